Context: an optimization exercise on an open-source flow, tuned for small area. The choices shown serve that exercise and are no tape-out recipe.
Function was checked by simulation only, so behaviour that the tests miss may differ from the original.
The runs stand in the order in which they began. Some may have run side by side, so a run need not build on the results above it, and the first need not be the original design.
Some runs may be left out. An edit can pass the tests and still lose a function that they never use.
Power and IR drop assume default switching activity.

File: flow/constraint.sdc
create_clock -name core_clock -period 6.0 [get_ports {clk}]
set_input_delay 1.2000 -clock core_clock [delete_from_list [all_inputs] [get_ports {clk}]]
set_output_delay 1.2000 -clock core_clock [all_outputs]
set_load 0.01 [all_outputs]
File: flow/config.mk
export PLATFORM = sky130hd
export DESIGN_NAME = fhe_ctrl_top
export DESIGN_NICKNAME = fhe_ctrl_top
export VERILOG_FILES = /design/flow/design.v
export SDC_FILE = /design/flow/constraint.sdc
export NUM_CORES = 4
export LEC_CHECK = 0
export CAP_MARGIN = 20
export CORE_MARGIN = 2
export CORE_UTILIZATION = 40
export SLEW_MARGIN = 20
File: flow/run.sh
#!/bin/bash
# synth_recipe.tcl (not shown) runs the flow's synth.tcl, then flattens the netlist and writes it again
# the make line also repeats each setting of config.mk as NAME=value (left out here)
make -C /OpenROAD-flow-scripts/flow DESIGN_CONFIG=/design/flow/config.mk WORK_HOME=/design/flow/orfs CLKGATE_MAP_FILE= SYNTH_SCRIPT=/design/flow/synth_recipe.tcl finish
File: flow/design.v
package fhe_ctrl_pkg;
	localparam int AXIL_ADDR_WIDTH = 32;	 
	localparam int AXIL_DATA_WIDTH = 32;
	localparam int REG_ADDR_WIDTH  = 8;	 
	localparam int LWE_BIT_WIDTH   = 10;
	localparam int KEY_ADDR_WIDTH  = 20;	 
	localparam int NUM_GATES       = 6;	 
	localparam logic [REG_ADDR_WIDTH-1:0] ADDR_RLWE_Q        = 8'h00;	 
	localparam logic [REG_ADDR_WIDTH-1:0] ADDR_BARRETT_M     = 8'h08;	 
	localparam logic [REG_ADDR_WIDTH-1:0] ADDR_BARRETT_K2    = 8'h10;
	localparam logic [REG_ADDR_WIDTH-1:0] ADDR_RLWE_LEN      = 8'h14;
	localparam logic [REG_ADDR_WIDTH-1:0] ADDR_LOG2_RLWE_LEN = 8'h18;
	localparam logic [REG_ADDR_WIDTH-1:0] ADDR_LWE_Q_MASK    = 8'h1C;
	localparam logic [REG_ADDR_WIDTH-1:0] ADDR_EMBED_FACTOR  = 8'h20;
	localparam logic [REG_ADDR_WIDTH-1:0] ADDR_BOUND1_BASE   = 8'h24;	 
	localparam logic [REG_ADDR_WIDTH-1:0] ADDR_INST_IN       = 8'h40;	 
	localparam logic [REG_ADDR_WIDTH-1:0] ADDR_FIFO_STATE    = 8'h44;	 
	localparam logic [AXIL_DATA_WIDTH-1:0] READ_MISS_WORD = 32'hDEAD_BEEF;
	typedef enum logic [1:0] {
		op_bootstrap_init = 2'b00,
		op_bootstrap      = 2'b01,
		op_rlwe_subs      = 2'b10,
		op_rlwe_mult_rgsw = 2'b11
	} opcode_t;
	typedef struct packed {
		logic                       en;
		logic [REG_ADDR_WIDTH-1:0]  addr;
		logic [AXIL_DATA_WIDTH-1:0] data;
	} reg_wr_t;
	typedef struct packed {
		logic [63:0] q;		 
		logic [63:0] barrett_m;	 
		logic [6:0]  k2;	 
		logic [11:0] length;	 
		logic [3:0]  log2_len;
	} rlwe_cfg_t;
	typedef struct packed {
		logic [LWE_BIT_WIDTH-1:0]                lwe_q_mask;	 
		logic [3:0]                              embed_factor;
		logic [NUM_GATES-1:0][LWE_BIT_WIDTH-1:0] bound1;
		logic [NUM_GATES-1:0][LWE_BIT_WIDTH-1:0] bound2;
	} lwe_cfg_t;
	typedef struct packed {
		logic rob_empty;
		logic key_empty;
		logic in_empty;		 
		logic out_empty;	 
		logic rob_full;
		logic key_full;
		logic in_full;
		logic out_full;
	} fifo_status_t;
	typedef struct packed {
		opcode_t                  opcode;
		logic [2:0]               gate;
		logic [LWE_BIT_WIDTH-1:0] init_value;
		logic [3:0]               subs_factor;
	} rob_cmd_t;
	typedef struct packed {
		opcode_t                   opcode;
		logic [KEY_ADDR_WIDTH-1:0] base_addr;
	} key_cmd_t;
endpackage
`timescale 1ns/100ps
module fhe_ctrl_top #(
	parameter int INST_ID_WIDTH = 6
) (
	input  logic                       clk,
	input  logic                       rstn,
	input  logic [fhe_ctrl_pkg::AXIL_ADDR_WIDTH-1:0] awaddr,
	input  logic                       awvalid,
	output logic                       awready,
	input  logic [fhe_ctrl_pkg::AXIL_DATA_WIDTH-1:0] wdata,
	input  logic                       wvalid,
	output logic                       wready,
	output logic [1:0]                 bresp,
	output logic                       bvalid,
	input  logic                       bready,
	input  logic [fhe_ctrl_pkg::AXIL_ADDR_WIDTH-1:0] araddr,
	input  logic                       arvalid,
	output logic                       arready,
	output logic [fhe_ctrl_pkg::AXIL_DATA_WIDTH-1:0] rdata,
	output logic [1:0]                 rresp,
	output logic                       rvalid,
	input  logic                       rready,
	input  fhe_ctrl_pkg::fifo_status_t               fifo_status,
	output fhe_ctrl_pkg::rlwe_cfg_t                  rlwe_cfg,
	output fhe_ctrl_pkg::lwe_cfg_t                   lwe_cfg,
	output logic                       inst_wr_en,
	output fhe_ctrl_pkg::rob_cmd_t                   rob_cmd,
	output fhe_ctrl_pkg::key_cmd_t                   key_cmd,
	output logic [INST_ID_WIDTH-1:0]   inst_id
);
	logic w_strb;	 
	logic w_resp;	 
	logic slverr;
	always_ff @(posedge clk) begin
		if (!rstn) begin
			w_strb <= 1'b0;
			w_resp <= 1'b0;
		end else begin
			w_strb <= !w_strb && !w_resp && awvalid && wvalid;
			w_resp <= w_strb || (w_resp && !bready);
		end
	end
	assign awready = w_strb;
	assign wready  = w_strb;
	assign bvalid  = w_resp;
	logic [7:0]  wa;
	logic [31:0] d;
	assign wa = awaddr[7:0];
	assign d  = wdata;
	logic inst_hit, fifo_full, inst_refused;
	assign inst_hit     = w_strb && (wa == fhe_ctrl_pkg::ADDR_INST_IN);
	assign fifo_full    = fifo_status.rob_full || fifo_status.key_full;
	assign inst_wr_en   = inst_hit && !fifo_full;
	assign inst_refused = inst_hit && fifo_full;
	always_ff @(posedge clk) begin
		slverr <= inst_refused || (slverr && w_resp);
	end
	assign bresp = {slverr, 1'b0};
	assign rob_cmd = {d[31:30], d[29:27], d[26:17], d[29:26]};
	assign key_cmd = {d[31:30], (d[31:30] == 2'b00) ? {3'b0, d[16:0]} : d[19:0]};
	always_ff @(posedge clk) begin
		if (!rstn) begin
			inst_id <= '0;
		end else if (inst_wr_en) begin
			inst_id <= inst_id + 1'b1;
		end
	end
	logic [31:0] q_lo, q_hi, m_lo, m_hi;
	logic [6:0]  k2;
	logic [11:0] len;
	logic [3:0]  log2_len;
	logic [9:0]  mask;
	logic [3:0]  embed;
	logic [5:0][9:0] b1;
	logic [14:0] sel, set, keep;
	always_comb begin
		for (int r = 0; r < 15; r++) begin
			sel[r]  = (wa == 8'(4 * r));
			set[r]  = rstn && w_strb && sel[r];
			keep[r] = rstn && !(w_strb && sel[r]);
		end
	end
	always_ff @(posedge clk) begin
		q_lo     <= (d       & {32{set[0]}}) | (q_lo     & {32{keep[0]}});
		q_hi     <= (d       & {32{set[1]}}) | (q_hi     & {32{keep[1]}});
		m_lo     <= (d       & {32{set[2]}}) | (m_lo     & {32{keep[2]}});
		m_hi     <= (d       & {32{set[3]}}) | (m_hi     & {32{keep[3]}});
		k2       <= (d[6:0]  & {7{set[4]}})  | (k2       & {7{keep[4]}});
		len      <= (d[11:0] & {12{set[5]}}) | (len      & {12{keep[5]}});
		log2_len <= (d[3:0]  & {4{set[6]}})  | (log2_len & {4{keep[6]}});
		mask     <= (d[9:0]  & {10{set[7]}}) | (mask     & {10{keep[7]}});
		embed    <= (d[3:0]  & {4{set[8]}})  | (embed    & {4{keep[8]}});
		for (int g = 0; g < 6; g++) begin
			b1[g] <= (d[9:0] & {10{set[9+g]}}) | (b1[g] & {10{keep[9+g]}});
		end
	end
	assign rlwe_cfg = {q_hi, q_lo, m_hi, m_lo, k2, len, log2_len};
	logic [5:0][9:0] b2;
	logic [9:0] h;
	logic [10:0] c;
	assign h = {1'b0, mask[9:1]};
	always_comb begin
		for (int g = 0; g < 6; g++) begin
			c[0] = mask[0];
			for (int j = 0; j < 10; j++) begin
				b2[g][j] = (b1[g][j] ^ h[j] ^ c[j]) & mask[j];
				c[j+1]   = (b1[g][j] & h[j]) | (c[j] & (b1[g][j] ^ h[j]));
			end
		end
	end
	assign lwe_cfg = {mask, embed, b1, b2};
	logic r_addr;	 
	logic r_data;	 
	logic [31:0] rdata_q;
	logic [7:0]  ra;
	logic [31:0] rd;
	always_ff @(posedge clk) begin
		if (!rstn) begin
			r_addr <= 1'b0;
			r_data <= 1'b0;
		end else begin
			r_addr <= !r_addr && !r_data && arvalid;
			r_data <= r_addr || (r_data && !rready);
		end
	end
	assign ra = araddr[7:0];
	always_comb begin
		rd = 32'hDEAD_BEEF;
		case (ra)
			8'h00: rd = q_lo;
			8'h04: rd = q_hi;
			8'h08: rd = m_lo;
			8'h0C: rd = m_hi;
			8'h10: rd = {25'b0, k2};
			8'h14: rd = {20'b0, len};
			8'h18: rd = {28'b0, log2_len};
			8'h1C: rd = {22'b0, mask};
			8'h20: rd = {28'b0, embed};
			8'h24: rd = {22'b0, b1[0]};
			8'h28: rd = {22'b0, b1[1]};
			8'h2C: rd = {22'b0, b1[2]};
			8'h30: rd = {22'b0, b1[3]};
			8'h34: rd = {22'b0, b1[4]};
			8'h38: rd = {22'b0, b1[5]};
			8'h44: rd = {24'b0, fifo_status};
			default: ;
		endcase
	end
	always_ff @(posedge clk) begin
		if (r_addr) rdata_q <= rd;
	end
	assign arready = r_addr;
	assign rvalid  = r_data;
	assign rdata   = rdata_q;
	assign rresp   = 2'b00;
endmodule
==> results.sh, run 1 <==
export IMPL_clock_sinks=268
export IMPL_status="complete, no violations"
export IMPL_routed_wl_mm=52.1
export IMPL_syn2layout_area_growth_pct=47.2
export IMPL_cp_max_fo=8
export IMPL_maxCapViolCount=0
export IMPL_cts_buffer_depth=3
export IMPL_whs_ns=0.500
export IMPL_core_um2=30600
export IMPL_syn_avg_cell_area_um2=11.0
export IMPL_seq_area_frac_synth_pct=45.8
export IMPL_setup_viol=0
export IMPL_skew_ns=0.00828
export IMPL_gr_total_overflow=0
export IMPL_grtUsageMet3_pct=5.07
export IMPL_ios=485
export IMPL_max_freq_ghz=0.170
export IMPL_nNetsFinal=1704
export IMPL_post_place_ws_ns=-0.162
export IMPL_ant_nets=0
export IMPL_dp_hpwl_mm=37.6
export IMPL_drive_gt1_share_pct=13.6
export IMPL_grtUsageMet2_pct=49.8
export IMPL_crit_top_cell="fa_2"
export IMPL_grt_max_degree=35
export IMPL_tightest_slew_ns=1.18
export IMPL_criticalPathCategory="flop to output pin"
export IMPL_place_congestion=0.935
export IMPL_ys_warn_count=1
export IMPL_synth_edf_count=32
export IMPL_top_usage_layer="met2"
export IMPL_power_leakage_nw=6.10
export IMPL_synth_seq_cells=268
export IMPL_crit_buf_inv=1
export IMPL_rsz0062_at_grt="true"
export IMPL_place_port_buffers=433
export IMPL_vias=11400
export IMPL_syn_area_um2=12400
export IMPL_async_flop_share_pct=0
export IMPL_htreeDepth=1
export IMPL_layout_commonest_cell="clkdlybuf4s50_1"
export IMPL_worst_setup_path_end_kind="output pin"
export IMPL_cts_root_buf="clkbuf_16"
export IMPL_post_route_drc_count=0
export IMPL_die_y_um=180
export IMPL_hold_path_class="flop to flop"
export IMPL_slew_viol_final=0
export IMPL_grt_pass1_wl_mm=76.1
export IMPL_mostFrequentLayoutCells="clkdlybuf4s50_1, dfxtp_1, a22o_1"
export IMPL_synth_top_area_share_pct=38.1
export IMPL_antenna_found_initial=2
export IMPL_p_total_w=0.00400
export IMPL_start_util_pct=40.6
export IMPL_cp_start_kind="flop"
export IMPL_slew_limit_headroom_pct=20.5
export IMPL_cts_made_buffers=30
export IMPL_min_period_ns=5.90
export IMPL_arrival_ns=4.70
export IMPL_synth_flop_cell="dfxtp_1"
export IMPL_firstDrtPassIters=6
export IMPL_grt_pass1_vias=11100
export IMPL_cts_tree="built"
export IMPL_cp_required_ns=4.80
export IMPL_detail_route_iter0_violations=1230
export IMPL_cp_slowest_cell="fa_2"
export IMPL_slowest_delay_ns=0.41
export IMPL_wire_per_inst_um=26.6
export IMPL_clock_latency_ns=0.56
export IMPL_post_drt_via_cell_ratio=5.84
export IMPL_grt_total_usage_pct=30.9
export IMPL_std_cell_rows=64
export IMPL_die_w_um=180
export IMPL_cellPowerDensity_nw_per_um2=219
export IMPL_cts_setup_buffers=0
export IMPL_synthCells=1130
export IMPL_finalCritPeriodShare_pct=98.3
export IMPL_die_area_um2=32400
export IMPL_cts_clk_slew_worst_paths_ns=0.06
export IMPL_yosysTopAreaCell="dfxtp_1"
export IMPL_ys_types=70
export IMPL_timing_final_ws_setup_ns=0.102
export IMPL_crit_chain="ha_4, a21oi_1, fa_2, fa_2, fa_2, fa_2, fa_2, fa_2, fa_2, fa_1, xor2_1, nor2_1, buf_2"
export IMPL_synthTopCellsByArea="dfxtp_1, a22o_1, fa_1"
export IMPL_grt_use_met1_pct=42.5
export IMPL_ir_drop_mv=0.199
export IMPL_finalHoldViolCount=0
export IMPL_crit_family="adder cells"
where the power goes:
group | leakage, nW | internal, W | switching (W)
logic | 3.42 | 0.000105 | 0.000167
registers | 2.17 | 0.00182 | 0.00000461
clock network | 0.511 | 0.00115 | 0.000758
total | 6.10 | 0.00307 | 0.000930
sequential cells by signal, indices dropped and copies added, names as in the netlist:
name,count
embed,4
r_addr,1
log2_len,4
b1,60
len,12
slverr,1
w_resp,1
inst_id,6
q_lo,32
q_hi,32
mask,10
m_hi,32
m_lo,32
rdata_q,32
k2,7
w_strb,1
r_data,1
worst register-to-register path, delay by kind of cell, from the launching register on:
kind	cells	cell delay, ns
simple gates	3	1.66
flops	1	0.50
compound gates	1	0.26
metrics by stage:
| step | cell area [um^2] | cells | TNS, ns | utilization, % |
|---|---|---|---|---|
| final | 18300 | 1960 | 0 | 59.7 |
| after global routing | 18300 | 1959 | -0.0704 | 59.7 |
| after CTS | 18200 | 1956 | -0.228 | 59.4 |
| after detailed placement | 17000 | 1900 | -0.876 | 55.7 |
| after global placement | 17000 | 1900 | -0.471 | 55.7 |
| after floorplan | 12400 | 1132 | 0 | - |
per-layer routing:
metal / wire, um / vias to the layer above
met5: 0 / -
met4: 1690 / 0
met3: 4500 / 89
met2: 24000 / 647
met1: 21900 / 5693
li1: - / 5009
cells by family after synthesis:
group | after synthesis | share of synthesized area, %
other | 1 | 0.0302
adders and majority gates | 55 | 8.45
xor gates and xnor gates | 12 | 0.847
and+or+nand+nor | 224 | 10.3
DFF | 268 | 45.8
AOI/OAI and AO/OA | 371 | 24.6
muxes | 28 | 2.53
buffers and inverters | 171 | 7.38
what timing repair did:
item | 4_1_cts | 5_1_grt
pin swaps | 15 | 15
setup endpoints to repair | 18 | 15
resized for setup | 94 | 5
endpoints found under the hold margin | 0 | 0
hold buffers | 0 | 0
area by class of cell:
| cell class | count | area, um^2 |
|---|---|---|
| multi-input cells | 693 | 6090 |
| diodes | 2 | 5.00 |
| fillers | 2586 | 12300 |
| repair buffers | 489 | 4730 |
| inverters | 56 | 210 |
| clock inverters | 13 | 150 |
| flip-flops and latches | 268 | 5690 |
| well taps | 396 | 495 |
| clock buffers | 43 | 881 |
cells in the mapped netlist (5+ instances only):
cell and number:
dfxtp_1 236, a22o_1 225, nor2_1 74, a22oi_1 62, inv_1 55, fa_1 48, buf_4 47, clkbuf_1 35
nand2_1 33, edfxtp_1 32, nand3_1 26, nor2b_1 26, buf_2 24, mux2i_1 19, a21boi_1 12, o21ai_0 12
a21oi_1 10, and2_1 9, buf_6 9, o22ai_1 8, ha_1 7, mux2_2 7, nand4_1 7, xor2_1 7
a221o_1 6, a21boi_0 5, o21ai_1 5, or4_1 5, xnor2_1 5
path summary, 6_finish.rpt:
| check | startpoint | to | slack (ns) | cells after the start |
|---|---|---|---|---|
| hold reg to reg | r_data$_SDFF_PN0_ | r_addr$_SDFF_PN0_ | 0.50 | 1 |
| setup reg to reg | w_strb$_SDFF_PN0_ | q_lo[14]$_DFF_P_ | 3.52 | 4 |
| setup / recovery | mask[1]$_DFF_P_ | lwe_cfg[39] | 0.10 | 13 |
| hold / removal | r_data$_SDFF_PN0_ | r_addr$_SDFF_PN0_ | 0.50 | 1 |
==> run 2: changes to the inputs <==
==> flow/flow/run.sh (new file) <==
#!/bin/bash
# Standard ORFS layout (standard.sh, unchanged synthesis), with the
# port buffers made of the smallest buffer cell and power recovery (gate
# downsizing on paths with slack) after global routing.
set -euo pipefail
bash standard.sh \
	"BUFFER_PORTS_ARGS=-buffer_cell sky130_fd_sc_hd__buf_1" \
	RECOVER_POWER=100 \
	finish > standard_flow.log 2>&1
==> flow/standard.sh (new file) <==
#!/bin/bash
# synth_recipe.tcl (not shown) runs the flow's synth.tcl, then flattens the netlist and writes it again
# the make line also repeats each setting of config.mk as NAME=value (left out here)
make -C /OpenROAD-flow-scripts/flow DESIGN_CONFIG=/design/flow/config.mk WORK_HOME=/design/flow/orfs CLKGATE_MAP_FILE= SYNTH_SCRIPT=/design/flow/synth_recipe.tcl "${@:-finish}"
removed: flow/run.sh
==> results.sh, run 2 <==
export IMPL_cp_required_ns=4.80
export IMPL_rr_worst_depth=2
export IMPL_slew_limit_headroom_pct=-89.7
export IMPL_syn_avg_cell_area_um2=11.0
export IMPL_finalCritPeriodShare_pct=98.2
export IMPL_dp_hpwl_mm=34.5
export IMPL_skew_ns=0.0103
export IMPL_fin_util_pct=49.9
export IMPL_ys_warn_count=1
export IMPL_whs_ns=0.492
export IMPL_place_port_buffers=433
export IMPL_syn_area_um2=12400
export IMPL_firstDrtPassIters=6
export IMPL_maxCapViolCount=1
export IMPL_p_total_w=0.00376
export IMPL_clock_latency_ns=0.54
export IMPL_cts_made_buffers=29
export IMPL_power_leakage_nw=4.87
export IMPL_grt_pass1_vias=10700
export IMPL_cts_root_buf="clkbuf_16"
export IMPL_largest_reg_flops=60
export IMPL_cts_tree="built"
export IMPL_routed_wl_mm=49.4
export IMPL_crit_buf_inv=1
export IMPL_cts_clk_slew_worst_paths_ns=0.06
export IMPL_place_congestion=0.914
export IMPL_ys_types=70
export IMPL_criticalPathCategory="flop to output pin"
export IMPL_rsz0062_at_grt="true"
export IMPL_die_y_um=180
export IMPL_slew_viol_final=35
export IMPL_cp_start_kind="flop"
export IMPL_crit_top_cell="fa_2"
export IMPL_core_um2=30600
export IMPL_grt_max_degree=36
export IMPL_clock_sinks=268
export IMPL_violatedChecks="capacitance limit, slew limit"
export IMPL_instances_no_fill=1939
export IMPL_ant_nets=0
export IMPL_grt_pass1_wl_mm=72.0
export IMPL_synthCells=1130
export IMPL_rr_endpoint="r_addr$_SDFF_PN0_"
export IMPL_cts_buffer_depth=3
export IMPL_synth_flop_cell="dfxtp_1"
export IMPL_max_freq_ghz=0.170
export IMPL_post_route_drc_count=0
export IMPL_htreeDepth=1
export IMPL_whs_endpoint="r_addr$_SDFF_PN0_"
export IMPL_nNetsFinal=1684
export IMPL_min_period_ns=5.89
export IMPL_cp_max_fo=9
export IMPL_place_area_um2=14200
export IMPL_hold_path_class="flop to flop"
export IMPL_drive_gt1_share_pct=10.8
export IMPL_die_w_um=180
export IMPL_crit_chain="ha_1, a21oi_1, fa_2, fa_2, fa_2, fa_2, fa_1, fa_2, fa_1, fa_1, xor2_1, nor2_1, buf_2"
export IMPL_arrival_ns=4.69
export IMPL_ir_drop_mv=0.212
export IMPL_synth_most_common_cell="dfxtp_1"
export IMPL_finalHoldViolCount=0
export IMPL_std_cell_rows=64
export IMPL_slowest_delay_ns=0.40
export IMPL_setup_viol=0
export IMPL_hold_depth=1
export IMPL_syn2layout_area_growth_pct=22.9
export IMPL_status="complete, but fails checks"
export IMPL_hold_start="r_data$_SDFF_PN0_"
export IMPL_vias=11500
export IMPL_mostFrequentLayoutCells="buf_1, dfxtp_1, a22o_1"
export IMPL_largest_register="b1"
export IMPL_ios=485
export IMPL_async_flop_share_pct=0
export IMPL_detail_route_iter0_violations=1399
export IMPL_r2r_setup_slack_ns=3.17
export IMPL_synthTopCellsByArea="dfxtp_1, a22o_1, fa_1"
export IMPL_crit_family="adder cells"
export IMPL_layout_commonest_cell="buf_1"
export IMPL_antenna_found_initial=2
export IMPL_post_drt_via_cell_ratio=5.94
export IMPL_start_util_pct=40.6
export IMPL_grt_total_usage_pct=29.0
export IMPL_worstReg2RegStart="r_addr$_SDFF_PN0_"
export IMPL_cp_slowest_cell="fa_1"
export IMPL_die_area_um2=32400
export IMPL_gr_total_overflow=0
export IMPL_tightest_slew_ns=2.85
export IMPL_seq_area_frac_synth_pct=45.8
export IMPL_cp_depth=13
export IMPL_synth_edf_count=32
export IMPL_cellPowerDensity_nw_per_um2=246
export IMPL_synth_top_area_share_pct=38.1
export IMPL_design_area_um2=15200
export IMPL_wire_per_inst_um=25.5
export IMPL_synth_seq_cells=268
export IMPL_synthTopCellsByCount="dfxtp_1, a22o_1, nor2_1"
export IMPL_dp_cells=1877
export IMPL_worst_setup_path_end_kind="output pin"
export IMPL_yosysTopAreaCell="dfxtp_1"
==> run 2: worst max path at each step <==
stage                         start           to  slack, ns
floorplan           mask[1]$_DFF_P_  lwe_cfg[19]       0.62
global placement    mask[1]$_DFF_P_  lwe_cfg[39]       0.21
detailed placement  mask[1]$_DFF_P_  lwe_cfg[39]       0.22
CTS                 mask[1]$_DFF_P_  lwe_cfg[29]       0.02
global route        mask[1]$_DFF_P_  lwe_cfg[49]      -0.03
finish              mask[1]$_DFF_P_  lwe_cfg[29]       0.11
==> run 2: final cells by class <==
class,instances,area [um^2]
clock inverters,4,25.0
repair buffers,470,1910
inverters,56,214
well taps,396,495
fillers,2941,15300
clock buffers,49,882
diodes,3,7.51
multi-input cells,693,6020
flip-flops and latches,268,5690
==> run 2: routing by layer <==
layer | track usage, % | wire, um
met5 | 0 | 0
met4 | 8.10 | 1420
met3 | 4.89 | 4650
met2 | 46.4 | 22700
met1 | 40.7 | 20600
==> run 2: worst register-to-register path: stages (launching register included) <==
cell and delay [ns]:
dfxtp_1 0.33, clkbuf_1 2.02, nor4bb_1 0.24
==> run 2: through the flow <==
step	setup TNS [ns]	worst slack (ns)
6_report	0	0.105
5_1_grt	-0.0391	-0.0292
4_1_cts	0	0.0164
3_5_place_dp	0	0.218
3_3_place_gp	0	0.215
2_1_floorplan	0	0.623
==> run 2: what timing repair did <==
action | in CTS | in global routing
pin swaps | 3 | 8
gates resized for setup | 40 | 16
setup buffers | 4 | 1
setup endpoints to repair | 12 | 10
hold buffers | 0 | 0
==> run 2: kinds of logic after synthesis <==
family	after synthesis	synth area share, %
compound gates	371	24.6
flops	268	45.8
simple gates	224	10.3
buf+inv	171	7.38
fa+ha+maj	55	8.45
mux	28	2.53
xor+xnor	12	0.847
other cells	1	0.0302
==> run 2: where the power goes <==
group,switching (W),internal [W]
clock network,0.000720,0.000994
logic,0.000165,0.0000484
registers,0.00000450,0.00182
total,0.000889,0.00287
==> run 3: changes to the inputs <==
--- a/flow/design.v
+++ b/flow/design.v
@@ -167,7 +167,7 @@
 			c[0] = mask[0];
 			for (int j = 0; j < 10; j++) begin
 				b2[g][j] = (b1[g][j] ^ h[j] ^ c[j]) & mask[j];
-				c[j+1]   = (b1[g][j] & h[j]) | (c[j] & (b1[g][j] ^ h[j]));
+				c[j+1]   = (b1[g][j] | h[j]) & (b1[g][j] | c[j]) & (h[j] | c[j]);
 			end
 		end
 	end
==> flow/flow/run.sh (replaced) <==
#!/bin/bash
# The standard layout (standard.sh: unchanged synthesis, floorplan, power
# grid, placement, routing) with two changes:
#  - the port buffers that buffer_ports inserts are the smallest buffer cell
#    (every input and output port still gets its own buffer);
#  - clock tree synthesis without dummy loads, larger sink clusters and
#    the default clkbuf_16 buffers (the clock port still drives only the root buffer).
# make's full output goes to standard_flow.log; ORFS keeps each step's own
# log under orfs/logs/.
set -euo pipefail
bash standard.sh \
	"BUFFER_PORTS_ARGS=-buffer_cell sky130_fd_sc_hd__buf_1" \
	"CTS_ARGS=-sink_clustering_enable -repair_clock_nets -dont_use_dummy_load -sink_clustering_size 25 -sink_clustering_max_diameter 120" \
	finish > standard_flow.log 2>&1
--- a/flow/config.mk
+++ b/flow/config.mk
@@ -7,5 +7,5 @@
 export LEC_CHECK = 0
 export CAP_MARGIN = 20
 export CORE_MARGIN = 2
-export CORE_UTILIZATION = 40
+export CORE_UTILIZATION = 55
 export SLEW_MARGIN = 20
==> results.sh, run 3 <==
export IMPL_status="complete, but fails checks"
export IMPL_violatedChecks="setup timing"
export IMPL_power_leakage_nw=4.73
export IMPL_syn2layout_area_growth_pct=18.0
export IMPL_arrival_ns=4.90
export IMPL_dp_cells=1770
export IMPL_hold_path_class="flop to flop"
export IMPL_slew_viol_final=0
export IMPL_largest_register="b1"
export IMPL_die_area_um2=23500
export IMPL_dp_hpwl_mm=32.2
export IMPL_cts_clk_slew_worst_paths_ns=0.09
export IMPL_max_freq_ghz=0.164
export IMPL_clock_sinks=268
export IMPL_core_um2=21800
export IMPL_cts_root_buf="clkbuf_16"
export IMPL_worst_setup_path_end_kind="output pin"
export IMPL_r2r_setup_slack_ns=3.69
export IMPL_hold_depth=1
export IMPL_setup_viol=7
export IMPL_routed_wl_mm=45.2
export IMPL_seq_area_frac_synth_pct=46.5
export IMPL_mostFrequentLayoutCells="buf_1, dfxtp_1, a22o_1"
export IMPL_fin_util_pct=66.2
export IMPL_crit_chain="clkinvlp_4, buf_4, ha_2, or2_2, fa_2, fa_2, fa_2, fa_2, fa_2, fa_2, fa_2, inv_1, fa_1, and2_1, buf_1"
export IMPL_finalHoldViolCount=0
export IMPL_rr_worst_depth=4
export IMPL_cp_start_kind="flop"
export IMPL_crit_top_cell="fa_2"
export IMPL_cp_required_ns=4.80
export IMPL_whs_ns=0.441
export IMPL_ir_drop_mv=0.217
export IMPL_detail_route_iter0_violations=1337
export IMPL_htreeDepth=1
export IMPL_cp_max_fo=8
export IMPL_skew_ns=0.0288
export IMPL_rr_endpoint="m_hi[25]$_DFF_P_"
export IMPL_synthCells=1148
export IMPL_post_route_drc_count=0
export IMPL_synth_seq_cells=268
export IMPL_switching_share_pct=23.9
export IMPL_place_port_buffers=433
export IMPL_synth_edf_count=32
export IMPL_rsz0062_at_grt="true"
export IMPL_criticalPathCategory="flop to output pin"
export IMPL_die_w_um=153
export IMPL_finalCritPeriodShare_pct=102
export IMPL_tightest_slew_ns=1.25
export IMPL_firstDrtPassIters=7
export IMPL_ant_nets=0
export IMPL_maxCapViolCount=0
export IMPL_antenna_found_initial=3
export IMPL_ios=485
export IMPL_grt_pass1_wl_mm=66.8
export IMPL_syn_area_um2=12200
export IMPL_wire_per_inst_um=25.3
export IMPL_post_drt_via_cell_ratio=6.33
export IMPL_hold_start="r_data$_SDFF_PN0_"
export IMPL_nFillCells=1899
export IMPL_drive_gt1_share_pct=9.08
export IMPL_place_congestion=0.921
export IMPL_cellPowerDensity_nw_per_um2=208
export IMPL_cp_slowest_cell="fa_1"
export IMPL_yosysTopAreaCell="dfxtp_1"
export IMPL_instances_no_fill=1789
export IMPL_p_sw_w=0.000718
export IMPL_synth_most_common_cell="dfxtp_1"
export IMPL_clkPwrFrac_pct=32.7
export IMPL_postCtsHoldBufs=0
export IMPL_synth_flop_cell="dfxtp_1"
export IMPL_grt_pass1_vias=10600
export IMPL_p_int_w=0.00229
export IMPL_nNetsFinal=1677
export IMPL_cts_made_buffers=14
export IMPL_timing_final_ws_setup_ns=-0.100
export IMPL_min_period_ns=6.10
export IMPL_async_flop_share_pct=0
export IMPL_ys_warn_count=1
export IMPL_clock_latency_ns=0.50
export IMPL_syn_avg_cell_area_um2=10.7
export IMPL_start_util_pct=56.1
export IMPL_slew_limit_headroom_pct=16.4
export IMPL_layout_commonest_cell="buf_1"
export IMPL_synthTopCellsByCount="dfxtp_1, a22o_1, a22oi_1"
export IMPL_std_cell_rows=54
export IMPL_p_seq_share_pct=60.7
export IMPL_comb_power_share_pct=6.6
export IMPL_synth_top_area_share_pct=38.6
export IMPL_largest_reg_flops=60
export IMPL_seqCellArea_um2=5690
export IMPL_whs_endpoint="r_addr$_SDFF_PN0_"
export IMPL_gr_total_overflow=0
export IMPL_grt_total_usage_pct=37.0
export IMPL_multi_input_area_um2=5920
export IMPL_cts_buffer_depth=3
export IMPL_ys_types=58
export IMPL_die_y_um=153
export IMPL_vias=11300
export IMPL_p_total_w=0.00301
export IMPL_grt_max_degree=36
export IMPL_slowest_delay_ns=0.39
export IMPL_synthTopCellsByArea="dfxtp_1, a22o_1, fa_1"
export IMPL_diodes=0
export IMPL_cts_tree="built"
export IMPL_worstReg2RegStart="w_strb$_SDFF_PN0_"
run 3: worst max path at each step:
stage                       end       startpoint  slack (ns)  depth (start not counted)
global placement    lwe_cfg[28]  mask[1]$_DFF_P_        0.13                         14
CTS                 lwe_cfg[38]  mask[1]$_DFF_P_       -0.16                         14
floorplan           lwe_cfg[48]  mask[1]$_DFF_P_        0.20                         14
finish               lwe_cfg[8]  mask[1]$_DFF_P_       -0.10                         15
global route        lwe_cfg[18]  mask[1]$_DFF_P_       -0.22                         14
detailed placement  lwe_cfg[28]  mask[1]$_DFF_P_        0.05                         14
run 3: repair_timing:
item | in CTS | in global routing
gates cloned | 0 | 0
setup buffers | 3 | 1
setup endpoints to repair | 13 | 12
pin swaps | 3 | 3
gates resized for setup | 46 | 6
run 3: power groups by stage:
stage | clock network, W | logic, W | registers, W
6_report | 0.000984 | 0.000198 | 0.00183
5_1_grt | 0.00105 | 0.000206 | 0.00183
4_1_cts | 0.000989 | 0.000188 | 0.00183
2_1_floorplan | 0 | 0.0000996 | 0.00187
3_5_place_dp | 0 | 0.000188 | 0.00187
3_3_place_gp | 0 | 0.000187 | 0.00187
run 3: cells by family (layout without fill, tap and decap cells):
| family | count (synthesis) | count (layout) | synth area share [%] |
|---|---|---|---|
| compound gates | 377 | 377 | 25.2 |
| fa+ha+maj | 55 | 55 | 8.57 |
| xor+xnor | 10 | 10 | 0.716 |
| simple gates | 234 | 234 | 10.2 |
| other cells | 1 | 3 | 0.0306 |
| flops | 268 | 268 | 46.5 |
| buf+inv | 183 | 542 | 7.23 |
| mux | 20 | 20 | 1.67 |
run 3: critical path: cells and delay by family (launching register included):
family	cells	cell delay, ns
adders and majority gates	9	3.03
buffers and inverters	4	0.57
DFF	1	0.36
and+or+nand+nor	2	0.46
run 3: metal layers:
metal	share of wire, %	up-vias	track usage [%]	wire [um]
li1	-	4913	-	-
met1	40	5588	51.0	18000
met2	46	727	58.2	20700
met3	11	88	8.73	5100
met4	3.0	6	11.4	1380
met5	0.077	-	0	35
run 3: area by class of cell:
cell class	instances	share of cell area, %
Multi-Input combinational cell	699	41.0
Sequential cell	268	39.4
Timing Repair Buffer	465	13.1
Clock buffer	14	2.43
Tap cell	280	2.43
Inverter	63	1.66
run 3: per-stage QoR:
step / TNS [ns] / worst slack [ns] / cell area [um^2]
floorplan: 0 / 0.202 / 12200
global placement: 0 / 0.133 / 13900
detailed placement: 0 / 0.0528 / 13900
CTS: -0.793 / -0.161 / 14400
global route: -2.13 / -0.219 / 14400
finish: -0.425 / -0.100 / 14400
==> run 4: changes to the inputs <==
--- a/flow/design.v
+++ b/flow/design.v
@@ -167,7 +167,7 @@
 			c[0] = mask[0];
 			for (int j = 0; j < 10; j++) begin
 				b2[g][j] = (b1[g][j] ^ h[j] ^ c[j]) & mask[j];
-				c[j+1]   = (b1[g][j] | h[j]) & (b1[g][j] | c[j]) & (h[j] | c[j]);
+				c[j+1]   = (b1[g][j] & h[j]) | (c[j] & (b1[g][j] ^ h[j]));
 			end
 		end
 	end
==> results.sh, run 4 <==
export IMPL_synthTopCellsByCount="dfxtp_1, a22o_1, nor2_1"
export IMPL_synthTopCellsByArea="dfxtp_1, a22o_1, fa_1"
export IMPL_synth_flop_cell="dfxtp_1"
export IMPL_worstReg2RegStart="w_strb$_SDFF_PN0_"
export IMPL_htreeDepth=1
export IMPL_cts_tree="built"
export IMPL_wire_per_inst_um=25.3
export IMPL_ant_nets=0
export IMPL_timing_final_ws_setup_ns=0.0904
export IMPL_core_um2=22000
export IMPL_syn2layout_area_growth_pct=16.2
export IMPL_max_freq_ghz=0.169
export IMPL_cts_root_buf="clkbuf_16"
export IMPL_synth_most_common_cell="dfxtp_1"
export IMPL_die_area_um2=23800
export IMPL_finalCritPeriodShare_pct=98.5
export IMPL_skew_ns=0.0401
export IMPL_min_period_ns=5.91
export IMPL_arrival_ns=4.71
export IMPL_crit_chain="ha_1, a21oi_1, fa_2, fa_1, fa_2, fa_1, fa_2, fa_1, fa_1, fa_1, xor2_1, nor2_1, buf_2"
export IMPL_cts_buffer_depth=3
export IMPL_yosysTopAreaCell="dfxtp_1"
export IMPL_std_cell_rows=54
export IMPL_place_congestion=0.947
export IMPL_cp_max_fo=7
export IMPL_nNetsFinal=1659
export IMPL_antenna_found_initial=1
export IMPL_grt_total_usage_pct=36.0
export IMPL_async_flop_share_pct=0
export IMPL_routed_wl_mm=44.8
export IMPL_synth_compound_area_share_pct=24.6
export IMPL_comb_power_share_pct=6.5
export IMPL_post_place_ws_ns=0.135
export IMPL_switching_share_pct=23.9
export IMPL_mostFrequentLayoutCells="buf_1, dfxtp_1, a22o_1"
export IMPL_p_int_w=0.00229
export IMPL_crit_top_cell="fa_1"
export IMPL_synthCells=1130
export IMPL_ys_warn_count=1
export IMPL_worst_setup_path_end_kind="output pin"
export IMPL_grt_pass1_vias=10400
export IMPL_r2r_setup_slack_ns=3.49
export IMPL_synthSimpleGateAreaFrac_pct=10.3
export IMPL_gr_total_overflow=0
export IMPL_slew_limit_headroom_pct=18.5
export IMPL_postCtsHoldBufs=0
export IMPL_muxShareOfSynthArea_pct=2.53
export IMPL_die_w_um=154
export IMPL_cellPowerDensity_nw_per_um2=209
export IMPL_dp_cells=1753
export IMPL_detail_route_iter0_violations=1008
export IMPL_crit_path_start="mask[1]$_DFF_P_"
export IMPL_instances_no_fill=1772
export IMPL_criticalPathCategory="flop to output pin"
export IMPL_synth_seq_cells=268
export IMPL_cts_clk_slew_worst_paths_ns=0.10
export IMPL_maxCapViolCount=0
export IMPL_cp_slowest_cell="fa_1"
export IMPL_slowest_delay_ns=0.40
export IMPL_layout_commonest_cell="buf_1"
export IMPL_clock_latency_ns=0.49
export IMPL_rr_worst_depth=5
export IMPL_clock_sinks=268
export IMPL_post_drt_via_cell_ratio=6.34
export IMPL_synth_top_area_share_pct=38.1
export IMPL_tightest_slew_ns=1.22
export IMPL_synth_comb_area_leader="compound AO/OA/AOI/OAI gates"
export IMPL_firstDrtPassIters=6
export IMPL_crit_end="lwe_cfg[9]"
export IMPL_p_seq_share_pct=60.9
export IMPL_largest_register="b1"
export IMPL_rr_endpoint="q_hi[17]$_DFF_P_"
export IMPL_cp_start_kind="flop"
export IMPL_power_leakage_nw=4.55
export IMPL_synthAdderAreaFrac_pct=8.45
export IMPL_start_util_pct=56.5
export IMPL_seq_area_frac_synth_pct=45.8
export IMPL_grt_pass1_wl_mm=65.5
export IMPL_clkPwrFrac_pct=32.6
export IMPL_ys_types=70
export IMPL_synthXorXnorAreaFrac_pct=0.847
export IMPL_largest_reg_flops=60
export IMPL_ir_drop_mv=0.230
export IMPL_cp_required_ns=4.80
export IMPL_cts_made_buffers=14
export IMPL_rsz0062_at_grt="true"
export IMPL_synth_edf_count=32
export IMPL_grt_max_degree=36
export IMPL_p_sw_w=0.000720
export IMPL_finalHoldViolCount=0
export IMPL_vias=11200
export IMPL_dp_hpwl_mm=32.0
export IMPL_place_port_buffers=433
export IMPL_drive_gt1_share_pct=8.05
export IMPL_syn_avg_cell_area_um2=11.0
export IMPL_post_route_drc_count=0
export IMPL_setup_viol=0
export IMPL_die_y_um=154
export IMPL_syn_area_um2=12400
export IMPL_slew_viol_final=0
export IMPL_status="complete, no violations"
export IMPL_hold_path_class="flop to flop"
export IMPL_ios=485
## run 4: changes by cell type after synthesis, sizes merged, moves of 5 or more
cell and delta:
a221oi -5, clkbuf -14, inv -6, nor2b +8, or2 -7, and2 -13
nand2 -6, a22oi -9, nand3 -5, a222oi -6, buf +9, nor2 +9
a221o +6
## run 4: power groups by stage
| stage | clock [W] | combinational (W) | sequential, W |
|---|---|---|---|
| 6_report | 0.000981 | 0.000196 | 0.00183 |
| 5_1_grt | 0.00104 | 0.000205 | 0.00183 |
| 4_1_cts | 0.000985 | 0.000190 | 0.00183 |
| 3_5_place_dp | 0 | 0.000189 | 0.00187 |
| 3_3_place_gp | 0 | 0.000188 | 0.00187 |
| 2_1_floorplan | 0 | 0.000111 | 0.00187 |
## run 4: worst min path at each step
stage	startpoint	end	slack, ns	depth (start not counted)
final	r_data$_SDFF_PN0_	r_addr$_SDFF_PN0_	0.46	1
after global routing	r_data$_SDFF_PN0_	r_addr$_SDFF_PN0_	0.48	1
after CTS	r_data$_SDFF_PN0_	r_addr$_SDFF_PN0_	0.45	1
after detailed placement	r_data$_SDFF_PN0_	r_addr$_SDFF_PN0_	0.44	1
after global placement	r_data$_SDFF_PN0_	r_addr$_SDFF_PN0_	0.43	1
after floorplan	slverr$_DFF_P_	slverr$_DFF_P_	0.43	2
## run 4: stage by stage
stage / area (um^2) / utilization (%) / power (W) / hold slack (ns) / TNS (ns)
finish: 14400 / 65.7 / 0.00301 / 0.462 / 0
global route: 14400 / 65.7 / 0.00308 / 0.478 / -0.139
CTS: 14400 / 65.4 / 0.00301 / 0.454 / -0.0409
detailed placement: 13900 / 63.5 / 0.00206 / 0.438 / 0
global placement: 13900 / 63.5 / 0.00206 / 0.433 / 0
floorplan: 12400 / - / 0.00198 / 0.429 / 0
## run 4: area by class of cell
| class | count | area [um^2] |
|---|---|---|
| clock buffers | 14 | 350 |
| multi-input cells | 693 | 5960 |
| repair buffers | 460 | 1850 |
| well taps | 280 | 350 |
| diodes | 1 | 2.50 |
| fillers | 1922 | 7540 |
| flip-flops and latches | 268 | 5690 |
| inverters | 56 | 214 |
## run 4: metal layers
| metal | share of wire (%) | global-route usage, % | vias up | wire length (um) |
|---|---|---|---|---|
| li1 | - | - | 4881 | - |
| met1 | 40 | 49.9 | 5527 | 18000 |
| met2 | 46 | 57.0 | 739 | 20500 |
| met3 | 11 | 7.65 | 95 | 4820 |
| met4 | 3.4 | 11.0 | 0 | 1530 |
| met5 | 0 | 0 | - | 0 |
## run 4: critical path, delay by kind of cell, from the launching register on
family | cells | cell delay [ns]
buf+inv | 1 | 0.14
xor+xnor | 1 | 0.15
flops | 1 | 0.39
compound gates | 1 | 0.09
simple gates | 1 | 0.09
fa+ha+maj | 9 | 3.37
## run 4: cells by family after synthesis
family                   after synthesis
other                                  1
XOR/XNOR                              12
adder cells (fa/ha/maj)               55
AO/OA/AOI/OAI                        371
multiplexers                          28
buffers and inverters                171
AND/OR/NAND/NOR                      224
flip-flops                           268
## run 4: what timing repair did
| action | in CTS | in global routing |
|---|---|---|
| resized for setup | 24 | 12 |
| cloned | 0 | 0 |
| endpoints found under the setup margin | 12 | 11 |
| pin swaps | 0 | 1 |
| setup buffers | 2 | 2 |
==> run 5: changes to the inputs <==
==> flow/flow/run.sh (replaced) <==
#!/bin/bash
# Layout flow: the standard layout (standard.sh) with these changes:
#  1. after the standard synthesis, its combinational cells are re-mapped by
#     ABC for area (registers, full-adder and tie cells untouched; each full adder
#     is first rewritten as the identical ~fa(~a,~b,~c) so ABC can drop the
#     inverters synthesis put around the adder chains); the result is used
#     only if a SAT proof shows it equivalent to the standard netlist;
#  2. the port buffers from buffer_ports are the smallest buffer cell (every
#     input and output port still gets its own buffer);
#  3. clock tree synthesis without dummy loads and with larger sink clusters
#     (the clock port still drives only the root clock buffer).
# Each tool's output goes to its own log in this folder; ORFS keeps each
# step's log under orfs/logs/.
set -euo pipefail
W=$(pwd)
F=$W/flow
R=$W/orfs/results/$FLOW_PLATFORM/fhe_ctrl_top/base
LIB=$FLOW_HOME/platforms/$FLOW_PLATFORM/lib/sky130_fd_sc_hd__tt_025C_1v80.lib
YOSYS=$FLOW_HOME/../tools/install/yosys/bin/yosys
[ -x "$YOSYS" ] || YOSYS=$(command -v yosys)
KNOBS=(
	"BUFFER_PORTS_ARGS=-buffer_cell sky130_fd_sc_hd__buf_1"
	"CTS_ARGS=-sink_clustering_enable -repair_clock_nets -dont_use_dummy_load -sink_clustering_size 25 -sink_clustering_max_diameter 120"
)

bash standard.sh "${KNOBS[@]}" synth > synth_standard.log 2>&1

mkdir -p remap
cp "$R/1_2_yosys.v" remap/netlist_standard.v
if python3 "$F/fainv.py" remap/netlist_standard.v remap/netlist_fainv.v > remap/fainv.log 2>&1 &&
	python3 "$F/remap.py" "$YOSYS" "$LIB" "$FLOW_HOME/platforms/$FLOW_PLATFORM/config.mk" \
		remap/netlist_fainv.v remap/netlist_remap.v "$F/area.abc" remap/yosys_remap.log &&
	python3 "$F/equiv.py" "$YOSYS" "$LIB" remap/netlist_standard.v remap/netlist_remap.v remap remap/yosys_equiv.log; then
	echo "using the re-mapped netlist" > remap/status.txt
	cp remap/netlist_remap.v "$R/1_2_yosys.v"
	rm -f "$R/1_synth.odb" "$R/1_synth.sdc"
else
	echo "re-map failed or not proven; keeping the standard netlist" > remap/status.txt
fi

bash standard.sh "${KNOBS[@]}" finish > flow_standard.log 2>&1
==> flow/flow/area.abc (new file) <==
strash
&get -n
&st
&dch -f
&nf -a -R 1000
&put
==> flow/flow/buf1.v (new file) <==
module sky130_fd_sc_hd__buf_1(input A, output X);
  assign X = A;
endmodule
==> flow/flow/cutff.py (new file) <==
# Turn every flip-flop instance into a cut: its Q net becomes an input port,
# its D (and DE) nets output ports, so two netlists with the same registers
# can be compared combinationally.
import re, sys
src = open(sys.argv[1]).read()
ins, outs, assigns = [], [], []
def cut(m):
    cell, name, body = m.group(1), m.group(2), m.group(3)
    pins = dict((p, n.strip() + (" " if n.strip().startswith("\\") else "")) for p, n in re.findall(r"\.(\w+)\(([^()]*)\)", body))
    key = re.sub(r"[^A-Za-z0-9_]", "_", name)
    ins.append("ffq_" + key); assigns.append("  assign %s = ffq_%s;\n" % (pins["Q"], key))
    for p in ("D", "DE"):
        if p in pins:
            outs.append("ffd_%s_%s" % (p, key)); assigns.append("  assign ffd_%s_%s = %s;\n" % (p, key, pins[p]))
    return ""
src = re.sub(r"(sky130_fd_sc_hd__e?dfxtp_\d)\s+(\S+)\s*\((.*?)\);", cut, src, flags=re.S)
hdr = re.search(r"module fhe_ctrl_top\((.*?)\);", src, re.S)
newports = hdr.group(1) + ", " + ", ".join(ins + outs)
src = src.replace(hdr.group(0), "module fhe_ctrl_top(" + newports + ");", 1)
decl = "".join("  input %s;\n" % x for x in ins) + "".join("  output %s;\n" % x for x in outs)
src = src.replace("endmodule", decl + "".join(assigns) + "endmodule", 1)
open(sys.argv[2], "w").write(src)
==> flow/flow/equiv.py (new file) <==
# Combinational equivalence of two netlists that share their registers
# (registers cut into inputs and outputs); exits 0 only if proven.
# usage: equiv.py YOSYS LIB GOLD.v GATE.v WORKDIR LOG
import subprocess, sys
yosys, lib, gold, gate, work, log = sys.argv[1:7]
here = sys.path[0]
for src, dst in ((gold, work + "/eq_gold.v"), (gate, work + "/eq_gate.v")):
    subprocess.run([sys.executable, here + "/cutff.py", src, dst], check=True)
ys = f"""
read_liberty -ignore_miss_func {lib}
read_verilog {work}/eq_gold.v
rename fhe_ctrl_top gold
read_verilog {work}/eq_gate.v
rename fhe_ctrl_top gate
flatten
miter -equiv -flatten -make_outputs gold gate miter
hierarchy -top miter
sat -verify -prove trigger 0 miter
"""
with open(log, "w") as f:
    r = subprocess.run([yosys, "-p", ys], stdout=f, stderr=subprocess.STDOUT)
ok = r.returncode == 0 and "SAT proof finished - no model found: SUCCESS!" in open(log).read()
sys.exit(0 if ok else 1)
==> flow/flow/fainv.py (new file) <==
# Rewrite every full-adder cell fa(A,B,CIN) -> SUM,COUT as the identical
# ~fa(~A,~B,~CIN): inverters (plain assigns) on its three inputs and two
# outputs, for ABC to absorb into the surrounding logic.
import re, sys
src = open(sys.argv[1]).read()
n = [0]
extra = []
def fix(m):
    cell, name, body = m.group(1), m.group(2), m.group(3)
    def pin(pm):
        p, net = pm.group(1), pm.group(2).strip()
        n[0] += 1
        w = "fainv_%d" % n[0]
        extra.append("  wire %s;\n" % w)
        if p in ("A", "B", "CIN"):
            extra.append("  assign %s = ~%s;\n" % (w, net))
        else:
            extra.append("  assign %s = ~%s;\n" % (net, w))
        return ".%s(%s)" % (p, w)
    body = re.sub(r"\.(A|B|CIN|SUM|COUT)\(([^()]*)\)", pin, body)
    return "%s %s (%s);" % (cell, name, body)
out = re.sub(r"(sky130_fd_sc_hd__fa_\d+)\s+(\S+)\s*\((.*?)\);", fix, src, flags=re.S)
out = out.replace("endmodule", "".join(extra) + "endmodule", 1)
open(sys.argv[2], "w").write(out)
==> flow/flow/remap.py (new file) <==
# Re-map the combinational cells of the standard synthesis netlist with ABC
# for area, keeping every register (and the full-adder and tie cells) as they are.
# usage: remap.py YOSYS LIB CONFIG_MK IN.v OUT.v ABC_SCRIPT LOG
import re, subprocess, sys
yosys, lib, cfg, src, dst, script, log = sys.argv[1:8]
text = open(cfg).read()
m = re.search(r"DONT_USE_CELLS\s*\+?=\s*((?:[^\n]*\\\n)*[^\n]*)", text)
dont_use = re.findall(r"sky130_fd_sc_hd__\w+", m.group(1)) if m else []
here = sys.path[0]
ys = f"""
read_liberty -ignore_miss_func {lib}
read_verilog {src}
hierarchy -top fhe_ctrl_top
setattr -mod -set keep_hierarchy 1 sky130_fd_sc_hd__df* sky130_fd_sc_hd__edf* sky130_fd_sc_hd__fa_* sky130_fd_sc_hd__conb_1
flatten
simplemap
opt_clean
abc -liberty {lib} -script {script} {' '.join('-dont_use ' + c for c in dont_use)}
setattr -mod -set keep_hierarchy 1 sky130_fd_sc_hd__*
read_verilog {here}/buf1.v
flatten
opt_clean -purge
hilomap -singleton -hicell sky130_fd_sc_hd__conb_1 HI -locell sky130_fd_sc_hd__conb_1 LO
write_verilog -noattr -noexpr -nohex -nodec {dst}.all
"""
with open(log, "w") as f:
    subprocess.run([yosys, "-p", ys], stdout=f, stderr=subprocess.STDOUT, check=True)
t = open(dst + ".all").read()
top = re.search(r"module fhe_ctrl_top\b.*?endmodule\n", t, re.S).group(0)
open(dst, "w").write(top)
--- a/flow/config.mk
+++ b/flow/config.mk
@@ -8,4 +8,5 @@
 export CAP_MARGIN = 20
 export CORE_MARGIN = 2
 export CORE_UTILIZATION = 55
+export SETUP_SLACK_MARGIN = 0.1
 export SLEW_MARGIN = 20
==> results.sh, run 5 <==
export IMPL_status="complete, no violations"
export IMPL_cts_clk_slew_worst_paths_ns=0.10
export IMPL_finalHoldViolCount=0
export IMPL_ios=485
export IMPL_die_y_um=146
export IMPL_drive_gt1_share_pct=6.64
export IMPL_cts_made_buffers=14
export IMPL_vias=11000
export IMPL_place_congestion=0.923
export IMPL_gr_total_overflow=0
export IMPL_cellPowerDensity_nw_per_um2=216
export IMPL_nFillCells=1666
export IMPL_grt_max_degree=37
export IMPL_grt_pass1_vias=10100
export IMPL_hold_path_class="flop to flop"
export IMPL_criticalPathCategory="flop to output pin"
export IMPL_skew_ns=0.0247
export IMPL_arrival_ns=4.62
export IMPL_largest_register="b1"
export IMPL_whs_ns=0.446
export IMPL_nNetsFinal=1622
export IMPL_slowest_delay_ns=0.53
export IMPL_post_route_drc_count=0
export IMPL_tns_ns=0
export IMPL_routed_wl_mm=41.6
export IMPL_post_place_ws_ns=0.220
export IMPL_core_um2=20000
export IMPL_detail_route_iter0_violations=1274
export IMPL_htreeDepth=1
export IMPL_finalCritPeriodShare_pct=97.1
export IMPL_mostFrequentLayoutCells="buf_1, dfxtp_1, a22o_1"
export IMPL_crit_buf_inv=1
export IMPL_std_cell_rows=52
export IMPL_die_w_um=146
export IMPL_crit_top_cell="fa_2"
export IMPL_rsz0062_at_grt="true"
export IMPL_maxCapViolCount=0
export IMPL_syn_area_um2=11100
export IMPL_cts_root_buf="clkbuf_16"
export IMPL_ir_drop_mv=0.190
export IMPL_cts_tree="built"
export IMPL_crit_family="adder cells"
export IMPL_wire_per_inst_um=24.0
export IMPL_start_util_pct=55.6
export IMPL_max_freq_ghz=0.172
export IMPL_ant_nets=0
export IMPL_dp_hpwl_mm=29.0
export IMPL_die_area_um2=21400
export IMPL_place_port_buffers=433
export IMPL_synthCells=982
export IMPL_cts_buffer_depth=3
export IMPL_clock_sinks=268
export IMPL_setup_viol=0
export IMPL_layout_commonest_cell="buf_1"
export IMPL_power_leakage_nw=4.86
export IMPL_largest_reg_flops=60
export IMPL_cp_slowest_cell="fa_2"
export IMPL_tightest_slew_ns=1.11
export IMPL_slew_viol_final=0
export IMPL_antenna_found_initial=1
export IMPL_syn2layout_area_growth_pct=24.3
export IMPL_crit_chain="maj3_1, fa_1, fa_2, fa_1, fa_2, fa_2, fa_2, fa_2, fa_2, and2_0, buf_2"
export IMPL_min_period_ns=5.82
export IMPL_clock_latency_ns=0.49
export IMPL_syn_avg_cell_area_um2=11.4
export IMPL_ys_warn_count=1
export IMPL_cp_start_kind="flop"
export IMPL_grt_total_usage_pct=37.2
export IMPL_timing_final_ws_setup_ns=0.176
export IMPL_worst_setup_path_end_kind="output pin"
export IMPL_cp_required_ns=4.80
export IMPL_slew_limit_headroom_pct=25.8
export IMPL_firstDrtPassIters=7
export IMPL_post_drt_via_cell_ratio=6.33
export IMPL_grt_pass1_wl_mm=62.0
export IMPL_cp_max_fo=7
-- run 5: changes by cell type in the layout (fill, tap and decap cells not counted), sizes merged, moves of 16 or more --
cell / delta
nor2b: -19
a21boi: -16
inv: -54
a222oi: +27
nand2: +58
and2: +54
a22oi: -43
nor2: -25
-- run 5: per-layer routing --
metal	track usage (%)	vias to the layer above	part of all wire, %
li1	-	4796	-
met3	7.91	78	12
met4	10.7	2	2.6
met5	0	-	0.031
met2	58.5	757	46
met1	52.3	5329	39
-- run 5: cell type report --
class                           instances  area [um^2]  area share [%]
Clock buffer                           14          350            2.53
Sequential cell                       268         5700            41.1
Inverter                                1         3.75          0.0271
Tap cell                              270          338            2.44
Antenna cell                            1         2.50          0.0181
Multi-Input combinational cell        715         5600            40.4
Timing Repair Buffer                  463         1870            13.5
-- run 5: stage by stage --
stage                     power (W)  std cells  cell area, um^2  utilization (%)
after floorplan             0.00193        984            11200                -
after detailed placement    0.00205       1709            13300             66.6
final                       0.00300       1732            13900             69.1
after CTS                   0.00299       1730            13800             68.9
after global routing        0.00307       1731            13900             69.1
after global placement      0.00205       1709            13300             66.6
-- run 5: path summary, 6_finish.rpt --
check	from	to	slack, ns	cells past startpoint
worst max-delay path	mask[0]$_DFF_P_	lwe_cfg[48]	0.18	11
worst min-delay path	r_data$_SDFF_PN0_	r_addr$_SDFF_PN0_	0.45	1
worst max register to register	w_strb$_SDFF_PN0_	m_lo[16]$_DFF_P_	3.62	4
worst min register to register	r_data$_SDFF_PN0_	r_addr$_SDFF_PN0_	0.45	1
-- run 5: power breakdown --
group	total (W)	switching, W	internal (W)	leakage (nW)
sequential	0.00182	0.00000431	0.00182	2.17
combinational	0.000188	0.000148	0.0000393	2.52
clock	0.000988	0.000566	0.000422	0.173
-- run 5: what timing repair did --
item | 4_1_cts | 5_1_grt
hold buffers | 0 | 0
resized for setup | 27 | 24
endpoints found under the setup margin | 13 | 12
pin swaps | 0 | 1
setup buffers | 7 | 0
==> run 6: changes to the inputs <==
==> flow/flow/area.abc (replaced) <==
strash
&get -n
&st
&deepsyn -J 300 -T 60
&dch -f
&nf -a -R 1000
&put
==> results.sh, run 6 <==
export IMPL_vias=10700
export IMPL_cp_start_kind="flop"
export IMPL_crit_path_start="mask[0]$_DFF_P_"
export IMPL_std_cell_rows=51
export IMPL_grtUsageMet2_pct=62.1
export IMPL_nFillCells=1615
export IMPL_post_route_drc_count=0
export IMPL_min_period_ns=5.86
export IMPL_place_port_buffers=433
export IMPL_place_congestion=0.962
export IMPL_worst_setup_path_end_kind="output pin"
export IMPL_top_usage_layer="met2"
export IMPL_postCtsHoldBufs=0
export IMPL_instances_no_fill=1671
export IMPL_tns_ns=0
export IMPL_core_um2=19500
export IMPL_cts_buffer_depth=3
export IMPL_hold_path_class="flop to flop"
export IMPL_crit_family="adder cells"
export IMPL_hold_start="slverr$_DFF_P_"
export IMPL_p_total_w=0.00297
export IMPL_grtUsageMet3_pct=6.22
export IMPL_cts_tree="built"
export IMPL_crit_top_cell="fa_2"
export IMPL_finalCritPeriodShare_pct=97.7
export IMPL_skew_ns=0.0223
export IMPL_cp_slowest_cell="fa_2"
export IMPL_arrival_ns=4.66
export IMPL_die_y_um=145
export IMPL_firstDrtPassIters=6
export IMPL_slew_viol_final=0
export IMPL_largest_reg_flops=60
export IMPL_slowest_delay_ns=0.52
export IMPL_multi_input_area_um2=5390
export IMPL_status="complete, no violations"
export IMPL_die_w_um=145
export IMPL_synthCells=934
export IMPL_ys_warn_count=1
export IMPL_cp_required_ns=4.80
export IMPL_cts_made_buffers=14
export IMPL_cts_root_buf="clkbuf_16"
export IMPL_crit_chain="or2_4, nand2_1, nand2_2, fa_2, fa_2, fa_2, fa_2, fa_2, fa_2, fa_2, fa_2, and2_1, buf_2"
export IMPL_syn2layout_area_growth_pct=24.6
export IMPL_dp_cells=1655
export IMPL_detail_route_iter0_violations=1071
export IMPL_grt_total_usage_pct=38.5
export IMPL_criticalPathCategory="flop to output pin"
export IMPL_wire_per_inst_um=25.1
export IMPL_syn_area_um2=10900
export IMPL_gr_total_overflow=0
export IMPL_ios=485
export IMPL_clock_sinks=268
export IMPL_grt_pass1_wl_mm=60.7
export IMPL_post_drt_via_cell_ratio=6.39
export IMPL_slew_limit_headroom_pct=27.2
export IMPL_grt_max_degree=36
export IMPL_clock_latency_ns=0.49
export IMPL_dp_hpwl_mm=29.7
export IMPL_seqCellArea_um2=5690
export IMPL_maxCapViolCount=0
export IMPL_drive_gt1_share_pct=7.47
export IMPL_power_leakage_nw=4.84
export IMPL_crit_buf_inv=1
export IMPL_finalHoldViolCount=0
export IMPL_routed_wl_mm=42.0
export IMPL_htreeDepth=1
export IMPL_antenna_found_initial=1
export IMPL_tightest_slew_ns=1.08
export IMPL_largest_register="b1"
export IMPL_max_freq_ghz=0.171
export IMPL_grt_pass1_vias=9840
export IMPL_setup_viol=0
export IMPL_ant_nets=0
export IMPL_die_area_um2=21000
export IMPL_ir_drop_mv=0.142
export IMPL_cellPowerDensity_nw_per_um2=219
export IMPL_start_util_pct=56.0
export IMPL_cts_clk_slew_worst_paths_ns=0.09
export IMPL_worstReg2RegStart="w_strb$_SDFF_PN0_"
export IMPL_rsz0062_at_grt="true"
export IMPL_grt_use_met1_pct=51.0
export IMPL_cp_max_fo=6
export IMPL_nNetsFinal=1566
export IMPL_syn_avg_cell_area_um2=11.7
export IMPL_mostFrequentLayoutCells="buf_1, dfxtp_1, a22o_1"
export IMPL_layout_commonest_cell="buf_1"
[run 6: changes by cell type in the layout (fill, tap and decap cells not counted), sizes merged, moves of 7 or more]
cell and delta:
a22oi +19, o21ai -19, nand3 -10, nand2 -18, xnor2 -7, and2 -14, mux2i -9, nor2b +16
a22o +10
[run 6: layer usage]
layer	up-vias	routed length, um
met5	-	0
met4	0	1950
met3	115	4290
met2	766	19900
met1	5192	15900
li1	4607	-
[run 6: repair_timing]
| item | 4_1_cts | 5_1_grt |
|---|---|---|
| setup endpoints to repair | 13 | 12 |
| setup buffers | 1 | 0 |
| pin swaps | 5 | 5 |
| resized for setup | 47 | 11 |
| gates cloned | 0 | 0 |
[run 6: layout make-up]
| class | instances | area share (%) |
|---|---|---|
| Timing Repair Buffer | 455 | 13.3 |
| Inverter | 2 | 0.0553 |
| Clock buffer | 14 | 2.58 |
| Tap cell | 265 | 2.44 |
| Antenna cell | 1 | 0.0184 |
| Multi-Input combinational cell | 666 | 39.7 |
| Sequential cell | 268 | 41.9 |
[run 6: power breakdown]
group	leakage, nW	internal (W)	switching (W)	total (W)
registers	2.17	0.00182	0.00000360	0.00182
clock network	0.173	0.000422	0.000560	0.000982
logic	2.50	0.0000377	0.000132	0.000169
total	4.84	0.00228	0.000695	0.00297
[run 6: worst min-delay path: stages, from the launching register on]
cell and delay (ns):
dfxtp_1 0.34, nand2_1 0.05, o21ai_0 0.07
[run 6: metrics by stage]
step	hold slack (ns)	setup slack (ns)	utilization, %	area [um^2]
after global routing	0.522	0.0492	69.8	13600
after detailed placement	0.467	0.163	67.3	13100
after CTS	0.491	0.0537	69.6	13600
after floorplan	0.481	0.600	-	10900
final	0.483	0.136	69.8	13600
after global placement	0.454	0.169	67.3	13100
[run 6: final timing paths]
| check | end | slack, ns | depth (start not counted) |
|---|---|---|---|
| worst min register to register | slverr$_DFF_P_ | 0.48 | 2 |
| worst min-delay path | slverr$_DFF_P_ | 0.48 | 2 |
| worst max register to register | b1[0]$_DFF_P_ | 2.84 | 6 |
| worst max-delay path | lwe_cfg[38] | 0.14 | 13 |
==> run 7: changes to the inputs <==
--- a/flow/design.v
+++ b/flow/design.v
@@ -187,30 +187,23 @@
 		end
 	end
 	assign ra = araddr[7:0];
+	logic [15:0] rsel;
+	logic        rmiss, rhold;
 	always_comb begin
-		rd = 32'hDEAD_BEEF;
-		case (ra)
-			8'h00: rd = q_lo;
-			8'h04: rd = q_hi;
-			8'h08: rd = m_lo;
-			8'h0C: rd = m_hi;
-			8'h10: rd = {25'b0, k2};
-			8'h14: rd = {20'b0, len};
-			8'h18: rd = {28'b0, log2_len};
-			8'h1C: rd = {22'b0, mask};
-			8'h20: rd = {28'b0, embed};
-			8'h24: rd = {22'b0, b1[0]};
-			8'h28: rd = {22'b0, b1[1]};
-			8'h2C: rd = {22'b0, b1[2]};
-			8'h30: rd = {22'b0, b1[3]};
-			8'h34: rd = {22'b0, b1[4]};
-			8'h38: rd = {22'b0, b1[5]};
-			8'h44: rd = {24'b0, fifo_status};
-			default: ;
-		endcase
-	end
-	always_ff @(posedge clk) begin
-		if (r_addr) rdata_q <= rd;
+		for (int r = 0; r < 15; r++) rsel[r] = r_addr && (ra == 8'(4 * r));
+		rsel[15] = r_addr && (ra == 8'h44);
+		rmiss    = r_addr && !(|rsel);
+		rhold    = !r_addr;
+		rd = (rdata_q & {32{rhold}}) | (32'hDEAD_BEEF & {32{rmiss}})
+		   | (q_lo & {32{rsel[0]}}) | (q_hi & {32{rsel[1]}})
+		   | (m_lo & {32{rsel[2]}}) | (m_hi & {32{rsel[3]}})
+		   | ({25'b0, k2} & {32{rsel[4]}}) | ({20'b0, len} & {32{rsel[5]}})
+		   | ({28'b0, log2_len} & {32{rsel[6]}}) | ({22'b0, mask} & {32{rsel[7]}})
+		   | ({28'b0, embed} & {32{rsel[8]}}) | ({24'b0, fifo_status} & {32{rsel[15]}});
+		for (int g = 0; g < 6; g++) rd = rd | ({22'b0, b1[g]} & {32{rsel[9+g]}});
+	end
+	always_ff @(posedge clk) begin
+		rdata_q <= rd;
 	end
 	assign arready = r_addr;
 	assign rvalid  = r_data;
==> results.sh, run 7 <==
export IMPL_die_w_um=144
export IMPL_skew_ns=0.0236
export IMPL_syn_area_um2=10700
export IMPL_dp_hpwl_mm=29.8
export IMPL_rsz0062_at_grt="true"
export IMPL_cts_clk_slew_worst_paths_ns=0.10
export IMPL_clock_sinks=268
export IMPL_timing_final_ws_setup_ns=0.0943
export IMPL_drive_gt1_share_pct=6.29
export IMPL_ir_drop_mv=0.205
export IMPL_criticalPathCategory="flop to output pin"
export IMPL_multi_input_area_um2=5530
export IMPL_die_area_um2=20700
export IMPL_cp_max_fo=6
export IMPL_ant_nets=0
export IMPL_max_freq_ghz=0.169
export IMPL_die_y_um=144
export IMPL_post_drt_via_cell_ratio=6.47
export IMPL_start_util_pct=55.5
export IMPL_ios=485
export IMPL_layout_commonest_cell="buf_1"
export IMPL_instances_no_fill=1685
export IMPL_core_um2=19300
export IMPL_dp_cells=1667
export IMPL_grt_max_degree=36
export IMPL_antenna_found_initial=3
export IMPL_seqCellArea_um2=5370
export IMPL_ys_warn_count=1
export IMPL_cp_start_kind="flop"
export IMPL_wire_per_inst_um=25.0
export IMPL_largest_reg_flops=60
export IMPL_cellPowerDensity_nw_per_um2=230
export IMPL_tightest_slew_ns=1.14
export IMPL_vias=10900
export IMPL_nNetsFinal=1577
export IMPL_setup_viol=0
export IMPL_cts_root_buf="clkbuf_16"
export IMPL_mostFrequentLayoutCells="buf_1, dfxtp_1, a22o_1"
export IMPL_synthCells=952
export IMPL_worst_setup_path_end_kind="output pin"
export IMPL_cts_tree="built"
export IMPL_fin_util_pct=69.1
export IMPL_min_period_ns=5.91
export IMPL_detail_route_iter0_violations=1059
export IMPL_postCtsHoldBufs=0
export IMPL_post_place_ws_ns=0.285
export IMPL_largest_register="b1"
export IMPL_place_port_buffers=433
export IMPL_nFillCells=1647
export IMPL_maxCapViolCount=0
export IMPL_power_leakage_nw=4.95
export IMPL_post_route_drc_count=0
export IMPL_routed_wl_mm=42.1
export IMPL_cp_required_ns=4.80
export IMPL_grt_pass1_wl_mm=60.5
export IMPL_htreeDepth=1
export IMPL_syn_avg_cell_area_um2=11.3
export IMPL_firstDrtPassIters=6
export IMPL_wl_met2_mm=19.7
export IMPL_place_congestion=0.957
export IMPL_slew_viol_final=0
export IMPL_hold_path_class="flop to flop"
export IMPL_finalCritPeriodShare_pct=98.4
export IMPL_grt_pass1_vias=9726
export IMPL_syn2layout_area_growth_pct=24.4
export IMPL_status="complete, no violations"
export IMPL_highest_layer="met4"
export IMPL_p_total_w=0.00307
export IMPL_routed_wl_met3_mm=4.29
export IMPL_finalHoldViolCount=0
export IMPL_cts_made_buffers=14
export IMPL_wl_met1_mm=16.2
export IMPL_slew_limit_headroom_pct=23.3
export IMPL_arrival_ns=4.71
export IMPL_std_cell_rows=51
export IMPL_clock_latency_ns=0.49
export IMPL_cts_buffer_depth=3
export IMPL_grt_total_usage_pct=38.8
export IMPL_gr_total_overflow=0
## run 7: repair_timing
action                     CTS  global route
setup buffers                0             0
pin swaps                    1             4
gates cloned                 0             0
resized for setup           34            13
setup endpoints to repair   12            12
## run 7: final timing paths
kind | cells past startpoint | slack [ns] | endpoint | startpoint
setup / recovery | 13 | 0.09 | lwe_cfg[18] | mask[0]$_DFF_P_
hold / removal | 1 | 0.45 | r_addr$_SDFF_PN0_ | r_data$_SDFF_PN0_
setup reg to reg | 7 | 2.82 | rdata_q[1]$_DFF_P_ | r_addr$_SDFF_PN0_
hold reg to reg | 1 | 0.45 | r_addr$_SDFF_PN0_ | r_data$_SDFF_PN0_
## run 7: power by group
part	switching, W	internal [W]	leakage, nW	total (W)
Sequential	0.0000224	0.00181	2.17	0.00183
Combinational	0.000175	0.0000779	2.61	0.000253
Clock	0.000559	0.000422	0.173	0.000981
## run 7: metrics by stage
step                      TNS, ns  hold WS [ns]  instance area, um^2
after floorplan                 0         0.481                10700
after detailed placement        0         0.436                12900
after CTS                       0         0.452                13300
after global routing      -0.0144         0.474                13400
final                           0         0.451                13400
after global placement          0         0.424                12900
## run 7: cell type report
cell class | count | area share (%)
Timing Repair Buffer | 448 | 13.1
Antenna cell | 4 | 0.0749
Multi-Input combinational cell | 683 | 41.4
Inverter | 3 | 0.0843
Tap cell | 265 | 2.48
Clock buffer | 14 | 2.62
Sequential cell | 268 | 40.2
## run 7: metal layers
metal / vias up / global-route usage, %
met5: - / 0
met4: 0 / 16.5
met3: 123 / 7.33
met2: 773 / 62.4
met1: 5326 / 51.5
li1: 4685 / -
## run 7: worst max-delay path, cell delays in order (launching register included)
cell and delay, ns:
dfxtp_2 0.36, or2_4 0.26, nand2_1 0.07, nand2_1 0.07
fa_1 0.39, fa_2 0.36, fa_2 0.43, fa_2 0.36
fa_2 0.37, fa_1 0.40, fa_2 0.36, fa_2 0.52
and2_0 0.12, clkbuf_2 0.13
==> run 8: changes to the inputs <==
==> flow/flow/run.sh (replaced) <==
#!/bin/bash
# Layout flow: the standard layout (standard.sh) with these changes:
#  1. after the standard synthesis, its combinational cells are re-mapped by
#     ABC for area, keeping the smallest of four random seeds (registers,
#     full-adder and tie cells untouched; each full adder is first rewritten
#     as the identical ~fa(~a,~b,~c) so ABC can drop the inverters synthesis
#     put around the adder chains); the result is used only if a SAT proof
#     shows it equivalent to the standard netlist;
#  2. the port buffers from buffer_ports are the smallest buffer cell (every
#     input and output port still gets its own buffer);
#  3. clock tree synthesis without dummy loads, with clkbuf_8 buffers and
#     sink clusters of up to 15 (the clock port still drives only the root
#     clock buffer).
# Each tool's output goes to its own log in this folder; ORFS keeps each
# step's log under orfs/logs/.
set -euo pipefail
W=$(pwd)
F=$W/flow
R=$W/orfs/results/$FLOW_PLATFORM/fhe_ctrl_top/base
LIB=$FLOW_HOME/platforms/$FLOW_PLATFORM/lib/sky130_fd_sc_hd__tt_025C_1v80.lib
YOSYS=$FLOW_HOME/../tools/install/yosys/bin/yosys
[ -x "$YOSYS" ] || YOSYS=$(command -v yosys)
KNOBS=(
	"BUFFER_PORTS_ARGS=-buffer_cell sky130_fd_sc_hd__buf_1"
	"CTS_ARGS=-sink_clustering_enable -repair_clock_nets -dont_use_dummy_load -sink_clustering_size 15 -sink_clustering_max_diameter 80 -buf_list sky130_fd_sc_hd__clkbuf_8"
)

bash standard.sh "${KNOBS[@]}" synth > synth_standard.log 2>&1

mkdir -p remap
cp "$R/1_2_yosys.v" remap/netlist_standard.v
if python3 "$F/fainv.py" remap/netlist_standard.v remap/netlist_fainv.v > remap/fainv.log 2>&1 &&
	python3 "$F/remap.py" "$YOSYS" "$LIB" "$FLOW_HOME/platforms/$FLOW_PLATFORM/config.mk" \
		remap/netlist_fainv.v remap/netlist_remap.v "$F/area.abc" remap/yosys_remap.log 0 1 2 3 &&
	python3 "$F/equiv.py" "$YOSYS" "$LIB" remap/netlist_standard.v remap/netlist_remap.v remap remap/yosys_equiv.log; then
	echo "using the re-mapped netlist" > remap/status.txt
	cp remap/netlist_remap.v "$R/1_2_yosys.v"
	rm -f "$R/1_synth.odb" "$R/1_synth.sdc"
else
	echo "re-map failed or not proven; keeping the standard netlist" > remap/status.txt
fi

bash standard.sh "${KNOBS[@]}" finish > flow_standard.log 2>&1
==> flow/flow/area.abc (replaced) <==
strash
&get -n
&st
&deepsyn -J 300 -T 60 -S @SEED@
&dch -f
&nf -a -R 1000
&put
==> flow/flow/remap.py (replaced) <==
# Re-map the combinational cells of the standard synthesis netlist with ABC
# for area, keeping every register (and the full-adder and tie cells) as
# they are. The ABC script is run with each of the given random seeds (in
# parallel); the smallest result is kept.
# usage: remap.py YOSYS LIB CONFIG_MK IN.v OUT.v ABC_SCRIPT LOG SEED...
import re, subprocess, sys
yosys, lib, cfg, src, dst, script, log = sys.argv[1:8]
seeds = sys.argv[8:] or ["0"]
text = open(cfg).read()
m = re.search(r"DONT_USE_CELLS\s*\+?=\s*((?:[^\n]*\\\n)*[^\n]*)", text)
dont_use = re.findall(r"sky130_fd_sc_hd__\w+", m.group(1)) if m else []
here = sys.path[0]
area = {}
for c in re.split(r"\n\s*cell\s*\(", open(lib).read())[1:]:
    name = c.split(")")[0].strip('" ')
    a = re.search(r"area\s*:\s*([\d.]+)", c)
    if a:
        area[name] = float(a.group(1))

def ys(seed):
    abc = f"{dst}.seed{seed}.abc"
    open(abc, "w").write(open(script).read().replace("@SEED@", seed))
    return f"""
read_liberty -ignore_miss_func {lib}
read_verilog {src}
hierarchy -top fhe_ctrl_top
setattr -mod -set keep_hierarchy 1 sky130_fd_sc_hd__df* sky130_fd_sc_hd__edf* sky130_fd_sc_hd__fa_* sky130_fd_sc_hd__conb_1
flatten
simplemap
opt_clean
abc -liberty {lib} -script {abc} {' '.join('-dont_use ' + c for c in dont_use)}
setattr -mod -set keep_hierarchy 1 sky130_fd_sc_hd__*
read_verilog {here}/buf1.v
flatten
opt_clean -purge
hilomap -singleton -hicell sky130_fd_sc_hd__conb_1 HI -locell sky130_fd_sc_hd__conb_1 LO
write_verilog -noattr -noexpr -nohex -nodec {dst}.seed{seed}.all
"""

procs = []
for s in seeds:
    f = open(f"{log}.seed{s}", "w")
    procs.append((s, subprocess.Popen([yosys, "-p", ys(s)], stdout=f, stderr=subprocess.STDOUT), f))
best = None
with open(log, "w") as out:
    for s, p, f in procs:
        p.wait()
        f.close()
        if p.returncode != 0:
            out.write(f"seed {s}: yosys failed\n")
            continue
        t = open(f"{dst}.seed{s}.all").read()
        top = re.search(r"module fhe_ctrl_top\b.*?endmodule\n", t, re.S).group(0)
        a = sum(area[c] for c in re.findall(r"^\s*(sky130_fd_sc_hd__\w+)\s", top, re.M))
        out.write(f"seed {s}: cell area {a:.1f}\n")
        if best is None or a < best[0]:
            best = (a, s, top)
    if best is None:
        sys.exit(1)
    out.write(f"kept seed {best[1]}\n")
open(dst, "w").write(best[2])
==> results.sh, run 8 <==
export IMPL_status="complete, no violations"
export IMPL_cp_max_fo=6
export IMPL_cts_root_buf="clkbuf_8"
export IMPL_syn_area_um2=10700
export IMPL_maxCapViolCount=0
export IMPL_die_y_um=143
export IMPL_setup_viol=0
export IMPL_postCtsHoldBufs=0
export IMPL_cts_setup_buffers=0
export IMPL_largest_reg_flops=60
export IMPL_grt_max_degree=34
export IMPL_fin_util_pct=70.4
export IMPL_clock_sinks=268
export IMPL_finalHoldViolCount=0
export IMPL_ys_warn_count=1
export IMPL_detail_route_iter0_violations=1331
export IMPL_wire_per_inst_um=24.8
export IMPL_dp_hpwl_mm=29.1
export IMPL_rsz0062_at_grt="true"
export IMPL_arrival_ns=4.67
export IMPL_post_route_drc_count=0
export IMPL_worstReg2RegStart="w_strb$_SDFF_PN0_"
export IMPL_whs_endpoint="r_addr$_SDFF_PN0_"
export IMPL_die_w_um=143
export IMPL_start_util_pct=56.5
export IMPL_dp_cells=1656
export IMPL_criticalPathCategory="flop to output pin"
export IMPL_cp_required_ns=4.80
export IMPL_rr_endpoint="b1[5]$_DFF_P_"
export IMPL_ir_drop_mv=0.193
export IMPL_grt_total_usage_pct=39.0
export IMPL_antenna_found_initial=1
export IMPL_hold_depth=1
export IMPL_routed_wl_mm=41.7
export IMPL_cts_made_buffers=21
export IMPL_hold_path_class="flop to flop"
export IMPL_slew_limit_headroom_pct=24.7
export IMPL_nNetsFinal=1579
export IMPL_tightest_slew_ns=1.13
export IMPL_firstDrtPassIters=6
export IMPL_grt_pass1_vias=10100
export IMPL_slew_viol_final=0
export IMPL_cellPowerDensity_nw_per_um2=224
export IMPL_rr_worst_depth=7
export IMPL_drive_gt1_share_pct=7.90
export IMPL_hold_start="r_data$_SDFF_PN0_"
export IMPL_std_cell_rows=50
export IMPL_clock_latency_ns=0.56
export IMPL_max_freq_ghz=0.170
export IMPL_min_period_ns=5.87
export IMPL_timing_final_ws_setup_ns=0.132
export IMPL_largest_register="b1"
export IMPL_layout_commonest_cell="buf_1"
export IMPL_gr_total_overflow=0
export IMPL_syn2layout_area_growth_pct=24.6
export IMPL_cts_clk_slew_worst_paths_ns=0.10
export IMPL_grt_pass1_wl_mm=60.6
export IMPL_cts_buffer_depth=3
export IMPL_syn_avg_cell_area_um2=11.4
export IMPL_p_total_w=0.00297
export IMPL_mostFrequentLayoutCells="buf_1, dfxtp_1, a22o_1"
export IMPL_place_port_buffers=433
export IMPL_worst_setup_path_end_kind="output pin"
export IMPL_die_area_um2=20500
export IMPL_r2r_setup_slack_ns=3.06
export IMPL_post_drt_via_cell_ratio=6.53
export IMPL_finalCritPeriodShare_pct=97.8
export IMPL_post_place_ws_ns=0.319
export IMPL_ios=485
export IMPL_cts_tree="built"
export IMPL_ant_nets=0
export IMPL_skew_ns=0.0222
export IMPL_place_congestion=0.939
export IMPL_tns_ns=0
export IMPL_vias=11000
export IMPL_cp_start_kind="flop"
export IMPL_instances_no_fill=1679
export IMPL_power_leakage_nw=4.91
export IMPL_htreeDepth=1
export IMPL_core_um2=18900
export IMPL_synthCells=940
[run 8: through the flow]
stage | hold slack [ns] | cell area, um^2
floorplan | 0.481 | 10700
global placement | 0.433 | 12900
detailed placement | 0.443 | 12900
CTS | 0.456 | 13300
global route | 0.482 | 13300
finish | 0.454 | 13300
[run 8: power breakdown]
part	leakage, nW	internal (W)	switching [W]
clock	0.151	0.000315	0.000579
combinational	2.59	0.0000780	0.000168
sequential	2.17	0.00181	0.0000236
total	4.91	0.00220	0.000770
[run 8: area by class of cell]
cell class	count	area [um^2]
Antenna cell	1	2.50
Sequential cell	268	5370
Multi-Input combinational cell	670	5480
Clock buffer	21	289
Timing Repair Buffer	455	1820
Tap cell	260	325
Inverter	4	15.0
Fill cell	1550	5590
[run 8: how the worst max path moves through the flow]
| stage | startpoint | endpoint | slack, ns |
|---|---|---|---|
| after floorplan | mask[1]$_DFF_P_ | lwe_cfg[19] | 0.60 |
| final | mask[1]$_DFF_P_ | lwe_cfg[8] | 0.13 |
| after detailed placement | mask[1]$_DFF_P_ | lwe_cfg[49] | 0.32 |
| after CTS | mask[1]$_DFF_P_ | lwe_cfg[39] | 0.08 |
| after global routing | mask[1]$_DFF_P_ | lwe_cfg[28] | 0.02 |
| after global placement | mask[1]$_DFF_P_ | lwe_cfg[49] | 0.36 |
[run 8: repair_timing]
action	in CTS	in global routing
pin swaps	0	1
gates resized for setup	46	12
setup endpoints to repair	12	12
[run 8: per-layer routing]
layer	share of wire, %	vias up	GRT usage, %
met5	0	-	0
met1	38	5309	53.9
li1	-	4678	-
met2	45	854	59.5
met3	13	118	8.82
met4	4.0	0	15.7
[run 8: worst max-delay path, cell delays in order, from the launching register on]
cell,delay [ns]
dfxtp_4,0.38
or2_4,0.28
nand2_1,0.07
nand2_1,0.07
fa_2,0.35
fa_1,0.39
fa_2,0.35
fa_2,0.35
fa_2,0.35
fa_1,0.39
fa_2,0.36
fa_2,0.52
and2_0,0.12
buf_2,0.13
==> run 9: changes to the inputs <==
--- a/flow/config.mk
+++ b/flow/config.mk
@@ -8,5 +8,5 @@
 export CAP_MARGIN = 20
 export CORE_MARGIN = 2
 export CORE_UTILIZATION = 55
-export SETUP_SLACK_MARGIN = 0.1
+export SETUP_SLACK_MARGIN = 0.05
 export SLEW_MARGIN = 20
==> results.sh, run 9 <==
export IMPL_cp_start_kind="flop"
export IMPL_hold_path_class="flop to flop"
export IMPL_p_seq_share_pct=61.7
export IMPL_mostFrequentLayoutCells="buf_1, dfxtp_1, a22o_1"
export IMPL_comb_power_share_pct=8.3
export IMPL_ys_warn_count=1
export IMPL_worstReg2RegStart="w_strb$_SDFF_PN0_"
export IMPL_drive_gt1_share_pct=7.90
export IMPL_max_freq_ghz=0.170
export IMPL_cts_setup_buffers=0
export IMPL_rr_endpoint="b1[5]$_DFF_P_"
export IMPL_rsz0062_at_grt="true"
export IMPL_syn_avg_cell_area_um2=11.4
export IMPL_synthCells=940
export IMPL_maxCapViolCount=0
export IMPL_setup_viol=0
export IMPL_hold_depth=1
export IMPL_die_area_um2=20500
export IMPL_clock_sinks=268
export IMPL_routed_wl_mm=41.7
export IMPL_post_route_drc_count=0
export IMPL_cts_made_buffers=21
export IMPL_std_cell_rows=50
export IMPL_grtUsageMet3_pct=8.79
export IMPL_criticalPathCategory="flop to output pin"
export IMPL_tns_ns=0
export IMPL_largest_register="b1"
export IMPL_grtUsageMet2_pct=59.4
export IMPL_vias=10900
export IMPL_slew_limit_headroom_pct=25.8
export IMPL_grt_pass1_vias=10000
export IMPL_cts_root_buf="clkbuf_8"
export IMPL_rr_worst_depth=7
export IMPL_min_period_ns=5.87
export IMPL_die_w_um=143
export IMPL_grt_use_met1_pct=53.7
export IMPL_start_util_pct=56.5
export IMPL_postCtsHoldBufs=0
export IMPL_grt_max_degree=34
export IMPL_cp_max_fo=6
export IMPL_firstDrtPassIters=6
export IMPL_clkPwrFrac_pct=30.1
export IMPL_post_drt_via_cell_ratio=6.50
export IMPL_top_usage_layer="met2"
export IMPL_r2r_setup_slack_ns=3.06
export IMPL_syn_area_um2=10700
export IMPL_finalCritPeriodShare_pct=97.9
export IMPL_ios=485
export IMPL_p_int_w=0.00220
export IMPL_cts_clk_slew_worst_paths_ns=0.10
export IMPL_nNetsFinal=1579
export IMPL_die_y_um=143
export IMPL_whs_endpoint="r_addr$_SDFF_PN0_"
export IMPL_antenna_found_initial=1
export IMPL_slew_viol_final=0
export IMPL_fin_util_pct=70.4
export IMPL_p_sw_w=0.000771
export IMPL_place_port_buffers=433
export IMPL_largest_reg_flops=60
export IMPL_layout_commonest_cell="buf_1"
export IMPL_hold_start="r_data$_SDFF_PN0_"
export IMPL_htreeDepth=1
export IMPL_finalHoldViolCount=0
export IMPL_cts_buffer_depth=3
export IMPL_cts_tree="built"
export IMPL_skew_ns=0.0259
export IMPL_status="complete, no violations"
export IMPL_gr_total_overflow=0
export IMPL_arrival_ns=4.67
export IMPL_place_congestion=0.939
export IMPL_clock_latency_ns=0.56
export IMPL_power_leakage_nw=4.91
export IMPL_grt_total_usage_pct=38.9
export IMPL_wire_per_inst_um=24.8
export IMPL_core_um2=18900
export IMPL_tightest_slew_ns=1.11
export IMPL_ir_drop_mv=0.191
export IMPL_ant_nets=0
export IMPL_cp_required_ns=4.80
export IMPL_switching_share_pct=25.9
export IMPL_grt_pass1_wl_mm=60.4
export IMPL_detail_route_iter0_violations=1299
export IMPL_worst_setup_path_end_kind="output pin"
export IMPL_dp_hpwl_mm=29.1
export IMPL_cellPowerDensity_nw_per_um2=224
export IMPL_crit_path_start="mask[1]$_DFF_P_"
export IMPL_syn2layout_area_growth_pct=24.6
==> run 9: worst max-delay path by stage <==
stage | end | cells after the start | slack (ns)
global placement | lwe_cfg[49] | 15 | 0.36
CTS | lwe_cfg[19] | 15 | 0.03
floorplan | lwe_cfg[19] | 14 | 0.60
detailed placement | lwe_cfg[49] | 15 | 0.32
global route | lwe_cfg[28] | 13 | 0.02
finish | lwe_cfg[8] | 13 | 0.13
==> run 9: critical path: stages, from the launching register on <==
cell and delay [ns]:
dfxtp_4 0.38, or2_4 0.28, nand2_1 0.07, nand2_1 0.07
fa_2 0.35, fa_1 0.39, fa_2 0.35, fa_2 0.35
fa_2 0.35, fa_1 0.39, fa_2 0.37, fa_2 0.53
and2_0 0.12, buf_2 0.13
==> run 9: layout make-up <==
cell class                      instances  area, um^2
Antenna cell                            1        2.50
Clock buffer                           21         289
Fill cell                            1550        5590
Inverter                                4        15.0
Multi-Input combinational cell        670        5480
Sequential cell                       268        5370
Tap cell                              260         325
Timing Repair Buffer                  455        1820
==> run 9: power groups by stage <==
stage	registers (W)	clock network (W)	logic [W]
after floorplan	0.00189	0	0.0000882
after global placement	0.00188	0	0.000234
after detailed placement	0.00187	0	0.000238
after CTS	0.00183	0.000889	0.000239
after global routing	0.00184	0.000952	0.000261
final	0.00183	0.000895	0.000246
==> run 9: metal layers <==
| metal | share of wire [%] | wire [um] |
|---|---|---|
| met1 | 38 | 15800 |
| met3 | 13 | 5340 |
| met4 | 4.1 | 1700 |
| met5 | 0 | 0 |
| met2 | 45 | 18900 |
==> run 9: through the flow <==
step,power [W],cells,setup WS [ns],hold slack (ns),instance area (um^2)
detailed placement,0.00211,1656,0.319,0.443,12900
global route,0.00305,1679,0.0162,0.482,13300
global placement,0.00211,1656,0.357,0.433,12900
floorplan,0.00197,942,0.600,0.481,10700
finish,0.00297,1679,0.127,0.454,13300
CTS,0.00296,1677,0.0290,0.456,13200
==> run 9: timing repair <==
item | in CTS | in global routing
resized for setup | 37 | 21
pin swaps | 0 | 1
setup endpoints to repair | 12 | 12

==> re-timing with driven ports <==
In the flow no input, the clock included, has a driving cell. The finished layouts below were timed again as built, in two steps. Step 1 (the two cells are an assumption about what drives the block):
set clk [get_ports {clk}]
set_driving_cell -lib_cell sky130_fd_sc_hd__clkbuf_16 $clk
set_driving_cell -lib_cell sky130_fd_sc_hd__buf_2 [delete_from_list [all_inputs] $clk]
Step 2 moves the port delays by t, midway between the first and last clock arrival at a register: inputs arrive t later, outputs are due t later. That takes back most of the time a late clock gives input paths. a / b / c = ideal ports / drivers / drivers and shift; a / b = the first two.
run | t (ns) | slack for setup (ns) | hold slack, ns | clock arrival spread, ns
run 1 | 0.605 | 0.102 / 0.049 / 0.654 | 0.500 / 0.500 / 0.500 | 0.010 / 0.011
run 2 | 0.585 | 0.105 / 0.055 / 0.641 | 0.492 / 0.492 / 0.492 | 0.011 / 0.011
run 3 | 0.538 | -0.100 / -0.153 / 0.385 | 0.441 / 0.441 / 0.441 | 0.029 / 0.029
run 4 | 0.526 | 0.090 / 0.039 / 0.565 | 0.462 / 0.462 / 0.462 | 0.043 / 0.043
run 5 | 0.530 | 0.176 / 0.126 / 0.656 | 0.446 / 0.446 / 0.446 | 0.027 / 0.027
run 6 | 0.530 | 0.136 / 0.083 / 0.614 | 0.483 / 0.483 / 0.483 | 0.025 / 0.025
run 7 | 0.526 | 0.094 / 0.048 / 0.574 | 0.451 / 0.451 / 0.451 | 0.026 / 0.026
run 8 | 0.593 | 0.132 / 0.087 / 0.680 | 0.454 / 0.454 / 0.454 | 0.024 / 0.024
run 9 | 0.591 | 0.127 / 0.082 / 0.673 | 0.454 / 0.454 / 0.454 | 0.031 / 0.031
